This design comes from an exercise in tuning for a short achievable clock period and few clock cycles on the open sky130 flow, not from production work. RTL that was checked went through simulation tests only; none was proved equivalent to the original. The runs stand in the order in which they began. Some may have run side by side, so a run need not build on the results above it, and the first need not be the original design. Not every run is shown, and edits may drop behaviour that the tests do not exercise. Function not checked in run 2: the RTL went through the layout flow alone. Power figures rest on the tool's default switching activity, not on a simulated workload.

**config.mk**
```make
export PLATFORM = sky130hd
export DESIGN_NAME = riscv_core
export DESIGN_NICKNAME = riscv_core
export VERILOG_FILES = /design/flow/design.v
export SDC_FILE = /design/flow/constraint.sdc
export NUM_CORES = 4
export LEC_CHECK = 0
export CAP_MARGIN = 20
export CORE_MARGIN = 2
export CORE_UTILIZATION = 40
export SLEW_MARGIN = 20
```
**run.sh**
```bash
#!/bin/bash
# synth_recipe.tcl (not shown) runs the flow's synth.tcl, then flattens the netlist and writes it again
# the make line also repeats each setting of config.mk as NAME=value (left out here)
make -C /OpenROAD-flow-scripts/flow DESIGN_CONFIG=/design/flow/config.mk WORK_HOME=/design/flow/orfs CLKGATE_MAP_FILE= SYNTH_SCRIPT=/design/flow/synth_recipe.tcl finish
```
**design.v**
```verilog
`default_nettype none
package riscv_pkg;
    localparam int unsigned xlen     = 32;
    localparam int unsigned nregs    = 32;
    localparam logic [xlen-1:0] reset_pc = '0;
    typedef logic [xlen-1:0] word_t;
    typedef logic [4:0]      reg_addr_t;
    typedef logic [11:0]     imm_i_raw_t;
    typedef logic [11:0]     imm_s_raw_t;
    typedef logic [12:0]     imm_b_raw_t;
    typedef logic [20:0]     imm_j_raw_t;
    typedef enum logic [6:0] {
        opc_op     = 7'b0110011,
        opc_op_imm = 7'b0010011,
        opc_load   = 7'b0000011,
        opc_store  = 7'b0100011,
        opc_branch = 7'b1100011,
        opc_jal    = 7'b1101111,
        opc_jalr   = 7'b1100111,
        opc_system = 7'b1110011
    } opcode_e;
    typedef enum logic [3:0] {
        alu_add,
        alu_sub,
        alu_and,
        alu_or,
        alu_xor,
        alu_slt,
        alu_sll,
        alu_srl,
        alu_sra
    } aluop_e;
    typedef enum logic [1:0] {
        immsrc_i,
        immsrc_s,
        immsrc_b,
        immsrc_j
    } immsrc_e;
    typedef enum logic [1:0] {
        res_alu,
        res_mem,
        res_pc_plus4
    } resultsrc_e;
    typedef enum logic [1:0] {
        st_idle,
        st_run,
        st_halt
    } core_state_e;
    typedef struct packed {
        opcode_e    opcode;
        logic [2:0] funct3;
        logic       funct7_5;
        reg_addr_t  rs1;
        reg_addr_t  rs2;
        reg_addr_t  rd;
        imm_i_raw_t imm_i_raw;
        imm_s_raw_t imm_s_raw;
        imm_b_raw_t imm_b_raw;
        imm_j_raw_t imm_j_raw;
    } instr_fields_t;
    typedef struct packed {
        logic       reg_write;
        logic       mem_write;
        logic       alu_src;
        aluop_e     alu_control;
        immsrc_e    imm_src;
        resultsrc_e result_src;
        logic       branch;
        logic       branch_ne;
        logic       jump;
        logic       jump_reg;
        logic       halt_req;
    } ctrl_t;
    typedef struct packed {
        word_t addr;
        word_t wdata;
        logic  we;
    } dmem_req_t;
endpackage
`default_nettype wire
`timescale 1ns/1ps
`default_nettype none
module riscv_core (
    input  logic        clk,
    input  logic        rst_n,
    output logic [31:0] imem_addr,
    input  logic [31:0] imem_rdata,
    output logic [64:0] dmem_req,
    input  logic [31:0] dmem_rdata,
    output logic        halted,
    output logic [31:0] instret
);
    logic [31:0] pc_q;
    logic        halted_q;
    logic [31:0] instret_q;
    logic [31:0] rf [1:31];
    logic        e_valid;
    logic        e_ld, e_st, e_br, e_jalr, e_halt, e_link;
    logic        e_wr;
    logic [4:0]  e_rd;
    logic        e_ne, e_pred;
    logic        e_useimm;
    logic        s_add, s_sub, s_sll, s_slt, s_xor, s_srl, s_sra, s_or, s_and;
    logic [31:0] e_imm;
    logic [31:0] e_rv1, e_rv2;
    logic        fa_m, fa_w, fb_m, fb_w;
    logic [31:0] e_pc4;
    logic [31:0] e_alt;
    logic        m_valid;
    logic        m_wr;
    logic        m_ld;
    logic [4:0]  m_rd;
    logic [31:0] m_res;
    logic [31:0] m_wdata;
    logic        m_st;
    logic [31:0] w_val;
    logic [31:0] ins;
    logic [6:0]  opc;
    logic [4:0]  rs1, rs2, rd;
    logic [2:0]  f3;
    logic        f_op, f_opi, f_ld, f_st, f_br, f_jal, f_jalr, f_halt;
    logic        use1, use2, f_wr;
    logic [31:0] imm_i, imm_s, imm_b, imm_j;
    assign ins  = imem_rdata;
    assign opc  = ins[6:0];
    assign rs1  = ins[19:15];
    assign rs2  = ins[24:20];
    assign rd   = ins[11:7];
    assign f3   = ins[14:12];
    assign f_op   = (opc == 7'b0110011);
    assign f_opi  = (opc == 7'b0010011);
    assign f_ld   = (opc == 7'b0000011);
    assign f_st   = (opc == 7'b0100011);
    assign f_br   = (opc == 7'b1100011);
    assign f_jal  = (opc == 7'b1101111);
    assign f_jalr = (opc == 7'b1100111);
    assign f_halt = !(f_op || f_opi || f_ld || f_st || f_br || f_jal || f_jalr);
    assign use1 = f_op || f_opi || f_ld || f_st || f_br || f_jalr;
    assign use2 = f_op || f_st || f_br;
    assign f_wr = (f_op || f_opi || f_ld || f_jal || f_jalr) && (rd != 5'd0);
    assign imm_i = {{20{ins[31]}}, ins[31:20]};
    assign imm_s = {{20{ins[31]}}, ins[31:25], ins[11:7]};
    assign imm_b = {{19{ins[31]}}, ins[31], ins[7], ins[30:25], ins[11:8], 1'b0};
    assign imm_j = {{11{ins[31]}}, ins[31], ins[19:12], ins[20], ins[30:21], 1'b0};
    logic        pred;
    logic [31:0] pc4, tgt_b, tgt_j, tgt;
    assign pred  = f_jal || (f_br && (ins[31] || f3[0]));
    assign pc4   = pc_q + 32'd4;
    assign tgt_b = pc_q + imm_b;
    assign tgt_j = pc_q + imm_j;
    assign tgt   = f_jal ? tgt_j : tgt_b;
    logic [31:0] rv1, rv2;
    assign rv1 = (rs1 == 5'd0) ? 32'd0 : rf[rs1];
    assign rv2 = (rs2 == 5'd0) ? 32'd0 : rf[rs2];
    logic stall;
    assign stall = e_valid && e_ld && e_wr &&
                   ((use1 && (rs1 == e_rd)) || (use2 && (rs2 == e_rd)));
    logic [31:0] a, bv, op2, sum, diff, alu;
    logic        slt, taken, redirect;
    logic [31:0] redir_pc;
    always_comb begin
        if (fa_m)      a = m_res;
        else if (fa_w) a = w_val;
        else           a = e_rv1;
        if (fb_m)      bv = m_res;
        else if (fb_w) bv = w_val;
        else           bv = e_rv2;
    end
    assign op2  = e_useimm ? e_imm : bv;
    assign sum  = a + op2;
    assign diff = a - op2;
    assign slt  = (a[31] != op2[31]) ? a[31] : diff[31];
    always_comb begin
        alu = 32'd0;
        if (s_add)  alu = alu | sum;
        if (s_sub)  alu = alu | diff;
        if (s_sll)  alu = alu | (a << op2[4:0]);
        if (s_slt)  alu = alu | {31'd0, slt};
        if (s_xor)  alu = alu | (a ^ op2);
        if (s_srl)  alu = alu | (a >> op2[4:0]);
        if (s_sra)  alu = alu | 32'($signed(a) >>> op2[4:0]);
        if (s_or)   alu = alu | (a | op2);
        if (s_and)  alu = alu | (a & op2);
        if (e_link) alu = alu | e_pc4;
    end
    assign taken    = (a == bv) != e_ne;
    assign redirect = e_valid && ((e_br && (taken != e_pred)) || e_jalr);
    assign redir_pc = e_jalr ? {sum[31:1], 1'b0} : e_alt;
    logic kill, issue;
    assign kill  = redirect || (e_valid && e_halt) || halted_q;
    assign issue = !kill && !stall;
    always_ff @(posedge clk) begin
        if (!rst_n) begin
            pc_q <= 32'd0;
        end else if (redirect) begin
            pc_q <= redir_pc;
        end else if (!stall) begin
            pc_q <= pred ? tgt : pc4;
        end
    end
    always_ff @(posedge clk) begin
        if (!rst_n) begin
            e_valid  <= 1'b0;
            m_valid  <= 1'b0;
            m_st     <= 1'b0;
            halted_q <= 1'b0;
            instret_q <= 32'd0;
        end else begin
            e_valid  <= issue;
            m_valid  <= e_valid && e_wr;
            m_st     <= e_valid && e_st;
            if (e_valid && e_halt) halted_q <= 1'b1;
            if (e_valid && !e_halt) instret_q <= instret_q + 32'd1;
        end
    end
    always_ff @(posedge clk) begin
        e_ld     <= f_ld;
        e_st     <= f_st;
        e_br     <= f_br;
        e_jalr   <= f_jalr;
        e_halt   <= f_halt;
        e_link   <= f_jal || f_jalr;
        e_wr     <= f_wr;
        e_rd     <= rd;
        e_ne     <= f3[0];
        e_pred   <= pred;
        e_useimm <= f_opi || f_ld || f_st || f_jalr;
        s_add    <= (f_op && ((f3 == 3'b000 && !ins[30]) || f3 == 3'b011)) ||
                    (f_opi && (f3 == 3'b000 || f3 == 3'b011)) || f_ld || f_st;
        s_sub    <= f_op && f3 == 3'b000 && ins[30];
        s_sll    <= (f_op || f_opi) && f3 == 3'b001;
        s_slt    <= (f_op || f_opi) && f3 == 3'b010;
        s_xor    <= (f_op || f_opi) && f3 == 3'b100;
        s_srl    <= (f_op && f3 == 3'b101 && !ins[30]) || (f_opi && f3 == 3'b101);
        s_sra    <= f_op && f3 == 3'b101 && ins[30];
        s_or     <= (f_op || f_opi) && f3 == 3'b110;
        s_and    <= (f_op || f_opi) && f3 == 3'b111;
        e_imm    <= f_st ? imm_s : imm_i;
        e_rv1    <= rv1;
        e_rv2    <= rv2;
        fa_m     <= use1 && e_valid && e_wr && (rs1 == e_rd);
        fa_w     <= use1 && m_valid && (rs1 == m_rd);
        fb_m     <= use2 && e_valid && e_wr && (rs2 == e_rd);
        fb_w     <= use2 && m_valid && (rs2 == m_rd);
        e_pc4    <= pc4;
        e_alt    <= pred ? pc4 : tgt_b;
    end
    always_ff @(posedge clk) begin
        m_wr    <= e_wr;
        m_ld    <= e_ld;
        m_rd    <= e_rd;
        m_res   <= (e_ld || e_st) ? sum : alu;
        m_wdata <= bv;
    end
    logic [31:0] wb;
    assign wb = m_ld ? dmem_rdata : m_res;
    always_ff @(posedge clk) begin
        if (m_valid) begin
            rf[m_rd] <= wb;
        end
        w_val <= wb;
    end
    assign imem_addr = pc_q;
    assign dmem_req  = {m_res, m_wdata, m_st};
    assign halted    = halted_q;
    assign instret   = instret_q;
endmodule
`default_nettype wire
```
**constraint.sdc**
```tcl
create_clock -name core_clock -period 11.0 [get_ports {clk}]
set_input_delay 2.2000 -clock core_clock [delete_from_list [all_inputs] [get_ports {clk}]]
set_output_delay 2.2000 -clock core_clock [all_outputs]
set_load 0.01 [all_outputs]
```
==> results of run 1 <==
-- synthesized netlist by cell type (75+ instances only) --
master    number
inv_1        161
mux4_2       506
nand3_1       84
edfxtp_1     992
mux2_2       135
buf_1         80
o21ai_0      217
nand2_1      280
clkbuf_1     241
a21oi_1      314
nor2_1       351
xor2_1        75
ha_1         141
dfxtp_1      337
mux2i_1      256
nor3_1        77
xnor2_1      114
-- sequential cells by signal (all words and copies together), names as in the netlist, 5 cells and up --
signal and flops:
e_rv2 32, m_rd 5, w_val 32, rf 992
m_wdata 32, e_rd 5, e_imm 12, e_rv1 32
e_alt 32, pc_q 32, instret_q 32, e_pc4 31
m_res 32
-- critical path, cell delays in order, from the launching register on --
cell and delay (ns):
dfxtp_2 0.31, buf_4 0.43, mux2i_1 0.14, o21ai_0 0.85
a21boi_0 0.37, ha_1 0.55, or3_1 0.40, or3_1 0.31
o31ai_1 0.45, o41ai_2 0.16, buf_4 0.19, o221ai_1 0.27
a211oi_1 0.13, a21oi_1 0.25, a21oi_1 0.13, nor2_1 0.10
nor2_1 0.08, fa_1 0.54, nor2b_1 0.04, a21oi_1 0.12
o2111ai_1 0.14, a31oi_1 0.17, o221ai_1 0.13
-- cell usage in the layout (no fill, tap or decap), drive strengths merged, types with 59 or more instances in the layout --
cell type      synthesis  layout
clkbuf               241     197
mux2                 149     149
nor3                  77      77
xnor2                114     114
dfxtp                337     337
mux2i                267     267
nand2                280     280
nand3                 85      85
nor2                 353     353
edfxtp               992     992
xor2                  75      75
buf                  137     134
ha                   141     141
clkdlybuf4s50          0     185
mux4                 506     506
a21oi                314     314
o21a                  59      59
o21ai                234     234
inv                  164     172
a221oi                69      69
-- kinds of logic after synthesis --
group,synth area share [%]
adders and majority gates,2.66
DFF,52.1
AOI/OAI and AO/OA,10.6
muxes,22.6
xor gates and xnor gates,2.36
buffers and inverters,3.10
and+or+nand+nor,6.56
-- metrics by stage --
stage / worst slack, ns / total power [mW] / cells
2_1_floorplan: 5.37 / 7.11 / 5256
3_3_place_gp: 4.80 / 8.00 / 7521
3_5_place_dp: 4.70 / 8.00 / 7521
4_1_cts: 4.68 / 13.0 / 7783
5_1_grt: 4.23 / 13.4 / 7784
6_report: 4.60 / 13.0 / 7787
-- power breakdown --
part | switching [mW] | internal, mW
Sequential | 0.122 | 5.57
Clock | 2.08 | 2.95
Combinational | 1.48 | 0.791
Total | 3.68 | 9.31
-- worst min-delay path by stage --
stage	to	start	depth (start not counted)	slack, ns
2_1_floorplan	e_alt[0]	pc_q[0]	0	0.35
3_3_place_gp	m_rd[1]	e_rd[1]	0	0.39
3_5_place_dp	m_rd[3]	e_rd[3]	0	0.39
4_1_cts	m_rd[3]	e_rd[3]	0	0.40
5_1_grt	m_rd[3]	e_rd[3]	0	0.41
6_report	m_rd[3]	e_rd[3]	0	0.40
-- area by class of cell --
class | instances | area, sq um
antenna | 3 | 7.51
tap | 2325 | 2910
timing repair buffer | 319 | 2910
fill | 15290 | 94500
sequential | 1329 | 36500
inverter | 166 | 623
multi-input combinational | 3383 | 31700
clock buffer | 197 | 4030
clock inverter | 65 | 803
-- per-layer routing --
layer	vias up	GRT usage (%)
li1	20809	-
met1	25639	35.0
met2	2612	47.2
met3	702	4.90
met4	4	16.6
met5	-	0
==> flow_summary.ini, run 1 <==
[synthesis]
synthTopCellsByArea = edfxtp_1 42%, mux4_2 16%, dfxtp_1 9.6%, mux2i_1 3.7%, ha_1 2.5%
yosysTopAreaCell = edfxtp_1
synth_ff_type = edfxtp_1
yosysTopAreaCellShare_pct = 42.5
yosysWarningCount = 1
yosysSeqAreaShare_pct = 52.1
postSynth.asyncResetShare_pct = 0
syn_area_sq_mm = 0.0701
synth_fp_nets = 5468
synth_edf_count = 992
synth_seq_cells = 1329
synth_cell_types = 95
synthCells = 5256
syn_avg_cell_area_sq_um = 13.3

[layout]
final_nets = 5557
fin_util_pct = 45.7
fin_area_sq_mm = 0.0795
area_growth_pct = 13.4
drive_above_1_share_pct = 20.0

[clocking]
cts_tree = done
clock-sinks = 1329
hold_buffers = 0
clk_transition_reported_paths_ns = 0.07
htree_levels = 4
cts_resized = 0
cts_made_buffers = 146
clockBufferDepth = 3
cts_setup_buffers = 0
cts-root-buf = clkbuf_16
clk_latency_ns = 0.82

[timing]
rsz0062_at_grt = no
setup_viol = 0
timing.final.crit_share_pct = 58.2
relSlewSlack_pct = 18.8
finalMaxSlewViolations = 0
finClkSkew_ns = 0.0383
worst_hold_slack_ns = 0.397
maxClockFrequency_mhz = 156
tns_ns = 0
timing.final.crit_period_ns = 6.40
worst_pin_slew_ns = 1.21
hold_viol = 0

[critical_path]
rrSetupSlack_ns = 4.60
startpoint_type = flip-flop
reg2reg_depth = 22
cp-end-kind = flip-flop
regToRegEndpoint = m_res[31]
cp-startpoint = fb_w
crit_required_ns = 11.68
endpoint = m_res[31]
crit_path_max_fanout = 32
arrival_ns = 7.09
r2r_start = fb_w
critical_path_class = reg2reg

[route]
remaining_drc_errors = 0
vias = 49766
highest_layer = met5
viasPerCell = 6.39
drt_iter0_drc = 6187
antenna_left = 0
met1_length_microns = 96100
met3WireLength_microns = 19800
drt_wl_total_microns = 258000
wl_per_cell_microns = 33.1
first_pass_iters = 6
dr_wl_met2_microns = 124000

[power]
power_density_mw_per_mm2 = 163
ir_worst_vdd_mv = 0.169
p_leak_nw = 27.2

[floorplan]
start_util_pct = 40.3
core_area_sq_mm = 0.174
die_area_sq_mm = 0.179
chipHeight_microns = 423
num_rows = 153
ioPinCount = 196
die_x_microns = 423

[global_route]
grt_pass1_wl_microns = 366000
grt_max_degree = 107
antenna_found_initial = 9
grt_use_total_pct = 28.5
gr-total-overflow = 0
grt_pass1_vias = 49365

[place]
globalplace.congestion = 0.986
hpwlAfterDp_microns = 167000
portBuffers = 195
placed_cell_area_sq_mm = 0.0747

[flow_run]
drv_cap = 0

[worst_hold_path]
hold_path_class = reg2reg

[run_status]
outcome = no timing/DRC/antenna violations
Testbench counts, summed over its fixed seeds: cycles 47,573.
==> run 2, diff against run 1 <==
--- a/design.v
+++ b/design.v
@@ -80,6 +80,39 @@
 `default_nettype wire
 `timescale 1ns/1ps
 `default_nettype none
+module ks_add #(
+    parameter int W = 32
+) (
+    input  logic [W-1:0] a,
+    input  logic [W-1:0] b,
+    input  logic         cin,
+    output logic [W-1:0] s,
+    output logic         cout
+);
+    localparam int LV = $clog2(W + 1);
+    logic [W:0] g [0:LV];
+    logic [W:0] p [0:LV];
+    logic [W:0] x;
+    assign g[0] = {a & b, cin};
+    assign p[0] = {a ^ b, 1'b0};
+    assign x    = p[0];
+    for (genvar l = 0; l < LV; l++) begin : g_lv
+        for (genvar i = 0; i <= W; i++) begin : g_bit
+            if (i >= (1 << l)) begin : g_op
+                assign g[l+1][i] = g[l][i] | (p[l][i] & g[l][i-(1<<l)]);
+                assign p[l+1][i] = p[l][i] & p[l][i-(1<<l)];
+            end else begin : g_pass
+                assign g[l+1][i] = g[l][i];
+                assign p[l+1][i] = p[l][i];
+            end
+        end
+    end
+    assign s    = x[W:1] ^ g[LV][W-1:0];
+    assign cout = g[LV][W];
+endmodule
+`default_nettype wire
+`timescale 1ns/1ps
+`default_nettype none
 module riscv_core (
     input  logic        clk,
     input  logic        rst_n,
@@ -94,20 +127,22 @@
     logic        halted_q;
     logic [31:0] instret_q;
     logic [31:0] rf [1:31];
+    logic        lk_v;
+    logic [4:0]  lk_rd;
+    logic [31:0] lk_val;
     logic        e_valid;
     logic        e_ld, e_st, e_br, e_jalr, e_halt, e_link;
     logic        e_wr;
     logic [4:0]  e_rd;
-    logic        e_ne, e_pred;
-    logic        e_useimm;
+    logic        e_ne, e_pred, e_jp;
     logic        s_add, s_sub, s_sll, s_slt, s_xor, s_srl, s_sra, s_or, s_and;
-    logic [31:0] e_imm;
-    logic [31:0] e_rv1, e_rv2;
-    logic        fa_m, fa_w, fb_m, fb_w;
+    logic [31:0] e_rv1, e_op2, e_rv2;
+    logic        fa_m, fa_w, fa_r;
+    logic        fo_m, fo_w, fo_r;
+    logic        fb_m, fb_w, fb_r;
     logic [31:0] e_pc4;
     logic [31:0] e_alt;
     logic        m_valid;
-    logic        m_wr;
     logic        m_ld;
     logic [4:0]  m_rd;
     logic [31:0] m_res;
@@ -119,8 +154,8 @@
     logic [4:0]  rs1, rs2, rd;
     logic [2:0]  f3;
     logic        f_op, f_opi, f_ld, f_st, f_br, f_jal, f_jalr, f_halt;
-    logic        use1, use2, f_wr;
-    logic [31:0] imm_i, imm_s, imm_b, imm_j;
+    logic        use1, use2, f_wr, f_imm;
+    logic [31:0] imm_i, imm_s;
     assign ins  = imem_rdata;
     assign opc  = ins[6:0];
     assign rs1  = ins[19:15];
@@ -135,56 +170,94 @@
     assign f_jal  = (opc == 7'b1101111);
     assign f_jalr = (opc == 7'b1100111);
     assign f_halt = !(f_op || f_opi || f_ld || f_st || f_br || f_jal || f_jalr);
-    assign use1 = f_op || f_opi || f_ld || f_st || f_br || f_jalr;
-    assign use2 = f_op || f_st || f_br;
-    assign f_wr = (f_op || f_opi || f_ld || f_jal || f_jalr) && (rd != 5'd0);
+    assign use1  = f_op || f_opi || f_ld || f_st || f_br || f_jalr;
+    assign use2  = f_op || f_st || f_br;
+    assign f_imm = f_opi || f_ld || f_st || f_jalr;
+    assign f_wr  = (f_op || f_opi || f_ld || f_jal || f_jalr) && (rd != 5'd0);
     assign imm_i = {{20{ins[31]}}, ins[31:20]};
     assign imm_s = {{20{ins[31]}}, ins[31:25], ins[11:7]};
-    assign imm_b = {{19{ins[31]}}, ins[31], ins[7], ins[30:25], ins[11:8], 1'b0};
-    assign imm_j = {{11{ins[31]}}, ins[31], ins[19:12], ins[20], ins[30:21], 1'b0};
-    logic        pred;
-    logic [31:0] pc4, tgt_b, tgt_j, tgt;
-    assign pred  = f_jal || (f_br && (ins[31] || f3[0]));
-    assign pc4   = pc_q + 32'd4;
-    assign tgt_b = pc_q + imm_b;
-    assign tgt_j = pc_q + imm_j;
-    assign tgt   = f_jal ? tgt_j : tgt_b;
+    logic [31:0] pc4;
+    logic [13:0] bl;
+    logic [21:0] jl;
+    logic [12:0] rl;
+    logic [31:0] tgt_b, tgt_j, tgt_r;
+    logic [18:0] pcb_hi, pcb_inc, pcb_dec;
+    logic [10:0] pcj_hi, pcj_inc, pcj_dec;
+    logic [19:0] lk_hi, lk_inc, lk_dec;
+    assign pc4     = pc_q + 32'd4;
+    assign pcb_hi  = pc_q[31:13];
+    assign pcb_inc = pc_q[31:13] + 19'd1;
+    assign pcb_dec = pc_q[31:13] - 19'd1;
+    assign pcj_hi  = pc_q[31:21];
+    assign pcj_inc = pc_q[31:21] + 11'd1;
+    assign pcj_dec = pc_q[31:21] - 11'd1;
+    assign lk_hi   = lk_val[31:12];
+    assign lk_inc  = lk_val[31:12] + 20'd1;
+    assign lk_dec  = lk_val[31:12] - 20'd1;
+    ks_add #(.W(13)) u_bl (
+        .a(pc_q[12:0]), .b({ins[31], ins[7], ins[30:25], ins[11:8], 1'b0}), .cin(1'b0),
+        .s(bl[12:0]), .cout(bl[13])
+    );
+    ks_add #(.W(21)) u_jl (
+        .a(pc_q[20:0]), .b({ins[31], ins[19:12], ins[20], ins[30:21], 1'b0}), .cin(1'b0),
+        .s(jl[20:0]), .cout(jl[21])
+    );
+    ks_add #(.W(12)) u_rl (
+        .a(lk_val[11:0]), .b(ins[31:20]), .cin(1'b0),
+        .s(rl[11:0]), .cout(rl[12])
+    );
+    logic bsel0, bsel1, bsel2, jsel0, jsel1, jsel2, rsel0, rsel1, rsel2;
+    assign bsel1 = !ins[31] &&  bl[13];
+    assign bsel2 =  ins[31] && !bl[13];
+    assign bsel0 = !(bsel1 || bsel2);
+    assign jsel1 = !ins[31] &&  jl[21];
+    assign jsel2 =  ins[31] && !jl[21];
+    assign jsel0 = !(jsel1 || jsel2);
+    assign rsel1 = !ins[31] &&  rl[12];
+    assign rsel2 =  ins[31] && !rl[12];
+    assign rsel0 = !(rsel1 || rsel2);
+    assign tgt_b = {({19{bsel0}} & pcb_hi) | ({19{bsel1}} & pcb_inc) | ({19{bsel2}} & pcb_dec),
+                    bl[12:0]};
+    assign tgt_j = {({11{jsel0}} & pcj_hi) | ({11{jsel1}} & pcj_inc) | ({11{jsel2}} & pcj_dec),
+                    jl[20:0]};
+    assign tgt_r = {({20{rsel0}} & lk_hi) | ({20{rsel1}} & lk_inc) | ({20{rsel2}} & lk_dec),
+                    rl[11:1], 1'b0};
+    logic pred_b, jp;
+    assign pred_b = f_br && (ins[31] || f3[0]);
+    assign jp     = f_jalr && lk_v && (rs1 == lk_rd);
     logic [31:0] rv1, rv2;
     assign rv1 = (rs1 == 5'd0) ? 32'd0 : rf[rs1];
     assign rv2 = (rs2 == 5'd0) ? 32'd0 : rf[rs2];
+    logic m1e, m1m, m2e, m2m;
+    assign m1e = e_valid && e_wr && (rs1 == e_rd);
+    assign m1m = m_valid && (rs1 == m_rd);
+    assign m2e = e_valid && e_wr && (rs2 == e_rd);
+    assign m2m = m_valid && (rs2 == m_rd);
     logic stall;
-    assign stall = e_valid && e_ld && e_wr &&
-                   ((use1 && (rs1 == e_rd)) || (use2 && (rs2 == e_rd)));
-    logic [31:0] a, bv, op2, sum, diff, alu;
+    assign stall = e_valid && e_ld && ((use1 && m1e) || (use2 && m2e));
+    logic [31:0] a, op2, bv, sum, diff, alu;
     logic        slt, taken, redirect;
     logic [31:0] redir_pc;
-    always_comb begin
-        if (fa_m)      a = m_res;
-        else if (fa_w) a = w_val;
-        else           a = e_rv1;
-        if (fb_m)      bv = m_res;
-        else if (fb_w) bv = w_val;
-        else           bv = e_rv2;
-    end
-    assign op2  = e_useimm ? e_imm : bv;
-    assign sum  = a + op2;
-    assign diff = a - op2;
+    assign a   = ({32{fa_m}} & m_res) | ({32{fa_w}} & w_val) | ({32{fa_r}} & e_rv1);
+    assign op2 = ({32{fo_m}} & m_res) | ({32{fo_w}} & w_val) | ({32{fo_r}} & e_op2);
+    assign bv  = ({32{fb_m}} & m_res) | ({32{fb_w}} & w_val) | ({32{fb_r}} & e_rv2);
+    logic c_sum, c_diff;
+    ks_add #(.W(32)) u_sum  (.a(a), .b(op2),  .cin(1'b0), .s(sum),  .cout(c_sum));
+    ks_add #(.W(32)) u_diff (.a(a), .b(~op2), .cin(1'b1), .s(diff), .cout(c_diff));
     assign slt  = (a[31] != op2[31]) ? a[31] : diff[31];
-    always_comb begin
-        alu = 32'd0;
-        if (s_add)  alu = alu | sum;
-        if (s_sub)  alu = alu | diff;
-        if (s_sll)  alu = alu | (a << op2[4:0]);
-        if (s_slt)  alu = alu | {31'd0, slt};
-        if (s_xor)  alu = alu | (a ^ op2);
-        if (s_srl)  alu = alu | (a >> op2[4:0]);
-        if (s_sra)  alu = alu | 32'($signed(a) >>> op2[4:0]);
-        if (s_or)   alu = alu | (a | op2);
-        if (s_and)  alu = alu | (a & op2);
-        if (e_link) alu = alu | e_pc4;
-    end
+    assign alu = ({32{s_add}}  & sum) |
+                 ({32{s_sub}}  & diff) |
+                 ({32{s_sll}}  & (a << op2[4:0])) |
+                 ({32{s_slt}}  & {31'd0, slt}) |
+                 ({32{s_xor}}  & (a ^ op2)) |
+                 ({32{s_srl}}  & (a >> op2[4:0])) |
+                 ({32{s_sra}}  & 32'($signed(a) >>> op2[4:0])) |
+                 ({32{s_or}}   & (a | op2)) |
+                 ({32{s_and}}  & (a & op2)) |
+                 ({32{e_link}} & e_pc4);
     assign taken    = (a == bv) != e_ne;
-    assign redirect = e_valid && ((e_br && (taken != e_pred)) || e_jalr);
+    assign redirect = e_valid && ((e_br && (taken != e_pred)) ||
+                                  (e_jalr && !(e_jp && (a == e_alt))));
     assign redir_pc = e_jalr ? {sum[31:1], 1'b0} : e_alt;
     logic kill, issue;
     assign kill  = redirect || (e_valid && e_halt) || halted_q;
@@ -195,22 +268,36 @@
         end else if (redirect) begin
             pc_q <= redir_pc;
         end else if (!stall) begin
-            pc_q <= pred ? tgt : pc4;
+            if (f_jal)                pc_q <= tgt_j;
+            else if (pred_b)          pc_q <= tgt_b;
+            else if (jp)              pc_q <= tgt_r;
+            else                      pc_q <= pc4;
         end
     end
     always_ff @(posedge clk) begin
         if (!rst_n) begin
-            e_valid  <= 1'b0;
-            m_valid  <= 1'b0;
-            m_st     <= 1'b0;
-            halted_q <= 1'b0;
+            e_valid   <= 1'b0;
+            m_valid   <= 1'b0;
+            m_st      <= 1'b0;
+            halted_q  <= 1'b0;
             instret_q <= 32'd0;
+            lk_v      <= 1'b0;
         end else begin
             e_valid  <= issue;
             m_valid  <= e_valid && e_wr;
             m_st     <= e_valid && e_st;
             if (e_valid && e_halt) halted_q <= 1'b1;
             if (e_valid && !e_halt) instret_q <= instret_q + 32'd1;
+            if (issue && f_wr) begin
+                if (f_jal || f_jalr) lk_v <= 1'b1;
+                else if (rd == lk_rd) lk_v <= 1'b0;
+            end
+        end
+    end
+    always_ff @(posedge clk) begin
+        if (issue && f_wr && (f_jal || f_jalr)) begin
+            lk_rd  <= rd;
+            lk_val <= pc4;
         end
     end
     always_ff @(posedge clk) begin
@@ -223,8 +310,8 @@
         e_wr     <= f_wr;
         e_rd     <= rd;
         e_ne     <= f3[0];
-        e_pred   <= pred;
-        e_useimm <= f_opi || f_ld || f_st || f_jalr;
+        e_pred   <= pred_b;
+        e_jp     <= jp;
         s_add    <= (f_op && ((f3 == 3'b000 && !ins[30]) || f3 == 3'b011)) ||
                     (f_opi && (f3 == 3'b000 || f3 == 3'b011)) || f_ld || f_st;
         s_sub    <= f_op && f3 == 3'b000 && ins[30];
@@ -235,21 +322,25 @@
         s_sra    <= f_op && f3 == 3'b101 && ins[30];
         s_or     <= (f_op || f_opi) && f3 == 3'b110;
         s_and    <= (f_op || f_opi) && f3 == 3'b111;
-        e_imm    <= f_st ? imm_s : imm_i;
         e_rv1    <= rv1;
         e_rv2    <= rv2;
-        fa_m     <= use1 && e_valid && e_wr && (rs1 == e_rd);
-        fa_w     <= use1 && m_valid && (rs1 == m_rd);
-        fb_m     <= use2 && e_valid && e_wr && (rs2 == e_rd);
-        fb_w     <= use2 && m_valid && (rs2 == m_rd);
+        e_op2    <= f_imm ? (f_st ? imm_s : imm_i) : rv2;
+        fa_m     <= m1e;
+        fa_w     <= !m1e && m1m;
+        fa_r     <= !m1e && !m1m;
+        fo_m     <= !f_imm && m2e;
+        fo_w     <= !f_imm && !m2e && m2m;
+        fo_r     <= f_imm || (!m2e && !m2m);
+        fb_m     <= m2e;
+        fb_w     <= !m2e && m2m;
+        fb_r     <= !m2e && !m2m;
         e_pc4    <= pc4;
-        e_alt    <= pred ? pc4 : tgt_b;
+        e_alt    <= f_jalr ? lk_val : (pred_b ? pc4 : tgt_b);
     end
     always_ff @(posedge clk) begin
-        m_wr    <= e_wr;
         m_ld    <= e_ld;
         m_rd    <= e_rd;
-        m_res   <= (e_ld || e_st) ? sum : alu;
+        m_res   <= alu;
         m_wdata <= bv;
     end
     logic [31:0] wb;
==> flow/run.sh (new file) <==
#!/bin/bash
# The standard layout (standard.sh) with two changes:
#  - ADDER_MAP_FILE empty: Yosys does not extract full/half adder cells, which
#    turn the design's parallel-prefix adders into ripple chains;
#  - SETUP_SLACK_MARGIN 8: timing repair keeps working on paths well inside
#    the 11 ns clock, which leaves the achieved period lower.
# The SDC, clock period, I/O constraints and everything else are the standard flow's own.
set -uo pipefail
bash standard.sh ADDER_MAP_FILE= SETUP_SLACK_MARGIN=8 finish > flow_make.log 2>&1
status=$?
cp -f orfs/logs/*/*/*/*.log . 2>/dev/null || true
exit $status
==> standard.sh (new file) <==
#!/bin/bash
# synth_recipe.tcl (not shown) runs the flow's synth.tcl, then flattens the netlist and writes it again
# the make line also repeats each setting of config.mk as NAME=value (left out here)
make -C /OpenROAD-flow-scripts/flow DESIGN_CONFIG=/design/flow/config.mk WORK_HOME=/design/flow/orfs CLKGATE_MAP_FILE= SYNTH_SCRIPT=/design/flow/synth_recipe.tcl "${@:-finish}"
removed: run.sh
==> run 2 against run 1 <==
  * Still clean
  * Non-clock buffer count up 819
  * Die area up 3.7%
  * Combinational power up 56%
  * Critical endpoint is now pc_q[29]
  * Highest routed layer unchanged
==> flow_summary.ini, run 2 <==
[run_status]
outcome = no timing/DRC/antenna violations

[timing]
hold_viol = 0
rsz0062_at_grt = yes
finClkSkew_ns = 0.0298
tns_ns = 0
timing.final.crit_period_ns = 4.26
timing.final.crit_share_pct = 38.7
relSlewSlack_pct = 22.2
setup_viol = 0
maxClockFrequency_mhz = 235
finalMaxSlewViolations = 0
worst_pin_slew_ns = 1.17

[floorplan]
ioPinCount = 196
start_util_pct = 40.2
die_area_sq_mm = 0.185
num_rows = 156
core_area_sq_mm = 0.181
chipHeight_microns = 430
die_x_microns = 430

[route]
drt_wl_total_microns = 329000
wl_per_cell_microns = 36.9
drt_iter0_drc = 9654
dr_wl_met2_microns = 149000
viasPerCell = 6.69
met3WireLength_microns = 36500
highest_layer = met5
first_pass_iters = 13
met1_length_microns = 109000
vias = 59641
remaining_drc_errors = 0
antenna_left = 0

[critical_path]
rrSetupSlack_ns = 6.86
startpoint_type = input pin
crit_required_ns = 11.70
r2r_start = fo_r
cp-end-kind = flip-flop
regToRegEndpoint = m_res[26]
cp-startpoint = imem_rdata[22]
reg2reg_depth = 24
critical_path_class = in2reg
endpoint = pc_q[29]
crit_path_max_fanout = 5
arrival_ns = 4.96

[clocking]
clk_latency_ns = 0.82
clockBufferDepth = 3
htree_levels = 4
clock-sinks = 1393
clk_transition_reported_paths_ns = 0.06
cts_tree = done
cts_made_buffers = 152
hold_buffers = 0
cts-root-buf = clkbuf_16

[layout]
largest_reg_flops = 992
fin_util_pct = 54.4
final_nets = 6486
layout_common_cells = 1,029 x edfxtp_1, 564 x mux4_2, 562 x buf_4
final_common_cell = edfxtp_1
area_growth_pct = 35.2
fin_area_sq_mm = 0.0983
drive_above_1_share_pct = 43.3
top_register = rf
nFillCells = 14455

[synthesis]
yosysTopAreaCellShare_pct = 42.5
synth_most_common_cell = edfxtp_1
synth_edf_count = 1029
yosysTopAreaCell = edfxtp_1
syn_area_sq_mm = 0.0727
synth_seq_cells = 1393
synthTopCellsByArea = edfxtp_1 43%, mux4_2 17%, dfxtp_1 10%, mux2i_1 3.0%, nor2_1 2.5%
postSynth.asyncResetShare_pct = 0
synth_cell_types = 93
synth_ff_type = edfxtp_1
synth_fp_nets = 5640
syn_avg_cell_area_sq_um = 13.0
synthCells = 5574
synth_commonest_cells = 1,029 x edfxtp_1, 564 x mux4_2, 491 x nor2_1
yosysSeqAreaShare_pct = 52.5
yosysWarningCount = 13

[place]
placed_cell_area_sq_mm = 0.0780
portBuffers = 195
hpwlAfterDp_microns = 182000
globalplace.congestion = 1.00

[power]
ir_worst_vdd_mv = 0.188
p_leak_nw = 35.7
power_density_mw_per_mm2 = 147
power_mw = 14.5

[worst_hold_path]
hold_path_class = reg2reg

[flow_run]
drv_cap = 0

[global_route]
antenna_found_initial = 13
grt_pass1_vias = 57801
grt_pass1_wl_microns = 449000
grt_max_degree = 67
grt_use_total_pct = 34.5
gr-total-overflow = 0
run 2: cell count changes in the layout (fill, tap and decap cells not counted), moves of 115 or more:
cell / delta
a21oi_1: -129
buf_16: +115
buf_4: +436
buf_6: +210
clkdlybuf4s50_1: -150
ha_1: -141
run 2: worst max-delay path: stages:
cell and delay [ns]:
buf_16 0.12, buf_16 0.14, nor3_4 0.05, or4_4 0.56
o21ai_4 0.21, buf_6 0.13, a21o_4 0.15, nand4_1 0.21
buf_4 0.22, o32ai_4 0.12, xnor2_2 0.16, o221a_2 0.21
o221a_2 0.17, nor3b_2 0.04, a211o_1 0.23
run 2: metal layers:
layer	global-route usage (%)	vias up
li1	-	23688
met1	40.6	30078
met2	53.9	4526
met3	8.41	1339
met4	28.1	10
met5	0	-
run 2: cell type report:
type                            instances  area, sq um  area share, %
Antenna cell                            4         10.0         0.0102
Clock buffer                          197         4170           4.24
Clock inverter                         75          712          0.725
Inverter                               92          389          0.396
Multi-Input combinational cell       3643        37400           38.0
Sequential cell                      1393        38500           39.2
Tap cell                             2370         2970           3.02
Timing Repair Buffer                 1138        14100           14.4
run 2: what timing repair did:
action	4_1_cts	5_1_grt
pin swaps	307	240
resized for setup	1923	381
gates cloned	128	12
setup buffers	511	146
endpoints found under the setup margin	661	644
run 2: worst min path at each step:
stage	from	to	slack (ns)	cells after the start
CTS	e_ld	m_ld	0.35	0
detailed placement	e_ld	m_ld	0.34	0
floorplan	e_ld	m_ld	0.33	0
finish	e_ld	m_ld	0.35	0
global route	e_ld	m_ld	0.36	0
global placement	e_ld	m_ld	0.34	0
run 2: cells by family (layout without fill, tap and decap cells):
family	Yosys count	after routing	synth area share, %
and+or+nand+nor	1291	1299	8.05
muxes	848	848	21.5
DFF	1393	1393	52.5
buffers and inverters	546	1502	2.92
other	0	4	0
AOI/OAI and AO/OA	1098	1098	10.1
adders and majority gates	44	44	0.606
xor gates and xnor gates	354	354	4.26
run 2: per-stage QoR:
stage	worst slack [ns]	cells	hold slack (ns)
floorplan	6.27	5574	0.332
global placement	4.14	7834	0.338
detailed placement	4.19	7835	0.337
CTS	6.75	8746	0.345
global route	6.64	8910	0.362
finish	6.74	8912	0.353
run 2: report_power, final:
group	switching, mW	internal, mW
sequential	0.0918	5.70
combinational	2.04	1.51
clock	2.22	2.92
==> run 3, diff against run 2 <==
--- a/design.v
+++ b/design.v
@@ -89,7 +89,8 @@
     output logic [W-1:0] s,
     output logic         cout
 );
-    localparam int LV = $clog2(W + 1);
+    localparam int LV = (W + 1 > 32) ? 6 : (W + 1 > 16) ? 5 : (W + 1 > 8) ? 4 :
+                        (W + 1 > 4) ? 3 : (W + 1 > 2) ? 2 : 1;
     logic [W:0] g [0:LV];
     logic [W:0] p [0:LV];
     logic [W:0] x;
@@ -136,19 +137,17 @@
     logic [4:0]  e_rd;
     logic        e_ne, e_pred, e_jp;
     logic        s_add, s_sub, s_sll, s_slt, s_xor, s_srl, s_sra, s_or, s_and;
-    logic [31:0] e_rv1, e_op2, e_rv2;
-    logic        fa_m, fa_w, fa_r;
-    logic        fo_m, fo_w, fo_r;
-    logic        fb_m, fb_w, fb_r;
-    logic [31:0] e_pc4;
-    logic [31:0] e_alt;
+    logic [31:0] e_a, e_op2, e_bv;
+    logic        e_jal;
+    logic [31:0] e_pc, e_pc4, e_off, e_lkv;
     logic        m_valid;
     logic        m_ld;
     logic [4:0]  m_rd;
     logic [31:0] m_res;
     logic [31:0] m_wdata;
     logic        m_st;
-    logic [31:0] w_val;
+    logic        rp_q;
+    logic [31:0] rp_pc_q;
     logic [31:0] ins;
     logic [6:0]  opc;
     logic [4:0]  rs1, rs2, rd;
@@ -176,55 +175,38 @@
     assign f_wr  = (f_op || f_opi || f_ld || f_jal || f_jalr) && (rd != 5'd0);
     assign imm_i = {{20{ins[31]}}, ins[31:20]};
     assign imm_s = {{20{ins[31]}}, ins[31:25], ins[11:7]};
+    logic        pc_lo;
     logic [31:0] pc4;
-    logic [13:0] bl;
-    logic [21:0] jl;
-    logic [12:0] rl;
+    logic [13:0] bl, rl, jl;
+    logic        j_near;
     logic [31:0] tgt_b, tgt_j, tgt_r;
-    logic [18:0] pcb_hi, pcb_inc, pcb_dec;
-    logic [10:0] pcj_hi, pcj_inc, pcj_dec;
-    logic [19:0] lk_hi, lk_inc, lk_dec;
-    assign pc4     = pc_q + 32'd4;
-    assign pcb_hi  = pc_q[31:13];
-    assign pcb_inc = pc_q[31:13] + 19'd1;
-    assign pcb_dec = pc_q[31:13] - 19'd1;
-    assign pcj_hi  = pc_q[31:21];
-    assign pcj_inc = pc_q[31:21] + 11'd1;
-    assign pcj_dec = pc_q[31:21] - 11'd1;
-    assign lk_hi   = lk_val[31:12];
-    assign lk_inc  = lk_val[31:12] + 20'd1;
-    assign lk_dec  = lk_val[31:12] - 20'd1;
-    ks_add #(.W(13)) u_bl (
-        .a(pc_q[12:0]), .b({ins[31], ins[7], ins[30:25], ins[11:8], 1'b0}), .cin(1'b0),
-        .s(bl[12:0]), .cout(bl[13])
+    assign pc_lo = (pc_q[31:12] == 20'd0);
+    assign pc4   = pc_q + 32'd4;
+    ks_add #(.W(14)) u_bl (
+        .a({2'b00, pc_q[11:0]}),
+        .b({ins[31], ins[31], ins[7], ins[30:25], ins[11:8], 1'b0}),
+        .cin(1'b0), .s(bl), .cout()
     );
-    ks_add #(.W(21)) u_jl (
-        .a(pc_q[20:0]), .b({ins[31], ins[19:12], ins[20], ins[30:21], 1'b0}), .cin(1'b0),
-        .s(jl[20:0]), .cout(jl[21])
+    assign j_near = (ins[19:12] == {8{ins[31]}});
+    ks_add #(.W(14)) u_jl (
+        .a({2'b00, pc_q[11:0]}),
+        .b({ins[31], ins[12], ins[20], ins[30:21], 1'b0}),
+        .cin(1'b0), .s(jl), .cout()
     );
-    ks_add #(.W(12)) u_rl (
-        .a(lk_val[11:0]), .b(ins[31:20]), .cin(1'b0),
-        .s(rl[11:0]), .cout(rl[12])
+    ks_add #(.W(14)) u_rl (
+        .a({1'b0, lk_val[12:0]}),
+        .b({{2{ins[31]}}, ins[31:20]}),
+        .cin(1'b0), .s(rl), .cout()
     );
-    logic bsel0, bsel1, bsel2, jsel0, jsel1, jsel2, rsel0, rsel1, rsel2;
-    assign bsel1 = !ins[31] &&  bl[13];
-    assign bsel2 =  ins[31] && !bl[13];
-    assign bsel0 = !(bsel1 || bsel2);
-    assign jsel1 = !ins[31] &&  jl[21];
-    assign jsel2 =  ins[31] && !jl[21];
-    assign jsel0 = !(jsel1 || jsel2);
-    assign rsel1 = !ins[31] &&  rl[12];
-    assign rsel2 =  ins[31] && !rl[12];
-    assign rsel0 = !(rsel1 || rsel2);
-    assign tgt_b = {({19{bsel0}} & pcb_hi) | ({19{bsel1}} & pcb_inc) | ({19{bsel2}} & pcb_dec),
-                    bl[12:0]};
-    assign tgt_j = {({11{jsel0}} & pcj_hi) | ({11{jsel1}} & pcj_inc) | ({11{jsel2}} & pcj_dec),
-                    jl[20:0]};
-    assign tgt_r = {({20{rsel0}} & lk_hi) | ({20{rsel1}} & lk_inc) | ({20{rsel2}} & lk_dec),
-                    rl[11:1], 1'b0};
+    assign tgt_b = {{18{bl[13]}}, bl};
+    assign tgt_j = {{18{jl[13]}}, jl};
+    assign tgt_r = {{18{rl[13]}}, rl[13:1], 1'b0};
     logic pred_b, jp;
-    assign pred_b = f_br && (ins[31] || f3[0]);
+    logic pred_j;
+    assign pred_j = f_jal && pc_lo && j_near;
+    assign pred_b = f_br && pc_lo && (ins[31] || f3[0]);
     assign jp     = f_jalr && lk_v && (rs1 == lk_rd);
+    logic [31:0] alu;
     logic [31:0] rv1, rv2;
     assign rv1 = (rs1 == 5'd0) ? 32'd0 : rf[rs1];
     assign rv2 = (rs2 == 5'd0) ? 32'd0 : rf[rs2];
@@ -233,14 +215,18 @@
     assign m1m = m_valid && (rs1 == m_rd);
     assign m2e = e_valid && e_wr && (rs2 == e_rd);
     assign m2m = m_valid && (rs2 == m_rd);
+    logic [31:0] wb, fwd1, fwd2;
+    assign wb   = m_ld ? dmem_rdata : m_res;
+    assign fwd1 = m1e ? alu : (m1m ? wb : rv1);
+    assign fwd2 = m2e ? alu : (m2m ? wb : rv2);
     logic stall;
     assign stall = e_valid && e_ld && ((use1 && m1e) || (use2 && m2e));
-    logic [31:0] a, op2, bv, sum, diff, alu;
+    logic [31:0] a, op2, bv, sum, diff;
     logic        slt, taken, redirect;
     logic [31:0] redir_pc;
-    assign a   = ({32{fa_m}} & m_res) | ({32{fa_w}} & w_val) | ({32{fa_r}} & e_rv1);
-    assign op2 = ({32{fo_m}} & m_res) | ({32{fo_w}} & w_val) | ({32{fo_r}} & e_op2);
-    assign bv  = ({32{fb_m}} & m_res) | ({32{fb_w}} & w_val) | ({32{fb_r}} & e_rv2);
+    assign a   = e_a;
+    assign op2 = e_op2;
+    assign bv  = e_bv;
     logic c_sum, c_diff;
     ks_add #(.W(32)) u_sum  (.a(a), .b(op2),  .cin(1'b0), .s(sum),  .cout(c_sum));
     ks_add #(.W(32)) u_diff (.a(a), .b(~op2), .cin(1'b1), .s(diff), .cout(c_diff));
@@ -255,24 +241,41 @@
                  ({32{s_or}}   & (a | op2)) |
                  ({32{s_and}}  & (a & op2)) |
                  ({32{e_link}} & e_pc4);
+    logic [31:0] e_tgt;
+    logic        c_tgt;
+    ks_add #(.W(32)) u_tgt (.a(e_pc), .b(e_off), .cin(1'b0), .s(e_tgt), .cout(c_tgt));
     assign taken    = (a == bv) != e_ne;
     assign redirect = e_valid && ((e_br && (taken != e_pred)) ||
-                                  (e_jalr && !(e_jp && (a == e_alt))));
-    assign redir_pc = e_jalr ? {sum[31:1], 1'b0} : e_alt;
+                                  (e_jal && !e_pred) ||
+                                  (e_jalr && !(e_jp && (a == e_lkv))));
+    assign redir_pc = e_jalr ? {sum[31:1], 1'b0} : ((e_br && !taken) ? e_pc4 : e_tgt);
     logic kill, issue;
-    assign kill  = redirect || (e_valid && e_halt) || halted_q;
+    assign kill  = redirect || rp_q || (e_valid && e_halt) || halted_q;
     assign issue = !kill && !stall;
+    logic        redir_any, sel_j, sel_b, sel_r, sel_o;
+    logic [31:0] pc_o, pc_d;
+    assign redir_any = redirect || rp_q;
+    assign pc_o  = rp_q ? rp_pc_q : (redirect ? redir_pc : pc4);
+    assign sel_j = !redir_any && pred_j;
+    assign sel_b = !redir_any && pred_b;
+    assign sel_r = !redir_any && jp;
+    assign sel_o = redir_any || !(pred_j || pred_b || jp);
+    assign pc_d  = ({32{sel_j}} & tgt_j) | ({32{sel_b}} & tgt_b) |
+                   ({32{sel_r}} & tgt_r) | ({32{sel_o}} & pc_o);
     always_ff @(posedge clk) begin
         if (!rst_n) begin
             pc_q <= 32'd0;
-        end else if (redirect) begin
-            pc_q <= redir_pc;
-        end else if (!stall) begin
-            if (f_jal)                pc_q <= tgt_j;
-            else if (pred_b)          pc_q <= tgt_b;
-            else if (jp)              pc_q <= tgt_r;
-            else                      pc_q <= pc4;
+        end else begin
+            pc_q <= pc_d;
+        end
+    end
+    always_ff @(posedge clk) begin
+        if (!rst_n) begin
+            rp_q <= 1'b0;
+        end else begin
+            rp_q <= stall && !halted_q;
         end
+        rp_pc_q <= pc_q;
     end
     always_ff @(posedge clk) begin
         if (!rst_n) begin
@@ -288,14 +291,14 @@
             m_st     <= e_valid && e_st;
             if (e_valid && e_halt) halted_q <= 1'b1;
             if (e_valid && !e_halt) instret_q <= instret_q + 32'd1;
-            if (issue && f_wr) begin
-                if (f_jal || f_jalr) lk_v <= 1'b1;
+            if (f_wr) begin
+                if (f_jal || f_jalr) lk_v <= pc_lo;
                 else if (rd == lk_rd) lk_v <= 1'b0;
             end
         end
     end
     always_ff @(posedge clk) begin
-        if (issue && f_wr && (f_jal || f_jalr)) begin
+        if (f_wr && (f_jal || f_jalr)) begin
             lk_rd  <= rd;
             lk_val <= pc4;
         end
@@ -310,7 +313,8 @@
         e_wr     <= f_wr;
         e_rd     <= rd;
         e_ne     <= f3[0];
-        e_pred   <= pred_b;
+        e_pred   <= pred_b || pred_j;
+        e_jal    <= f_jal;
         e_jp     <= jp;
         s_add    <= (f_op && ((f3 == 3'b000 && !ins[30]) || f3 == 3'b011)) ||
                     (f_opi && (f3 == 3'b000 || f3 == 3'b011)) || f_ld || f_st;
@@ -322,20 +326,14 @@
         s_sra    <= f_op && f3 == 3'b101 && ins[30];
         s_or     <= (f_op || f_opi) && f3 == 3'b110;
         s_and    <= (f_op || f_opi) && f3 == 3'b111;
-        e_rv1    <= rv1;
-        e_rv2    <= rv2;
-        e_op2    <= f_imm ? (f_st ? imm_s : imm_i) : rv2;
-        fa_m     <= m1e;
-        fa_w     <= !m1e && m1m;
-        fa_r     <= !m1e && !m1m;
-        fo_m     <= !f_imm && m2e;
-        fo_w     <= !f_imm && !m2e && m2m;
-        fo_r     <= f_imm || (!m2e && !m2m);
-        fb_m     <= m2e;
-        fb_w     <= !m2e && m2m;
-        fb_r     <= !m2e && !m2m;
+        e_a      <= fwd1;
+        e_bv     <= fwd2;
+        e_op2    <= f_imm ? (f_st ? imm_s : imm_i) : fwd2;
+        e_pc     <= pc_q;
         e_pc4    <= pc4;
-        e_alt    <= f_jalr ? lk_val : (pred_b ? pc4 : tgt_b);
+        e_lkv    <= lk_val;
+        e_off    <= f_jal ? {{11{ins[31]}}, ins[31], ins[19:12], ins[20], ins[30:21], 1'b0}
+                          : {{19{ins[31]}}, ins[31], ins[7], ins[30:25], ins[11:8], 1'b0};
     end
     always_ff @(posedge clk) begin
         m_ld    <= e_ld;
@@ -343,13 +341,10 @@
         m_res   <= alu;
         m_wdata <= bv;
     end
-    logic [31:0] wb;
-    assign wb = m_ld ? dmem_rdata : m_res;
     always_ff @(posedge clk) begin
         if (m_valid) begin
             rf[m_rd] <= wb;
         end
-        w_val <= wb;
     end
     assign imem_addr = pc_q;
     assign dmem_req  = {m_res, m_wdata, m_st};
==> flow/run.sh (replaced) <==
#!/bin/bash
# The standard layout (standard.sh) with these changes:
#  - synthesis: synth_recipe.tcl unchanged except that ORFS's final ABC
#    mapping call runs flow/abc_delay.script (strash; dch; map; sizing)
#    instead of abc_speed.script, whose area recovery turns the design's
#    prefix adders into chains of maj3 cells;
#  - ADDER_MAP_FILE empty: no full/half adder cell extraction, for the same
#    reason;
#  - SETUP_SLACK_MARGIN 8: timing repair keeps working on paths well inside
#    the 11 ns clock.
# Registers, their names and cell types, the SDC, clock period and I/O
# constraints are the standard flow's. Each tool's log stays in orfs/logs.
set -uo pipefail
here=$PWD
{
  head -1 synth_recipe.tcl
  cat <<'TCL'
proc abc {args} {
  set i [lsearch -exact $args -script]
  if {$i >= 0} { set args [lreplace $args $i [expr {$i + 1}] -script $::env(MY_ABC_SCRIPT)] }
  yosys abc {*}$args
}
TCL
  tail -n +2 synth_recipe.tcl
} > my_synth.tcl
export MY_ABC_SCRIPT=$here/flow/abc_delay.script
sed "s#SYNTH_SCRIPT=[^ ]*#SYNTH_SCRIPT=$here/my_synth.tcl#" standard.sh > my_standard.sh
grep -q "SYNTH_SCRIPT=$here/my_synth.tcl" my_standard.sh || { echo "could not set synthesis script"; exit 1; }
bash my_standard.sh ADDER_MAP_FILE= SETUP_SLACK_MARGIN=8 finish > flow_make.log 2>&1
status=$?
exit $status
==> flow/abc_delay.script (new file) <==
strash
dch
map
buffer -c
topo
stime -c
upsize -c
dnsize -c
==> run 3 against run 2 <==
  * Sequential share of layout area down 0.86 points
  * Cell area up 2.9%
  * Sequential power is 2% higher
  * Synthesized cell count rose by 57%
  * Fmax up 15%
  * Cell count increased by 35%
  * Flip-flop and latch count is 11 higher
  * Via count rose by 41%
  * Combinational power fell by 11%
  * Clock skew up 0.052 ns
  * Critical path depth decreased by 3
==> flow_summary.ini, run 3 <==
[timing]
hold_viol = 0
worst_hold_slack_ns = 0.333
worst_pin_slew_ns = 1.21
rsz0062_at_grt = yes
timing.final.crit_share_pct = 33.7
setup_viol = 0
relSlewSlack_pct = 18.6
finClkSkew_ns = 0.0818
timing.final.crit_period_ns = 3.70
finalMaxSlewViolations = 0
maxClockFrequency_mhz = 270
tns_ns = 0

[power]
power_density_mw_per_mm2 = 143
p_int_mw = 9.71
p_leak_nw = 37.4
switchingPower_mw = 4.73
clkPwrFrac_pct = 37.2
ir_worst_vdd_mv = 0.150
seqPwrFrac_pct = 40.9
p_comb_share_pct = 21.8
sw_frac_of_total_pct = 32.7
power_mw = 14.4

[layout]
largest_reg_flops = 992
final_common_cell = nor2_1
nFillCells = 16273
fin_area_sq_mm = 0.101
multi_input_area_sq_mm = 0.0376
fin_util_pct = 53.9
final_nets = 9469
layout_common_cells = 1,262 x nor2_1, 1,131 x o21ai_0, 1,029 x edfxtp_1
drive_above_1_share_pct = 24.4
area_growth_pct = 34.4
seqCellArea_sq_mm = 0.0388
top_register = rf

[critical_path]
regToRegEndpoint = pc_q[16]
critical_path_class = in2reg
slowest_stage = o211ai_1
arrival_ns = 4.39
reg2reg_depth = 10
crit_path_max_fanout = 8
path_delay_family = compound AO/OA/AOI/OAI gates
path_buf_inv = 5
startpoint_type = input pin
cp.depth = 12
cp-end-kind = flip-flop
cp_common_cell = buf_16
endpoint = e_op2[25]
crit_required_ns = 11.68
cpPeakStageDelay_ns = 0.35
path_cells = buf_16 > buf_12 > buf_16 > buf_6 > buf_16 > o21ai_2 > o22ai_2 > o211ai_1 > nand3_2 > a32o_2 > o211ai_1 > nand2_1
r2r_start = pc_q[24]
cp-startpoint = imem_rdata[20]
rrSetupSlack_ns = 7.35

[global_route]
grt_pass1_wl_microns = 603000
antenna_found_initial = 41
grt_max_degree = 80
gr-total-overflow = 0
grt_pass1_vias = 75212
grt_use_total_pct = 44.9

[clocking]
clock-sinks = 1404
clk_transition_reported_paths_ns = 0.07
cts_made_buffers = 159
clk_latency_ns = 0.87
clockBufferDepth = 3
cts_tree = done
cts-root-buf = clkbuf_16
htree_levels = 4

[route]
antenna_left = 0
first_pass_iters = 12
wl_per_cell_microns = 37.8
vias = 84026
viasPerCell = 6.97
drt_wl_total_microns = 455000
drt_iter0_drc = 16617
remaining_drc_errors = 0

[floorplan]
ioPinCount = 196
start_util_pct = 40.1
core_area_sq_mm = 0.187
die_x_microns = 438
chipHeight_microns = 438
num_rows = 159
die_area_sq_mm = 0.192

[synthesis]
synthTopCellsByArea = edfxtp_1 41%, dfxtp_1 10%, o21ai_0 9.3%, nor2_1 7.0%, nand2_1 5.0%
yosysSeqAreaShare_pct = 51.1
postSynth.asyncResetShare_pct = 0
synth_fp_nets = 8843
synth_most_common_cell = nor2_1
synth_commonest_cells = 1,411 x nor2_1, 1,392 x o21ai_0, 1,029 x edfxtp_1
synthCells = 8777
syn_area_sq_mm = 0.0752
synthAdderAreaFrac_pct = 0
synth_seq_cells = 1404
synthMuxAreaShare_pct = 0.744
synth_ff_type = edfxtp_1
synth_compound_area_share_pct = 23.4
synth_cell_types = 80
synth-xor-area-share_pct = 1.12
synth_edf_count = 1029
yosysWarningCount = 7
synth_comb_area_leader = compound AO/OA/AOI/OAI gates
yosys.area_share.simple_pct = 18.2
syn_avg_cell_area_sq_um = 8.57
yosysTopAreaCellShare_pct = 41.1
yosysTopAreaCell = edfxtp_1

[place]
globalplace.congestion = 1.10
portBuffers = 195
placed_cell_area_sq_mm = 0.0799
hpwlAfterDp_microns = 252000

[worst_hold_path]
hold_path_class = reg2reg

[run_status]
outcome = no timing/DRC/antenna violations

[flow_run]
drv_cap = 0
==> run 3: cell types whose count changed after synthesis, moves of 270 or more <==
cell | previous run | this run
nand2_1 | 363 | 1003
nand3_1 | 85 | 378
o21ai_0 | 280 | 1392
inv_1 | 87 | 423
mux4_2 | 564 | 0
a21oi_1 | 278 | 548
nor2_1 | 491 | 1411
==> run 3: worst min path at each step <==
stage                           from   endpoint  slack, ns  cells after the start
after CTS                 lk_val[14]  e_lkv[14]       0.33                      0
after floorplan           lk_val[13]  e_lkv[13]       0.32                      0
final                     lk_val[13]  e_lkv[13]       0.33                      0
after global placement    lk_val[24]  e_lkv[24]       0.33                      0
after detailed placement  lk_val[22]  e_lkv[22]       0.33                      0
after global routing      lk_val[14]  e_lkv[14]       0.35                      0
==> run 3: area by class of cell <==
class                      instances  share of cell area, %
sequential                      1404                   38.3
multi-input combinational       6339                   37.2
timing repair buffer            1008                   13.5
clock buffer                     215                   4.37
tap                             2495                   3.09
inverter                         454                   2.10
clock inverter                    71                  0.702
timing repair inverter            37                  0.557
antenna                           28                 0.0693
==> run 3: worst reg2reg max path, stage by stage, from the launching register on <==
cell and delay (ns):
dfxtp_4 0.35, buf_4 0.16, nor3_1 0.20, nand4_1 0.11, nor4_1 0.92, nand2_1 0.49
nor3_4 0.36, buf_6 0.22, nand4_4 0.26, buf_16 0.28, a41oi_2 0.22
==> run 3: stage by stage <==
stage | setup WS [ns] | std cells
floorplan | 7.08 | 8777
global placement | 4.13 | 11025
detailed placement | 4.61 | 11028
CTS | 7.40 | 11853
global route | 7.31 | 12029
finish | 7.30 | 12051
==> run 3: cells by family after synthesis <==
family,count (synthesis)
AO/OA/AOI/OAI,2967
XOR/XNOR,96
buffers and inverters,1039
flip-flops,1404
multiplexers,52
AND/OR/NAND/NOR,3219
==> run 3: timing repair <==
item | 4_1_cts | 5_1_grt
gates resized for setup | 2130 | 479
cloned | 145 | 22
setup buffers | 394 | 146
pin swaps | 269 | 199
hold buffers | 0 | 0
endpoints found under the setup margin | 579 | 549
==> run 3: metal layers <==
metal / vias up / GRT usage (%) / routed length, microns
li1: 33313 / - / -
met3: 2679 / 18.7 / 71200
met1: 39695 / 51.5 / 147000
met4: 38 / 40.0 / 53500
met5: - / 0.328 / 897
met2: 8301 / 63.7 / 183000
==> run 3: power by group through the flow <==
stage / clock network (mW) / registers, mW / logic, mW
after floorplan: 0 / 5.89 / 1.34
after global placement: 0 / 6.00 / 2.19
after detailed placement: 0 / 6.00 / 2.18
after CTS: 5.34 / 5.88 / 2.77
after global routing: 5.54 / 5.90 / 3.20
final: 5.38 / 5.91 / 3.15
Testbench counts for the RTL of run 3, summed over its fixed seeds: cycles 47,385.
==> run 4, diff against run 3 <==
--- a/design.v
+++ b/design.v
@@ -137,7 +137,8 @@
     logic [4:0]  e_rd;
     logic        e_ne, e_pred, e_jp;
     logic        s_add, s_sub, s_sll, s_slt, s_xor, s_srl, s_sra, s_or, s_and;
-    logic [31:0] e_a, e_op2, e_bv;
+    logic [31:0] e_a, e_bv, e_imm;
+    logic        e_useimm;
     logic        e_jal;
     logic [31:0] e_pc, e_pc4, e_off, e_lkv;
     logic        m_valid;
@@ -145,6 +146,7 @@
     logic [4:0]  m_rd;
     logic [31:0] m_res;
     logic [31:0] m_wdata;
+    logic [31:0] m_addr;
     logic        m_st;
     logic        rp_q;
     logic [31:0] rp_pc_q;
@@ -225,7 +227,7 @@
     logic        slt, taken, redirect;
     logic [31:0] redir_pc;
     assign a   = e_a;
-    assign op2 = e_op2;
+    assign op2 = e_useimm ? e_imm : e_bv;
     assign bv  = e_bv;
     logic c_sum, c_diff;
     ks_add #(.W(32)) u_sum  (.a(a), .b(op2),  .cin(1'b0), .s(sum),  .cout(c_sum));
@@ -328,7 +330,8 @@
         s_and    <= (f_op || f_opi) && f3 == 3'b111;
         e_a      <= fwd1;
         e_bv     <= fwd2;
-        e_op2    <= f_imm ? (f_st ? imm_s : imm_i) : fwd2;
+        e_imm    <= f_st ? imm_s : imm_i;
+        e_useimm <= f_imm;
         e_pc     <= pc_q;
         e_pc4    <= pc4;
         e_lkv    <= lk_val;
@@ -339,6 +342,9 @@
         m_ld    <= e_ld;
         m_rd    <= e_rd;
         m_res   <= alu;
+    end
+    always_ff @(posedge clk) begin
+        m_addr  <= sum;
         m_wdata <= bv;
     end
     always_ff @(posedge clk) begin
@@ -347,7 +353,7 @@
         end
     end
     assign imem_addr = pc_q;
-    assign dmem_req  = {m_res, m_wdata, m_st};
+    assign dmem_req  = {m_addr, m_wdata, m_st};
     assign halted    = halted_q;
     assign instret   = instret_q;
 endmodule
==> run 4 against run 3 <==
  * Largest cell class is now multi-input combinational cells
  * Worst hold slack worse by 0.018 ns
  * Synthesized area up 1.5%
  * Critical endpoint is now e_a[22]
  * Still clean
  * Clock-buffer cell count down 11
==> flow_summary.ini, run 4 <==
[run_status]
outcome = no timing/DRC/antenna violations

[synthesis]
synth_fp_nets = 8943
synth_seq_cells = 1410
synth_most_common_cell = nor2_1
syn_area_sq_mm = 0.0763
synthTopCellsByArea = edfxtp_1 40%, dfxtp_1 10%, o21ai_0 8.5%, nor2_1 6.5%, nand2_1 5.3%
yosysWarningCount = 7
yosysTopAreaCell = edfxtp_1
synth_ff_type = edfxtp_1
synth_cell_types = 86
synth_commonest_cells = 1,321 x nor2_1, 1,291 x o21ai_0, 1,081 x nand2_1
synthCells = 8877
postSynth.asyncResetShare_pct = 0
yosysTopAreaCellShare_pct = 40.5
synth_edf_count = 1029
syn_avg_cell_area_sq_um = 8.60
yosysSeqAreaShare_pct = 50.5

[route]
vias = 86249
first_pass_iters = 14
remaining_drc_errors = 0
antenna_left = 0
viasPerCell = 7.04
wl_per_cell_microns = 39.2
drt_wl_total_microns = 481000
drt_iter0_drc = 17031

[timing]
worst_hold_slack_ns = 0.315
finalMaxSlewViolations = 0
rsz0062_at_grt = yes
relSlewSlack_pct = 14.1
timing.final.crit_period_ns = 3.87
timing.final.crit_share_pct = 35.1
maxClockFrequency_mhz = 259
worst_slack_ns = 7.13
tns_ns = 0
hold_viol = 0
finClkSkew_ns = 0.0616
worst_pin_slew_ns = 1.28
setup_viol = 0

[critical_path]
cpPeakStageDelay_ns = 0.61
cp-end-kind = flip-flop
critical_path_class = in2reg
startpoint_type = input pin
slowest_stage = o211ai_1
crit_path_max_fanout = 5
arrival_ns = 4.56
cp_common_cell = buf_12
path_cells = buf_16 > inv_16 > buf_8 > nor2_4 > buf_12 > buf_6 > buf_12 > o21ai_2 > o22ai_1 > a21oi_1 > o211ai_1 > a221oi_2 > a41oi_1
crit_required_ns = 11.69

[floorplan]
die_area_sq_mm = 0.194
ioPinCount = 196
die_x_microns = 441
start_util_pct = 40.2
num_rows = 160
chipHeight_microns = 441
core_area_sq_mm = 0.190

[worst_hold_path]
hold_path_class = reg2reg

[layout]
largest_reg_flops = 992
final_common_cell = nor2_1
top_register = rf
layout_common_cells = 1,169 x nor2_1, 1,029 x edfxtp_1, 1,022 x o21ai_0
instances_no_fill = 12255
final_nets = 9650
fin_util_pct = 54.9
fin_area_sq_mm = 0.104
drive_above_1_share_pct = 27.1
area_growth_pct = 36.4

[global_route]
grt_max_degree = 92
grt_busiest_layer = met2
met1_usage_pct = 56.9
gr-total-overflow = 0
antenna_found_initial = 49
grt_use_met2_pct = 64.4
grt_pass1_wl_microns = 633000
grt_use_total_pct = 46.9
use_met3_pct = 20.8
grt_pass1_vias = 77600

[clocking]
hold_buffers = 0
htree_levels = 4
cts_made_buffers = 159
clockBufferDepth = 3
cts_tree = done
clk_transition_reported_paths_ns = 0.06
clock-sinks = 1410
clk_latency_ns = 0.86
cts-root-buf = clkbuf_16

[place]
portBuffers = 195
placed_cell_area_sq_mm = 0.0811
dp_slack_ns = 4.60
globalplace.congestion = 1.06
place_inst = 11139
hpwlAfterDp_microns = 264000

[power]
p_leak_nw = 38.2
power_density_mw_per_mm2 = 147
power_mw = 15.3
ir_worst_vdd_mv = 0.152

[flow_run]
drv_cap = 0
==> run 4: changes by cell type after synthesis, sizes merged, moves of 13 or more <==
cell,change
a21oi,-49
a221oi,+30
a22oi,-21
a31oi,+13
a41oi,+48
nand2,+83
nand3,+47
nand4,+27
nor2,-94
o211ai,+21
o21ai,-53
==> run 4: worst max-delay path: cells and delay by family <==
kind            cells  cell delay (ns)
compound gates      6             1.40
buf+inv             6             0.78
simple gates        1             0.12
==> run 4: cell type report <==
cell class | instances | area (sq um)
Antenna cell | 26 | 65.1
Inverter | 458 | 2040
Tap cell | 2511 | 3140
Fill cell | 16717 | 85700
Clock inverter | 91 | 916
Clock buffer | 204 | 4260
Timing Repair Buffer | 1109 | 14600
Multi-Input combinational cell | 6425 | 39900
Sequential cell | 1410 | 38900
Timing Repair inverter | 21 | 320
==> run 4: final timing paths <==
kind,cells past startpoint,start,to,slack (ns)
worst max-delay path,13,imem_rdata[16],e_a[22],7.13
worst min-delay path,0,lk_val[22],e_lkv[22],0.31
worst max register to register,13,e_a[27],pc_q[21],7.50
worst min register to register,0,lk_val[22],e_lkv[22],0.31
==> run 4: layer usage <==
layer | up-vias | wire, microns
met5 | - | 1120
met1 | 41265 | 164000
li1 | 34141 | -
met2 | 8303 | 187000
met4 | 52 | 50400
met3 | 2488 | 78200
==> run 4: cells by family after synthesis <==
kind of cell           count (synthesis)  synth area share, %
AND/OR/NAND/NOR                     3271                 18.4
multiplexers                          56                0.785
AO/OA/AOI/OAI                       2989                 23.8
buffers and inverters               1048                 5.44
flip-flops                          1410                 50.5
XOR/XNOR                             103                 1.18
==> run 4: what timing repair did <==
item / in CTS / in global routing
cloned: 153 / 20
setup buffers: 471 / 151
setup endpoints to repair: 672 / 705
gates resized for setup: 2269 / 592
pin swaps: 358 / 239
==> run 4: power by group <==
part	switching (mW)	internal, mW	total (mW)
clock	2.40	2.96	5.36
combinational	2.66	1.32	3.98
sequential	0.200	5.78	5.98
Testbench counts for the RTL of run 4, summed over its fixed seeds: cycles 47,385.
==> run 5, diff against run 4 <==
--- a/design.v
+++ b/design.v
@@ -127,6 +127,8 @@
     logic [31:0] pc_q;
     logic        halted_q;
     logic [31:0] instret_q;
+    logic [31:0] pc_out;
+    logic [31:0] instret_out;
     logic [31:0] rf [1:31];
     logic        lk_v;
     logic [4:0]  lk_rd;
@@ -272,6 +274,14 @@
         end
     end
     always_ff @(posedge clk) begin
+        if (!rst_n || halted_q) begin
+            pc_out <= 32'd0;
+        end else begin
+            pc_out <= pc_d;
+        end
+        instret_out <= instret_q;
+    end
+    always_ff @(posedge clk) begin
         if (!rst_n) begin
             rp_q <= 1'b0;
         end else begin
@@ -352,9 +362,9 @@
             rf[m_rd] <= wb;
         end
     end
-    assign imem_addr = pc_q;
+    assign imem_addr = pc_out;
     assign dmem_req  = {m_addr, m_wdata, m_st};
     assign halted    = halted_q;
-    assign instret   = instret_q;
+    assign instret   = instret_out;
 endmodule
 `default_nettype wire
==> run 5 against run 4 <==
  * Global-route usage down 1.4 points
  * Clock power up 4%
  * Cell count up 1.4%
  * Still clean on timing, DRC and antenna
  * Synthesized area up 1.8%
  * First-iteration DRC count down 8.6%
==> flow_summary.ini, run 5 <==
[run_status]
outcome = no timing/DRC/antenna violations

[timing]
tns_ns = 0
rsz0062_at_grt = yes
timing.final.crit_share_pct = 34.8
setup_viol = 0
relSlewSlack_pct = 22.7
maxClockFrequency_mhz = 261
worst_pin_slew_ns = 1.16
finalMaxSlewViolations = 0
finClkSkew_ns = 0.100
timing.final.crit_period_ns = 3.83
hold_viol = 0

[clocking]
cts-root-buf = clkbuf_16
hold_buffers = 0
clockBufferDepth = 3
clock-sinks = 1474
cts_tree = done
htree_levels = 4
clk_transition_reported_paths_ns = 0.06
cts_made_buffers = 160
clk_latency_ns = 0.91

[layout]
fin_area_sq_mm = 0.108
area_growth_pct = 38.4
final_common_cell = nor2_1
top_register = rf
nFillCells = 16535
largest_reg_flops = 992
final_nets = 9804
layout_common_cells = 1,144 x nor2_1, 1,029 x edfxtp_1, 1,011 x o21ai_0
drive_above_1_share_pct = 29.2

[synthesis]
synth_edf_count = 1029
synth_cell_types = 75
syn_avg_cell_area_sq_um = 8.66
synthTopCellsByArea = edfxtp_1 40%, dfxtp_1 11%, o21ai_0 8.6%, nor2_1 6.5%, nand2_1 5.0%
synth_most_common_cell = nor2_1
yosysTopAreaCell = edfxtp_1
synth_ff_type = edfxtp_1
synth_commonest_cells = 1,356 x nor2_1, 1,339 x o21ai_0, 1,042 x nand2_1
yosysSeqAreaShare_pct = 51.2
yosysWarningCount = 7
synth_fp_nets = 9044
synthCells = 8978
postSynth.asyncResetShare_pct = 0
synth_seq_cells = 1474
syn_area_sq_mm = 0.0777
yosysTopAreaCellShare_pct = 39.8

[floorplan]
ioPinCount = 196
die_area_sq_mm = 0.198
start_util_pct = 40.3
core_area_sq_mm = 0.193
die_x_microns = 445
num_rows = 161
chipHeight_microns = 445

[route]
remaining_drc_errors = 0
drt_wl_total_microns = 474000
drt_iter0_drc = 15561
antenna_left = 0
first_pass_iters = 10
wl_per_cell_microns = 38.1
viasPerCell = 7.00
vias = 86945

[power]
power_density_mw_per_mm2 = 148
ir_worst_vdd_mv = 0.138
p_leak_nw = 39.4

[place]
portBuffers = 195
globalplace.congestion = 1.04
hpwlAfterDp_microns = 273000
placed_cell_area_sq_mm = 0.0826

[critical_path]
crit_path_max_fanout = 28
arrival_ns = 4.49
cp-end-kind = flip-flop
crit_required_ns = 11.66
critical_path_class = in2reg
startpoint_type = input pin

[worst_hold_path]
hold_path_class = reg2reg

[global_route]
gr-total-overflow = 0
grt_pass1_wl_microns = 633000
grt_max_degree = 97
antenna_found_initial = 37
grt_pass1_vias = 79507
grt_use_total_pct = 45.5

[flow_run]
drv_cap = 0
-- run 5: cell count changes in the layout (fill, tap and decap cells not counted), sizes merged, moves of 28 or more --
cell,change
buf,+74
a41oi,+29
o21ai,+33
nor2,+28
nand2,-46
dfxtp,+64
-- run 5: layout make-up --
cell class	instances	area, sq um	area share, %
inverters	428	1940	1.80
clock inverters	79	928	0.863
repair inverters	16	249	0.231
clock buffers	218	4430	4.11
repair buffers	1185	15500	14.5
diodes	30	75.1	0.0698
multi-input cells	6473	41200	38.3
well taps	2526	3160	2.94
flip-flops and latches	1474	40100	37.3
-- run 5: cells by family (layout without fill, tap and decap cells) --
| family | count (synthesis) | in the layout | share of synthesized area [%] |
|---|---|---|---|
| and+or+nand+nor | 3269 | 3272 | 17.8 |
| muxes | 49 | 49 | 0.683 |
| DFF | 1474 | 1474 | 51.2 |
| xor gates and xnor gates | 97 | 97 | 1.10 |
| AOI/OAI and AO/OA | 3054 | 3055 | 23.9 |
| other | 0 | 30 | 0 |
| buffers and inverters | 1035 | 1926 | 5.23 |
-- run 5: final timing paths --
kind                            cells after the start  slack [ns]         to            from
worst min register to register                      0        0.34  e_lkv[17]      lk_val[17]
worst min-delay path                                0        0.34  e_lkv[17]      lk_val[17]
worst max-delay path                               11        7.17    e_a[25]  imem_rdata[16]
worst max register to register                     13        7.33   pc_q[26]       e_imm[11]
-- run 5: metal layers --
layer | share of wire [%] | track usage (%) | vias up
li1 | - | - | 34681
met1 | 33 | 52.7 | 41678
met2 | 41 | 66.0 | 8075
met3 | 15 | 17.4 | 2490
met5 | 0.034 | 0.488 | -
met4 | 11 | 39.1 | 21
-- run 5: metrics by stage --
stage | util (%) | total power, mW | worst slack (ns) | cells | hold slack, ns
CTS | 53.1 | 15.2 | 7.40 | 12193 | 0.341
detailed placement | 42.9 | 8.91 | 4.10 | 11255 | 0.327
finish | 55.8 | 15.9 | 7.17 | 12429 | 0.341
global route | 55.8 | 16.1 | 7.21 | 12402 | 0.346
floorplan | - | 7.64 | 7.08 | 8978 | 0.323
global placement | 42.8 | 8.91 | 4.14 | 11253 | 0.329
-- run 5: power by group --
| group | total (mW) | internal (mW) | switching [mW] |
|---|---|---|---|
| clock | 5.55 | 3.08 | 2.47 |
| sequential | 6.22 | 6.02 | 0.201 |
| combinational | 4.12 | 1.41 | 2.71 |
-- run 5: critical path, stage by stage --
cell and delay, ns:
buf_16 0.14, buf_4 0.19, buf_16 0.23, buf_16 0.24
a21oi_1 0.07, o21ai_1 0.13, a21oi_1 0.15, a211oi_2 0.28
a21oi_2 0.10, a221oi_4 0.57, a41oi_2 0.07
-- run 5: timing repair --
action,in CTS,in global routing
cloned,152,18
pin swaps,447,369
resized for setup,2409,775
endpoints found under the hold margin,0,0
setup buffers,489,188
setup endpoints to repair,738,608
Testbench counts for the RTL of run 5, summed over its fixed seeds: cycles 47,385.
==> run 6, diff against run 5 <==
--- a/design.v
+++ b/design.v
@@ -127,8 +127,6 @@
     logic [31:0] pc_q;
     logic        halted_q;
     logic [31:0] instret_q;
-    logic [31:0] pc_out;
-    logic [31:0] instret_out;
     logic [31:0] rf [1:31];
     logic        lk_v;
     logic [4:0]  lk_rd;
@@ -139,8 +137,7 @@
     logic [4:0]  e_rd;
     logic        e_ne, e_pred, e_jp;
     logic        s_add, s_sub, s_sll, s_slt, s_xor, s_srl, s_sra, s_or, s_and;
-    logic [31:0] e_a, e_bv, e_imm;
-    logic        e_useimm;
+    logic [31:0] e_a, e_op2, e_bv;
     logic        e_jal;
     logic [31:0] e_pc, e_pc4, e_off, e_lkv;
     logic        m_valid;
@@ -148,7 +145,6 @@
     logic [4:0]  m_rd;
     logic [31:0] m_res;
     logic [31:0] m_wdata;
-    logic [31:0] m_addr;
     logic        m_st;
     logic        rp_q;
     logic [31:0] rp_pc_q;
@@ -229,7 +225,7 @@
     logic        slt, taken, redirect;
     logic [31:0] redir_pc;
     assign a   = e_a;
-    assign op2 = e_useimm ? e_imm : e_bv;
+    assign op2 = e_op2;
     assign bv  = e_bv;
     logic c_sum, c_diff;
     ks_add #(.W(32)) u_sum  (.a(a), .b(op2),  .cin(1'b0), .s(sum),  .cout(c_sum));
@@ -274,14 +270,6 @@
         end
     end
     always_ff @(posedge clk) begin
-        if (!rst_n || halted_q) begin
-            pc_out <= 32'd0;
-        end else begin
-            pc_out <= pc_d;
-        end
-        instret_out <= instret_q;
-    end
-    always_ff @(posedge clk) begin
         if (!rst_n) begin
             rp_q <= 1'b0;
         end else begin
@@ -340,8 +328,7 @@
         s_and    <= (f_op || f_opi) && f3 == 3'b111;
         e_a      <= fwd1;
         e_bv     <= fwd2;
-        e_imm    <= f_st ? imm_s : imm_i;
-        e_useimm <= f_imm;
+        e_op2    <= f_imm ? (f_st ? imm_s : imm_i) : fwd2;
         e_pc     <= pc_q;
         e_pc4    <= pc4;
         e_lkv    <= lk_val;
@@ -352,9 +339,6 @@
         m_ld    <= e_ld;
         m_rd    <= e_rd;
         m_res   <= alu;
-    end
-    always_ff @(posedge clk) begin
-        m_addr  <= sum;
         m_wdata <= bv;
     end
     always_ff @(posedge clk) begin
@@ -362,9 +346,9 @@
             rf[m_rd] <= wb;
         end
     end
-    assign imem_addr = pc_out;
-    assign dmem_req  = {m_addr, m_wdata, m_st};
+    assign imem_addr = pc_q;
+    assign dmem_req  = {m_res, m_wdata, m_st};
     assign halted    = halted_q;
-    assign instret   = instret_out;
+    assign instret   = instret_q;
 endmodule
 `default_nettype wire
--- a/flow/run.sh
+++ b/flow/run.sh
@@ -6,7 +6,7 @@
 #    prefix adders into chains of maj3 cells;
 #  - ADDER_MAP_FILE empty: no full/half adder cell extraction, for the same
 #    reason;
-#  - SETUP_SLACK_MARGIN 8: timing repair keeps working on paths well inside
+#  - SETUP_SLACK_MARGIN 7.6: timing repair keeps working on paths well inside
 #    the 11 ns clock.
 # Registers, their names and cell types, the SDC, clock period and I/O
 # constraints are the standard flow's. Each tool's log stays in orfs/logs.
@@ -26,6 +26,6 @@
 export MY_ABC_SCRIPT=$here/flow/abc_delay.script
 sed "s#SYNTH_SCRIPT=[^ ]*#SYNTH_SCRIPT=$here/my_synth.tcl#" standard.sh > my_standard.sh
 grep -q "SYNTH_SCRIPT=$here/my_synth.tcl" my_standard.sh || { echo "could not set synthesis script"; exit 1; }
-bash my_standard.sh ADDER_MAP_FILE= SETUP_SLACK_MARGIN=8 finish > flow_make.log 2>&1
+bash my_standard.sh ADDER_MAP_FILE= SETUP_SLACK_MARGIN=7.6 finish > flow_make.log 2>&1
 status=$?
 exit $status
==> run 6 against run 5 <==
  * Still clean
  * Clock-buffer cell count shrank 8
  * Via count is 5.8% lower
  * Fmax grew 3.3%
  * Die area is 3.2% lower
  * First-iteration DRC count fell by 1.6%
  * Worst hold slack hardly changed
  * Clock power down 0.7%
  * Synthesized cell count is 2.2% lower
  * Power shrank 9.7%
  * Synthesized area fell by 3.2%
  * Core utilization down 4.2 points
  * Wire length shrank 5.5%
  * Largest cell class is now registers
  * Largest power group unchanged
==> flow_summary.ini, run 6 <==
[power]
p_comb_share_pct = 20.3
p_leak_nw = 35.6
clkPwrFrac_pct = 38.4
seqPwrFrac_pct = 41.3
switchingPower_mw = 4.67
p_int_mw = 9.68
power_density_mw_per_mm2 = 148
sw_frac_of_total_pct = 32.5
ir_worst_vdd_mv = 0.124

[route]
wl_per_cell_microns = 37.8
remaining_drc_errors = 0
viasPerCell = 6.91
first_pass_iters = 10
vias = 81875
drt_iter0_drc = 15307
drt_wl_total_microns = 448000
antenna_left = 0

[clocking]
cts_made_buffers = 155
clock-sinks = 1404
cts_tree = done
clockBufferDepth = 3
htree_levels = 4
cts-root-buf = clkbuf_16
clk_transition_reported_paths_ns = 0.06
clk_latency_ns = 0.87
hold_buffers = 0

[timing]
worst_pin_slew_ns = 1.26
worst_slack_ns = 7.29
finClkSkew_ns = 0.106
timing.final.crit_period_ns = 3.71
tns_ns = 0
relSlewSlack_pct = 16.2
maxClockFrequency_mhz = 270
finalMaxSlewViolations = 0
hold_viol = 0
setup_viol = 0
rsz0062_at_grt = yes
timing.final.crit_share_pct = 33.7

[place]
globalplace.congestion = 1.05
dp_slack_ns = 4.48
portBuffers = 195
hpwlAfterDp_microns = 262000

[layout]
layout_common_cells = 1,257 x nor2_1, 1,207 x o21ai_0, 1,029 x edfxtp_1
multi_input_area_sq_mm = 0.0364
largest_reg_flops = 992
nFillCells = 16718
final_nets = 9262
final_common_cell = nor2_1
area_growth_pct = 28.7
top_register = rf
seqCellArea_sq_mm = 0.0388
drive_above_1_share_pct = 21.3

[global_route]
grt_pass1_wl_microns = 594000
grt_use_total_pct = 44.2
gr-total-overflow = 0
antenna_found_initial = 36
grt_max_degree = 91
grt_pass1_vias = 73812

[critical_path]
crit_required_ns = 11.65
startpoint_type = input pin
critical_path_class = in2reg
arrival_ns = 4.36
cp-end-kind = flip-flop
crit_path_max_fanout = 47

[run_status]
outcome = no timing/DRC/antenna violations

[synthesis]
syn_avg_cell_area_sq_um = 8.57
syn_area_sq_mm = 0.0752
yosysWarningCount = 7
yosysTopAreaCellShare_pct = 41.1
synth_ff_type = edfxtp_1
synthCells = 8777
synth_cell_types = 80
yosysTopAreaCell = edfxtp_1
synth_most_common_cell = nor2_1
synth_edf_count = 1029
synthTopCellsByArea = edfxtp_1 41%, dfxtp_1 10%, o21ai_0 9.3%, nor2_1 7.0%, nand2_1 5.0%
synth_commonest_cells = 1,411 x nor2_1, 1,392 x o21ai_0, 1,029 x edfxtp_1
synth_seq_cells = 1404
yosysSeqAreaShare_pct = 51.1
postSynth.asyncResetShare_pct = 0
synth_fp_nets = 8843

[floorplan]
start_util_pct = 40.1
num_rows = 159
ioPinCount = 196
die_x_microns = 438
chipHeight_microns = 438
die_area_sq_mm = 0.192
core_area_sq_mm = 0.187

[flow_run]
drv_cap = 0

[worst_hold_path]
hold_path_class = reg2reg
==> run 6: changes by cell type after synthesis, sizes merged, moves of 37 or more <==
cell	delta
a21oi	+41
a41oi	-77
clkbuf	-37
dfxtp	-70
nand2	-38
nand3	-48
nor2	+65
==> run 6: timing repair <==
item,in CTS,in global routing
endpoints found under the setup margin,376,308
gates cloned,97,23
pin swaps,165,225
setup buffers,296,85
resized for setup,1687,450
==> run 6: logic make-up after synthesis <==
kind of cell    share of synthesized area [%]
xor+xnor                                 1.12
mux                                     0.744
simple gates                             18.2
flops                                    51.1
compound gates                           23.4
buf+inv                                  5.47
==> run 6: critical path: stages <==
cell and delay, ns:
buf_16 0.13, buf_4 0.16, buf_6 0.17, buf_16 0.24
o21ai_0 0.30, o22ai_1 0.15, a22oi_2 0.17, nand3_2 0.18
a32o_2 0.39, o21ai_1 0.13, o21ai_0 0.08
==> run 6: worst paths after layout <==
kind	from	to	slack (ns)	cells past startpoint
min	lk_val[14]	e_lkv[14]	0.34	0
max reg2reg	s_xor	e_a[9]	7.41	8
max	imem_rdata[20]	e_op2[28]	7.29	11
min reg2reg	lk_val[14]	e_lkv[14]	0.34	0
==> run 6: metrics by stage <==
step / total power, mW / utilization [%] / hold WS [ns] / cells / area (sq um)
after CTS: 14.0 / 50.1 / 0.344 / 11712 / 93900
after global routing: 14.6 / 51.6 / 0.350 / 11826 / 96800
final: 14.3 / 51.7 / 0.341 / 11843 / 96800
after floorplan: 7.23 / - / 0.323 / 8777 / 76600
after global placement: 8.24 / 42.6 / 0.328 / 11029 / 79800
after detailed placement: 8.23 / 42.6 / 0.327 / 11031 / 79900
==> run 6: final cells by class <==
cell class,count,share of cell area (%)
sequential,1404,40.0
multi-input combinational,6336,37.6
timing repair buffer,829,11.3
clock buffer,210,4.42
tap,2495,3.22
inverter,454,2.11
clock inverter,78,1.03
timing repair inverter,16,0.185
antenna,21,0.0543
==> run 6: power groups by stage <==
| stage | combinational [mW] | clock [mW] | sequential [mW] |
|---|---|---|---|
| floorplan | 1.34 | 0 | 5.89 |
| detailed placement | 2.22 | 0 | 6.01 |
| global route | 2.98 | 5.68 | 5.91 |
| CTS | 2.63 | 5.47 | 5.90 |
| global placement | 2.23 | 0 | 6.02 |
| finish | 2.92 | 5.51 | 5.93 |
==> run 6: routing by layer <==
metal / GRT usage (%) / vias to the layer above / wire (microns)
li1: - / 32896 / -
met1: 53.0 / 39167 / 151000
met2: 64.7 / 7634 / 185000
met3: 15.5 / 2154 / 66200
met4: 34.2 / 24 / 45200
met5: 0 / - / 423
Testbench counts for the RTL of run 6, summed over its fixed seeds: cycles 47,385.

-- re-timing with driven ports --
The flow's constraints put no driver on any port. The routed layouts listed below were extracted and timed again, unchanged, in two steps. Step 1, drivers: a clkbuf_16 drives clk and a buf_2 each remaining input, both assumed. Step 2 times the ports against the registers' clock, not the clock port: input delays grow and output delays shrink by t, the midpoint of the rising clock arrivals with the driver on. Three values: no drivers, after step 1, after step 2; two values: the first two.
run	t (ns)	setup WS [ns]	hold slack, ns	worst setup path at the end	slew at the worst register clock pin (ns)
run 1	0.885	4.596 / 4.596 / 4.596	0.397 / 0.397 / 0.397	register to register	0.07 / 0.07
run 2	0.897	6.743 / 6.568 / 5.671	0.353 / 0.353 / 0.353	input to register	0.07 / 0.07
run 3	0.919	7.297 / 7.045 / 6.126	0.333 / 0.333 / 0.333	input to register	0.07 / 0.07
run 4	0.925	7.135 / 6.655 / 5.730	0.315 / 0.315 / 0.315	input to register	0.08 / 0.08
run 5	0.943	7.169 / 6.967 / 6.025	0.341 / 0.341 / 0.341	input to register	0.07 / 0.07
run 6	0.909	7.290 / 7.048 / 6.139	0.341 / 0.341 / 0.341	input to register	0.08 / 0.08
After both steps every run listed still meets setup and hold. The setup slack of run 4, which loses most, moves by -0.480 ns with the drivers and by -1.405 ns with both steps.
